From an optimization exercise on the open Yosys and OpenROAD flow, aimed at small area, a short achievable clock period and few clock cycles; shortcuts taken in it are not production practice. The RTL was checked by simulation tests, not by an equivalence proof against the original design. The runs stand in the order in which they began. Some may have run side by side, so a run need not build on the results above it, and the first need not be the original design. Not every run is shown, and edits may drop behaviour that the tests do not exercise. Power figures rest on the tool's default switching activity, not on a simulated workload.

`flow/run.sh`:
```
#!/bin/bash
# synth_recipe.tcl (not shown) runs the flow's synth.tcl, then flattens the netlist and writes it again
# the make line also repeats each setting of config.mk as NAME=value (left out here)
make -C /OpenROAD-flow-scripts/flow DESIGN_CONFIG=/design/flow/config.mk WORK_HOME=/design/flow/orfs CLKGATE_MAP_FILE= SYNTH_SCRIPT=/design/flow/synth_recipe.tcl finish
```
`flow/config.mk`:
```
export PLATFORM = sky130hd
export DESIGN_NAME = rv_pipeline_top
export DESIGN_NICKNAME = rv_pipeline_top
export VERILOG_FILES = /design/flow/design.v
export SDC_FILE = /design/flow/constraint.sdc
export NUM_CORES = 4
export LEC_CHECK = 0
export CAP_MARGIN = 35
export CORE_MARGIN = 2
export CORE_UTILIZATION = 20
export PLACE_DENSITY = 0.4
export SLEW_MARGIN = 35
```
`flow/constraint.sdc`:
```
create_clock -name core_clock -period 7.0 [get_ports {clk_i}]
set_input_delay 1.4000 -clock core_clock [delete_from_list [all_inputs] [get_ports {clk_i}]]
set_output_delay 1.4000 -clock core_clock [all_outputs]
set_load 0.01 [all_outputs]
```
`flow/design.v`:
```
`timescale 1ns/1ns
package rv_pkg;
    localparam int XLEN        = 32;        
    localparam int REG_ADDR_W  = 5;         
    localparam int NUM_REGS    = 32;        
    localparam int DMEM_ADDR_W = 10;        
    localparam int PC_W        = 10;        
    typedef logic [XLEN-1:0]       word_t;
    typedef logic [REG_ADDR_W-1:0] reg_addr_t;
    typedef logic [PC_W-1:0]       pc_t;
endpackage
`timescale 1ns/1ns
module fetch_stage (
    input  logic              clk_i,
    input  logic              reset,
    output rv_pkg::word_t     imem_addr_o,
    input  rv_pkg::word_t     imem_data_i,
    input  logic              kill_i,
    input  rv_pkg::pc_t       kill_pc_i,
    output logic              halted_o,    
    output logic              x_valid_o,
    output rv_pkg::reg_addr_t x_rs1_o,
    output rv_pkg::reg_addr_t x_rs2_o,
    output rv_pkg::reg_addr_t x_rd_o,
    output logic              x_wr_o,      
    output logic              x_load_o,
    output logic              x_store_o,
    output logic              x_cbr_o,     
    output logic              x_pred_o,    
    output rv_pkg::pc_t       x_alt_o,     
    output logic              x_useimm_o,
    output logic              x_sub_o,
    output logic [2:0]        x_f3_o,      
    output logic [11:0]       x_imm_o,
    output logic              x_fwd_a_o,   
    output logic              x_fwd_b_o
);
    rv_pkg::pc_t pc_q, pc_next, seq, target, off;
    logic [31:0] ins;
    logic        is_op, is_opimm, is_load, is_store, is_br;
    logic        same, pred, selfloop, wr;
    rv_pkg::reg_addr_t rs1, rs2, rd;
    assign ins = imem_data_i;
    assign imem_addr_o = {20'd0, pc_q, 2'b00};
    assign is_op    = (ins[6:4] == 3'b011);
    assign is_opimm = (ins[6:4] == 3'b001);
    assign is_load  = (ins[6:4] == 3'b000);
    assign is_store = (ins[6:4] == 3'b010);
    assign is_br    = (ins[6:4] == 3'b110);
    assign rs1 = ins[19:15];
    assign rs2 = ins[24:20];
    assign rd  = ins[11:7];
    assign same     = (rs1 == rs2);
    assign pred     = is_br && (same || ins[31]);
    assign off      = {ins[7], ins[30:25], ins[11:9]};    
    assign seq      = pc_q + 10'd1;
    assign target   = pc_q + off;
    assign selfloop = is_br && same && !ins[31] && !ins[7] &&
                      (ins[30:25] == '0) && (ins[11:8] == '0);
    assign wr       = (is_op || is_opimm || is_load) && (rd != '0);
    always_comb begin
        if (kill_i)    pc_next = kill_pc_i;
        else if (pred) pc_next = target;
        else           pc_next = seq;
    end
    always_ff @(posedge clk_i or posedge reset) begin
        if (reset) begin
            pc_q      <= '0;
            halted_o  <= 1'b0;
            x_valid_o <= 1'b0;
        end else begin
            pc_q      <= pc_next;
            halted_o  <= halted_o || (selfloop && !kill_i);
            x_valid_o <= !kill_i;
        end
    end
    always_ff @(posedge clk_i) begin
        x_rs1_o    <= rs1;
        x_rs2_o    <= rs2;
        x_rd_o     <= rd;
        x_wr_o     <= wr;
        x_load_o   <= is_load;
        x_store_o  <= is_store;
        x_cbr_o    <= is_br && !same;
        x_pred_o   <= pred;
        x_alt_o    <= pred ? seq : target;
        x_useimm_o <= !is_op;
        x_sub_o    <= is_op && (ins[30] || ins[13]);
        x_f3_o     <= is_op ? ins[14:12] : 3'b000;
        x_imm_o    <= is_store ? {ins[31:25], ins[11:7]} : ins[31:20];
        x_fwd_a_o  <= x_valid_o && x_wr_o && (x_rd_o == rs1);
        x_fwd_b_o  <= x_valid_o && x_wr_o && (x_rd_o == rs2);
    end
endmodule
`timescale 1ns/1ns
module register_file (
    input  logic              clk_i,
    input  logic              reset,
    input  rv_pkg::reg_addr_t ra_addr_i,
    input  rv_pkg::reg_addr_t rb_addr_i,
    output rv_pkg::word_t     ra_data_o,
    output rv_pkg::word_t     rb_data_o,
    input  logic              we_i,
    input  rv_pkg::reg_addr_t wa_i,
    input  rv_pkg::word_t     wd_i
);
    rv_pkg::word_t regs [1:rv_pkg::NUM_REGS-1];
    logic [rv_pkg::NUM_REGS-1:1] written;
    always_ff @(posedge clk_i or posedge reset) begin
        if (reset) begin
            written <= '0;
        end else if (we_i && (wa_i != '0)) begin
            written[wa_i] <= 1'b1;
        end
    end
    always_ff @(posedge clk_i) begin
        if (we_i && (wa_i != '0)) begin
            regs[wa_i] <= wd_i;
        end
    end
    always_comb begin
        ra_data_o = '0;
        rb_data_o = '0;
        for (int i = 1; i < rv_pkg::NUM_REGS; i++) begin
            ra_data_o = ra_data_o | (regs[i] & {32{written[i] && (ra_addr_i == i[4:0])}});
            rb_data_o = rb_data_o | (regs[i] & {32{written[i] && (rb_addr_i == i[4:0])}});
        end
    end
endmodule
`timescale 1ns/1ns
`timescale 1ns/1ns
module execute_stage (
    input  logic              clk_i,
    input  logic              reset,
    input  logic              x_valid_i,
    input  rv_pkg::reg_addr_t x_rd_i,
    input  logic              x_wr_i,
    input  logic              x_load_i,
    input  logic              x_store_i,
    input  logic              x_cbr_i,
    input  logic              x_pred_i,
    input  logic              x_useimm_i,
    input  logic              x_sub_i,
    input  logic [2:0]        x_f3_i,
    input  logic [11:0]       x_imm_i,
    input  logic              x_fwd_a_i,
    input  logic              x_fwd_b_i,
    input  rv_pkg::word_t     ra_i,         
    input  rv_pkg::word_t     rb_i,
    input  rv_pkg::word_t     m_value_i,    
    output logic              kill_o,       
    output logic              m_wr_o,
    output logic              m_load_o,
    output logic              m_store_o,
    output rv_pkg::reg_addr_t m_rd_o,
    output rv_pkg::word_t     m_result_o,   
    output logic [rv_pkg::DMEM_ADDR_W-1:0] m_addr_o
);
    rv_pkg::word_t a, b, opb, sum, result;
    logic          slt;
    assign a   = x_fwd_a_i ? m_value_i : ra_i;
    assign b   = x_fwd_b_i ? m_value_i : rb_i;
    assign opb = x_useimm_i ? {{20{x_imm_i[11]}}, x_imm_i} : b;
    assign sum = a + (opb ^ {32{x_sub_i}}) + {31'd0, x_sub_i};
    assign slt = (a[31] != b[31]) ? a[31] : sum[31];
    always_comb begin
        case (x_f3_i)
            3'b111:  result = a & b;
            3'b110:  result = a | b;
            3'b010:  result = {31'd0, slt};
            default: result = sum;
        endcase
    end
    assign kill_o = x_valid_i && x_cbr_i && ((a == b) != x_pred_i);
    always_ff @(posedge clk_i or posedge reset) begin
        if (reset) begin
            m_wr_o    <= 1'b0;
            m_store_o <= 1'b0;
        end else begin
            m_wr_o    <= x_valid_i && x_wr_i;
            m_store_o <= x_valid_i && x_store_i;
        end
    end
    always_ff @(posedge clk_i) begin
        m_load_o   <= x_load_i;
        m_rd_o     <= x_rd_i;
        m_result_o <= x_store_i ? b : result;
        m_addr_o   <= sum[rv_pkg::DMEM_ADDR_W+1:2];
    end
endmodule
`timescale 1ns/1ns
`timescale 1ns/1ns
module rv_pipeline_top (
    input  logic                           clk_i,
    input  logic                           reset,
    output rv_pkg::word_t                  imem_addr_o,
    input  rv_pkg::word_t                  imem_data_i,
    output logic [rv_pkg::DMEM_ADDR_W-1:0] dmem_addr_o,
    output rv_pkg::word_t                  dmem_wdata_o,
    output logic                           dmem_we_o,
    input  rv_pkg::word_t                  dmem_rdata_i,
    input  rv_pkg::reg_addr_t              dbg_addr_i,
    output rv_pkg::word_t                  dbg_data_o
);
    logic              kill, halted;
    rv_pkg::pc_t       kill_pc;
    logic              x_valid, x_wr, x_load, x_store, x_cbr, x_pred;
    logic              x_useimm, x_sub, x_fwd_a, x_fwd_b;
    logic [2:0]        x_f3;
    logic [11:0]       x_imm;
    rv_pkg::reg_addr_t x_rs1, x_rs2, x_rd;
    rv_pkg::pc_t       x_alt;
    logic              m_wr, m_load, m_store;
    rv_pkg::reg_addr_t m_rd;
    rv_pkg::word_t     m_result, m_value;
    logic [rv_pkg::DMEM_ADDR_W-1:0] m_addr;
    rv_pkg::word_t     ra, rb;
    fetch_stage u_fetch (
        .clk_i       (clk_i),
        .reset       (reset),
        .imem_addr_o (imem_addr_o),
        .imem_data_i (imem_data_i),
        .kill_i      (kill),
        .kill_pc_i   (x_alt),
        .halted_o    (halted),
        .x_valid_o   (x_valid),
        .x_rs1_o     (x_rs1),
        .x_rs2_o     (x_rs2),
        .x_rd_o      (x_rd),
        .x_wr_o      (x_wr),
        .x_load_o    (x_load),
        .x_store_o   (x_store),
        .x_cbr_o     (x_cbr),
        .x_pred_o    (x_pred),
        .x_alt_o     (x_alt),
        .x_useimm_o  (x_useimm),
        .x_sub_o     (x_sub),
        .x_f3_o      (x_f3),
        .x_imm_o     (x_imm),
        .x_fwd_a_o   (x_fwd_a),
        .x_fwd_b_o   (x_fwd_b)
    );
    register_file u_regs (
        .clk_i     (clk_i),
        .reset     (reset),
        .ra_addr_i (halted ? dbg_addr_i : x_rs1),
        .rb_addr_i (x_rs2),
        .ra_data_o (ra),
        .rb_data_o (rb),
        .we_i      (m_wr),
        .wa_i      (m_rd),
        .wd_i      (m_value)
    );
    assign dbg_data_o = ra;
    execute_stage u_execute (
        .clk_i      (clk_i),
        .reset      (reset),
        .x_valid_i  (x_valid),
        .x_rd_i     (x_rd),
        .x_wr_i     (x_wr),
        .x_load_i   (x_load),
        .x_store_i  (x_store),
        .x_cbr_i    (x_cbr),
        .x_pred_i   (x_pred),
        .x_useimm_i (x_useimm),
        .x_sub_i    (x_sub),
        .x_f3_i     (x_f3),
        .x_imm_i    (x_imm),
        .x_fwd_a_i  (x_fwd_a),
        .x_fwd_b_i  (x_fwd_b),
        .ra_i       (ra),
        .rb_i       (rb),
        .m_value_i  (m_value),
        .kill_o     (kill),
        .m_wr_o     (m_wr),
        .m_load_o   (m_load),
        .m_store_o  (m_store),
        .m_rd_o     (m_rd),
        .m_result_o (m_result),
        .m_addr_o   (m_addr)
    );
    assign dmem_addr_o  = m_addr;
    assign dmem_wdata_o = m_result;
    assign dmem_we_o    = m_store;
    assign m_value      = m_load ? dmem_rdata_i : m_result;
endmodule
```
==> metrics.cfg, run 1 <==
[pwr]
p_per_area_nw_per_um2 = 300
p_leak_nw = 23.9
seqPwrFrac_pct = 43.1
power.share.switching_pct = 30.6
share_comb_of_total_power_pct = 21.9
p_total_w = 0.0202
peakVddDrop_uv = 284
p_sw_w = 0.00618
power_frac_clock_pct = 35.0
p_int_w = 0.0140

[hold_path]
hold_path_depth = 0
hold_path.startpoint = u_fetch.x_load_o
hold_class = register to register
holdPathEnd = u_execute.m_load_o

[cts]
cts_made_buffers = 133
htreeDepth = 4
path_clk_slew_ps = 60
cts_setup_buffers = 0
tritoncts = done
cts_root_buffer = clkbuf_16
postCtsHoldBufs = 0
clock_latency_ps = 810
clock_path_buffers = 3
clock-sinks = 1134

[final_layout]
num-nets-final = 4803
final_core_util_pct = 25.9
area_growth_pct = 28.8
fillers = 26900
layout-drive-gt1-share_pct = 20.2

[timing]
drv_slew = 0
tns_ps = 0
rsz0062_at_grt = false
hold_ws_ps = 337
fin_crit_ps = 6820
hold_viol = 0
tightest_slew_ps = 1050
worst_slack_ps = 185
finClkSkew_ps = 31.1
fin_crit_sh_pct = 97.4
max_freq_ghz = 0.147
slew-limit-headroom_pct = 29.7
setup_viol = 0

[setup_path]
required_ps = 5600
critPathCaptureType = primary output
worstSetupStartpointType = input pin
r2r_slack_ps = 250
r2r-start = u_fetch.x_rs2_o[4]
cp.arrival_ps = 5420
cp_max_fo = 9
r2r_cells = 24
critical_path_class = input pin to primary output
reg2reg_to = u_execute.m_result_o[28]

[drt]
drt_pass1_iterations = 8
wl_per_cell_um = 37.3
dr_wl_met2_um = 134000
drc = 0
vias = 45500
dr.max_layer_used = met5
drt_iter0_markers = 8282
met1_length_um = 114000
antenna_left = 0
routed_wl_um = 303000
dr_wl_met3_um = 36700
via_per_inst = 5.60

[synth]
yosysWarnings = 3
ys.flop_type = edfxtp_1
syn_inst = 3982
seq_area_frac_synth_pct = 62.9
synth_seq_cells = 1134
syn_area_per_cell_sq_um = 13.1
synth_commonest_cells = 992 x edfxtp_1, 496 x a22oi_1, 220 x clkbuf_1
synth_top_area_share_pct = 57.1
synth.most_common_cell = edfxtp_1
synthArstFlopShare_pct = 3.97
syn_area_sq_um = 52200
synth_top_area_cell = edfxtp_1
ys_types = 95
synth_edf_count = 992
synth_area_leaders = edfxtp_1 57%, a22oi_1 7.1%, dfxtp_1 3.7%

[floorplan]
coreArea_sq_um = 260000
dieWidth_um = 515
num_rows = 187
die_h_um = 515
ios = 178
dieArea_sq_um = 265000
initial_core_util_pct = 20.1

[grt]
grt_max_degree = 65
grt_util_all_layers_pct = 22.1
antenna_found_initial = 10
grt_pass1_vias = 43300
grt_overflow = 0
grt_pass1_wl_um = 398000

[placement]
io_buffers = 151
pre_cts_slack_ps = -607
gp_congestion = 0.919
dp_hpwl_um = 198000

[run_status]
status = finished clean

[run]
drv_cap = 0

==> routing by layer <==
metal	GRT usage, %	vias up
met5	0	-
met4	11.5	8
met3	6.94	940
met2	34.5	3770
met1	27.1	23200
li1	-	17600
==> flip-flops by register name (all words and copies together) (netlist names), 3 cells and up <==
name	count
u_execute.m_addr_o	10
u_regs.regs	992
u_fetch.x_rs1_o	5
u_fetch.pc_q	10
u_execute.m_result_o	32
u_fetch.x_imm_o	12
u_regs.written	31
u_fetch.x_f3_o	3
u_fetch.x_rs2_o	5
u_fetch.x_alt_o	10
u_execute.m_rd_o	5
u_fetch.x_rd_o	5
==> worst max-delay path, cell delays in order <==
cell and delay, ps:
clkdlybuf4s50_1 600, or4bb_1 610, buf_4 190, a221oi_4 430
buf_4 370, buf_4 360, a221oi_1 140, nand3_1 80
or4_1 380, buf_4 250, clkdlybuf4s50_1 550
==> cells by family (layout without fill, tap and decap cells) <==
| kind of cell | Yosys count | after routing | synth area share, % |
|---|---|---|---|
| compound gates | 1337 | 1337 | 19.8 |
| xor+xnor | 93 | 93 | 1.59 |
| fa+ha+maj | 119 | 119 | 2.88 |
| buf+inv | 437 | 1152 | 3.35 |
| flops | 1134 | 1134 | 62.9 |
| mux | 61 | 61 | 1.21 |
| other cells | 1 | 28 | 0.00718 |
| simple gates | 800 | 800 | 8.28 |
==> placed cells by master (no fill, tap or decap), types with 13 or more instances in the layout <==
cell and count:
edfxtp_1 992, buf_4 524, a22oi_1 496, nand2_1 198, a221oi_1 181, a22o_1 155
nand3_1 154, clkdlybuf4s50_1 151, clkbuf_16 140, o21ai_0 134, inv_1 131, a21oi_1 123
ha_1 117, nand4_1 108, a222oi_1 97, dfxtp_1 87, xor2_1 54, buf_12 52
nor3_1 51, nor2_1 47, dfrtp_1 45, mux2i_1 44, xnor2_1 38, clkinv_1 38
nor2_4 29, and3_2 28, buf_6 25, a21o_1 24, or4_1 22, conb_1 22
clkbuf_1 22, a32o_1 20, o21bai_1 17, clkinv_2 17, or3_1 15, nor2b_1 15
a221oi_4 15, nor4_1 14, mux2_2 13
==> how the worst max path moves through the flow <==
stage	from	end	depth (start not counted)
after floorplan	dbg_addr_i[4]	u_execute.m_result_o[28]	20
after global placement	dbg_addr_i[0]	u_execute.m_result_o[30]	25
after detailed placement	dbg_addr_i[0]	u_execute.m_result_o[28]	24
after CTS	dbg_addr_i[0]	dbg_data_o[26]	11
final	dbg_addr_i[3]	dbg_data_o[26]	11
after global routing	dbg_addr_i[0]	u_execute.m_result_o[28]	25
==> power by group through the flow <==
| stage | combinational, W | sequential (W) | clock (W) |
|---|---|---|---|
| 4_1_cts | 0.00428 | 0.00870 | 0.00712 |
| 3_5_place_dp | 0.00427 | 0.00884 | 0 |
| 3_3_place_gp | 0.00426 | 0.00884 | 0 |
| 6_report | 0.00442 | 0.00870 | 0.00706 |
| 2_1_floorplan | 0.00185 | 0.00872 | 0 |
| 5_1_grt | 0.00472 | 0.00873 | 0.00736 |
==> final cells by class <==
cell class	count	area (sq um)	area share, %
clock buffer	163	3600	5.35
inverter	145	544	0.809
antenna	6	15.0	0.0223
timing repair buffer	767	7110	10.6
clock inverter	77	707	1.05
tap	3402	4260	6.33
multi-input combinational	2432	18200	27.0
sequential	1134	32900	48.9
==> stage by stage <==
| stage | cell area, sq um | std cells |
|---|---|---|
| 2_1_floorplan | 52300 | 4003 |
| 3_3_place_gp | 62400 | 7855 |
| 3_5_place_dp | 62800 | 7870 |
| 4_1_cts | 67100 | 8110 |
| 5_1_grt | 67200 | 8121 |
| 6_report | 67300 | 8126 |
==> timing repair <==
action                                  in CTS  in global routing
hold endpoints to repair                     0                  0
gates resized for setup                      0                  9
endpoints found under the setup margin       0                  3
Testbench counts, summed over its fixed seeds: cycles 44,866.
==> run 2, diff against run 1 <==
--- a/flow/design.v
+++ b/flow/design.v
@@ -17,10 +17,17 @@
     input  rv_pkg::word_t     imem_data_i,
     input  logic              kill_i,
     input  rv_pkg::pc_t       kill_pc_i,
+    output rv_pkg::reg_addr_t ra_addr_o,
+    output rv_pkg::reg_addr_t rb_addr_o,
+    input  rv_pkg::word_t     ra_i,
+    input  rv_pkg::word_t     rb_i,
+    input  logic              m_wr_i,
+    input  rv_pkg::reg_addr_t m_rd_i,
+    input  rv_pkg::word_t     m_value_i,
     output logic              halted_o,    
     output logic              x_valid_o,
-    output rv_pkg::reg_addr_t x_rs1_o,
-    output rv_pkg::reg_addr_t x_rs2_o,
+    output rv_pkg::word_t     x_a_o,
+    output rv_pkg::word_t     x_b_o,
     output rv_pkg::reg_addr_t x_rd_o,
     output logic              x_wr_o,      
     output logic              x_load_o,
@@ -58,6 +65,8 @@
     assign selfloop = is_br && same && !ins[31] && !ins[7] &&
                       (ins[30:25] == '0) && (ins[11:8] == '0);
     assign wr       = (is_op || is_opimm || is_load) && (rd != '0);
+    assign ra_addr_o = rs1;
+    assign rb_addr_o = rs2;
     always_comb begin
         if (kill_i)    pc_next = kill_pc_i;
         else if (pred) pc_next = target;
@@ -75,8 +84,8 @@
         end
     end
     always_ff @(posedge clk_i) begin
-        x_rs1_o    <= rs1;
-        x_rs2_o    <= rs2;
+        x_a_o      <= (m_wr_i && (m_rd_i == rs1)) ? m_value_i : ra_i;
+        x_b_o      <= (m_wr_i && (m_rd_i == rs2)) ? m_value_i : rb_i;
         x_rd_o     <= rd;
         x_wr_o     <= wr;
         x_load_o   <= is_load;
@@ -145,8 +154,8 @@
     input  logic [11:0]       x_imm_i,
     input  logic              x_fwd_a_i,
     input  logic              x_fwd_b_i,
-    input  rv_pkg::word_t     ra_i,         
-    input  rv_pkg::word_t     rb_i,
+    input  rv_pkg::word_t     x_a_i,        
+    input  rv_pkg::word_t     x_b_i,
     input  rv_pkg::word_t     m_value_i,    
     output logic              kill_o,       
     output logic              m_wr_o,
@@ -158,10 +167,10 @@
 );
     rv_pkg::word_t a, b, opb, sum, result;
     logic          slt;
-    assign a   = x_fwd_a_i ? m_value_i : ra_i;
-    assign b   = x_fwd_b_i ? m_value_i : rb_i;
+    assign a   = x_fwd_a_i ? m_value_i : x_a_i;
+    assign b   = x_fwd_b_i ? m_value_i : x_b_i;
     assign opb = x_useimm_i ? {{20{x_imm_i[11]}}, x_imm_i} : b;
-    assign sum = a + (opb ^ {32{x_sub_i}}) + {31'd0, x_sub_i};
+    prefix_adder u_add (.a_i(a), .b_i(opb ^ {32{x_sub_i}}), .c_i(x_sub_i), .s_o(sum));
     assign slt = (a[31] != b[31]) ? a[31] : sum[31];
     always_comb begin
         case (x_f3_i)
@@ -188,6 +197,37 @@
         m_addr_o   <= sum[rv_pkg::DMEM_ADDR_W+1:2];
     end
 endmodule
+module prefix_adder (
+    input  rv_pkg::word_t a_i,
+    input  rv_pkg::word_t b_i,
+    input  logic          c_i,
+    output rv_pkg::word_t s_o
+);
+    logic [32:0] g [0:5];
+    logic [32:0] p [0:5];
+    always_comb begin
+        g[0][0] = c_i;
+        p[0][0] = 1'b0;
+        for (int i = 0; i < 32; i++) begin
+            g[0][i+1] = a_i[i] & b_i[i];
+            p[0][i+1] = a_i[i] ^ b_i[i];
+        end
+        for (int l = 0; l < 5; l++) begin
+            for (int i = 0; i < 33; i++) begin
+                if (((i >> l) & 1) == 1) begin
+                    g[l+1][i] = g[l][i] | (p[l][i] & g[l][((i >> l) << l) - 1]);
+                    p[l+1][i] = p[l][i] & p[l][((i >> l) << l) - 1];
+                end else begin
+                    g[l+1][i] = g[l][i];
+                    p[l+1][i] = p[l][i];
+                end
+            end
+        end
+        for (int i = 0; i < 32; i++) begin
+            s_o[i] = p[0][i+1] ^ g[5][i];
+        end
+    end
+endmodule
 `timescale 1ns/1ns
 `timescale 1ns/1ns
 module rv_pipeline_top (
@@ -203,17 +243,18 @@
     output rv_pkg::word_t                  dbg_data_o
 );
     logic              kill, halted;
-    rv_pkg::pc_t       kill_pc;
     logic              x_valid, x_wr, x_load, x_store, x_cbr, x_pred;
     logic              x_useimm, x_sub, x_fwd_a, x_fwd_b;
     logic [2:0]        x_f3;
     logic [11:0]       x_imm;
-    rv_pkg::reg_addr_t x_rs1, x_rs2, x_rd;
+    rv_pkg::reg_addr_t x_rd;
     rv_pkg::pc_t       x_alt;
+    rv_pkg::word_t     x_a, x_b;
     logic              m_wr, m_load, m_store;
     rv_pkg::reg_addr_t m_rd;
     rv_pkg::word_t     m_result, m_value;
     logic [rv_pkg::DMEM_ADDR_W-1:0] m_addr;
+    rv_pkg::reg_addr_t ra_addr, rb_addr;
     rv_pkg::word_t     ra, rb;
     fetch_stage u_fetch (
         .clk_i       (clk_i),
@@ -222,10 +263,17 @@
         .imem_data_i (imem_data_i),
         .kill_i      (kill),
         .kill_pc_i   (x_alt),
+        .ra_addr_o   (ra_addr),
+        .rb_addr_o   (rb_addr),
+        .ra_i        (ra),
+        .rb_i        (rb),
+        .m_wr_i      (m_wr),
+        .m_rd_i      (m_rd),
+        .m_value_i   (m_value),
         .halted_o    (halted),
         .x_valid_o   (x_valid),
-        .x_rs1_o     (x_rs1),
-        .x_rs2_o     (x_rs2),
+        .x_a_o       (x_a),
+        .x_b_o       (x_b),
         .x_rd_o      (x_rd),
         .x_wr_o      (x_wr),
         .x_load_o    (x_load),
@@ -243,8 +291,8 @@
     register_file u_regs (
         .clk_i     (clk_i),
         .reset     (reset),
-        .ra_addr_i (halted ? dbg_addr_i : x_rs1),
-        .rb_addr_i (x_rs2),
+        .ra_addr_i (halted ? dbg_addr_i : ra_addr),
+        .rb_addr_i (rb_addr),
         .ra_data_o (ra),
         .rb_data_o (rb),
         .we_i      (m_wr),
@@ -268,8 +316,8 @@
         .x_imm_i    (x_imm),
         .x_fwd_a_i  (x_fwd_a),
         .x_fwd_b_i  (x_fwd_b),
-        .ra_i       (ra),
-        .rb_i       (rb),
+        .x_a_i      (x_a),
+        .x_b_i      (x_b),
         .m_value_i  (m_value),
         .kill_o     (kill),
         .m_wr_o     (m_wr),
==> flow/config.mk (replaced) <==
export PLATFORM = sky130hd
export DESIGN_NAME = rv_pipeline_top
export DESIGN_NICKNAME = rv_pipeline_top
export VERILOG_FILES = /design/flow/design.v
export SDC_FILE = /design/flow/constraint.sdc
export NUM_CORES = 4
export LEC_CHECK = 0
export CAP_MARGIN = 20
export CORE_MARGIN = 2
export CORE_UTILIZATION = 35
export PLACE_DENSITY = 0.5
export SETUP_SLACK_MARGIN = 2.0
export SLEW_MARGIN = 20
==> run 2 against run 1 <==
Net effect: still clean on timing, DRC and antenna; setup slack improved by 1700 ps; sequential share of layout area increased by 2.2 points; hold slack got worse by 13 ps; non-clock buffer count decreased by 185; sequential power increased by 3.6%; clock skew increased by 5.6 ps; critical endpoint is now dbg_data_o[14]; largest cell class unchanged.
==> metrics.cfg, run 2 <==
[grt]
grt_pass1_wl_um = 368000
grt_max_degree = 63
grt_util_all_layers_pct = 34.6
antenna_found_initial = 13
grt_overflow = 0
grt_pass1_vias = 42200

[synth]
synth.most_common_cell = edfxtp_1
synthArstFlopShare_pct = 3.79
synth_edf_count = 992
ys_types = 75
syn_area_sq_um = 53200
synth_commonest_cells = 992 x edfxtp_1, 425 x a22oi_1, 286 x clkbuf_1
synth_area_leaders = edfxtp_1 56%, a22oi_1 6.0%, dfxtp_1 5.7%
seq_area_frac_synth_pct = 63.8
synth_top_area_cell = edfxtp_1
synth_top_area_share_pct = 56.0
syn_area_per_cell_sq_um = 13.1
synth_seq_cells = 1188
yosysWarnings = 6
ys.flop_type = edfxtp_1
syn_inst = 4075

[setup_path]
worstSetupStartpointType = input pin
cp_max_fo = 8
reg2reg_to = u_execute.m_result_o[29]
critical_path_class = input pin to primary output
critPathCaptureType = primary output
r2r_slack_ps = 2170
r2r_cells = 14
required_ps = 5600
cp.arrival_ps = 3720
r2r-start = u_fetch.x_useimm_o

[final_layout]
layout-drive-gt1-share_pct = 20.6
largest_reg_flops = 992
fillers = 13800
stdcell_count = 6591
regMostFlops = u_regs.regs
multi_input_area_sq_um = 18700
num-nets-final = 4648
area_growth_pct = 24.9
final_common_cell = edfxtp_1
final_cell_mix = 992 x edfxtp_1, 415 x a22oi_1, 278 x buf_4
final_core_util_pct = 43.9
seq_area_sq_um = 34000

[placement]
place_inst = 6133
gp_congestion = 0.951
io_buffers = 151
dp_hpwl_um = 153000

[pwr]
p_leak_nw = 23.7
peakVddDrop_uv = 194
p_per_area_nw_per_um2 = 296

[cts]
cts_root_buffer = clkbuf_16
htreeDepth = 4
clock-sinks = 1188
path_clk_slew_ps = 60
postCtsHoldBufs = 0
tritoncts = done
clock_path_buffers = 3
cts_made_buffers = 130
clock_latency_ps = 790

[hold_path]
hold_class = register to register
hold_path.startpoint = u_fetch.x_load_o
holdPathEnd = u_execute.m_load_o
hold_path_depth = 0

[drt]
wl_per_cell_um = 42.3
drt_pass1_iterations = 12
vias = 46200
drt_iter0_markers = 9719
via_per_inst = 7.00
antenna_left = 0
drc = 0
routed_wl_um = 279000

[floorplan]
die_h_um = 394
coreArea_sq_um = 152000
dieArea_sq_um = 155000
dieWidth_um = 394
initial_core_util_pct = 35.1
ios = 178
num_rows = 143

[timing]
tightest_slew_ps = 1340
setup_viol = 0
max_freq_ghz = 0.195
fin_crit_sh_pct = 73.1
slew-limit-headroom_pct = 10.6
finClkSkew_ps = 36.7
fin_crit_ps = 5120
tns_ps = 0
hold_viol = 0
drv_slew = 0
rsz0062_at_grt = true

[run_status]
status = finished clean

[run]
drv_cap = 0

[run 2: cell count changes in the layout (fill, tap and decap cells not counted), moves of 57 or more]
cell	delta
buf_4	-246
nor2_1	+111
nand2_1	-101
a22oi_1	-81
a22o_1	+78
dfxtp_1	+57
[run 2: timing repair]
item / 4_1_cts / 5_1_grt
endpoints found under the setup margin: 40 / 45
resized for setup: 421 / 99
pin swaps: 97 / 72
setup buffers: 146 / 61
gates cloned: 11 / 2
[run 2: logic make-up after synthesis]
group,synth area share (%)
other,0.00705
muxes,1.07
xor gates and xnor gates,1.65
buffers and inverters,3.60
adders and majority gates,2.92
and+or+nand+nor,7.28
AOI/OAI and AO/OA,19.7
DFF,63.8
[run 2: critical path, cell delays in order]
cell and delay (ps):
buf_8 100, nand2_4 70, buf_6 90, o32ai_4 130
buf_4 170, and3_4 280, a22o_4 290, a221oi_4 200
nand3_1 130, or4_4 550, buf_12 160, buf_6 120
[run 2: layout make-up]
cell class / count / share of cell area (%)
clock inverter: 68 / 1.17
inverter: 128 / 0.742
sequential: 1188 / 51.1
multi-input combinational: 2426 / 28.2
timing repair buffer: 582 / 9.71
tap: 2030 / 3.82
clock buffer: 165 / 5.30
antenna: 4 / 0.0151
[run 2: power by group]
part           leakage (nW)  internal, W  total [W]  switching [W]
logic                  10.8      0.00126    0.00363        0.00238
registers              10.8      0.00870    0.00901       0.000310
clock network          2.09      0.00407    0.00705        0.00298
[run 2: metrics by stage]
step           power [W]  setup slack [ps]  hold WS, ps  area [sq um]
3_3_place_gp      0.0125               415          311         58300
6_report          0.0197              1880          324         66500
3_5_place_dp      0.0125               408          314         58300
5_1_grt           0.0202              1840          327         66500
2_1_floorplan     0.0108              2070          310         53300
4_1_cts           0.0195              1920          325         65500
[run 2: layer usage]
| metal | track usage, % | wire, um |
|---|---|---|
| met5 | 0.985 | 435 |
| met4 | 20.5 | 21300 |
| met3 | 14.6 | 45000 |
| met2 | 50.0 | 115000 |
| met1 | 42.9 | 96600 |
[run 2: how the worst max path moves through the flow]
stage | cells past startpoint | end | from
2_1_floorplan | 11 | dbg_data_o[4] | imem_data_i[17]
3_3_place_gp | 9 | dbg_data_o[29] | imem_data_i[17]
3_5_place_dp | 9 | dbg_data_o[29] | imem_data_i[17]
4_1_cts | 12 | dbg_data_o[17] | dbg_addr_i[2]
5_1_grt | 11 | dbg_data_o[29] | imem_data_i[19]
6_report | 12 | dbg_data_o[14] | dbg_addr_i[2]
Testbench counts for the RTL of run 2, summed over its fixed seeds: cycles 44,866.
==> run 3, diff against run 2 <==
--- a/flow/design.v
+++ b/flow/design.v
@@ -127,14 +127,23 @@
             regs[wa_i] <= wd_i;
         end
     end
+    rv_pkg::word_t ra_lo, ra_hi, rb_lo, rb_hi;
     always_comb begin
-        ra_data_o = '0;
-        rb_data_o = '0;
-        for (int i = 1; i < rv_pkg::NUM_REGS; i++) begin
-            ra_data_o = ra_data_o | (regs[i] & {32{written[i] && (ra_addr_i == i[4:0])}});
-            rb_data_o = rb_data_o | (regs[i] & {32{written[i] && (rb_addr_i == i[4:0])}});
+        ra_lo = '0;
+        ra_hi = '0;
+        rb_lo = '0;
+        rb_hi = '0;
+        for (int i = 1; i < 16; i++) begin
+            ra_lo = ra_lo | (regs[i] & {32{written[i] && (ra_addr_i[3:0] == i[3:0])}});
+            rb_lo = rb_lo | (regs[i] & {32{written[i] && (rb_addr_i[3:0] == i[3:0])}});
+        end
+        for (int i = 16; i < 32; i++) begin
+            ra_hi = ra_hi | (regs[i] & {32{written[i] && (ra_addr_i[3:0] == i[3:0])}});
+            rb_hi = rb_hi | (regs[i] & {32{written[i] && (rb_addr_i[3:0] == i[3:0])}});
         end
     end
+    assign ra_data_o = ra_addr_i[4] ? ra_hi : ra_lo;
+    assign rb_data_o = rb_addr_i[4] ? rb_hi : rb_lo;
 endmodule
 `timescale 1ns/1ns
 `timescale 1ns/1ns
==> flow/flow/run.sh (new file) <==
#!/bin/bash
# The standard layout, with plain buffers (not delay cells) on the ports.
# Each tool's full output stays in the ORFS logs under orfs/logs; make's own
# output goes to standard.log in this folder.
set -euo pipefail
bash standard.sh "BUFFER_PORTS_ARGS=-buffer_cell sky130_fd_sc_hd__buf_2" finish > standard.log 2>&1
==> flow/standard.sh (new file) <==
#!/bin/bash
# synth_recipe.tcl (not shown) runs the flow's synth.tcl, then flattens the netlist and writes it again
# the make line also repeats each setting of config.mk as NAME=value (left out here)
make -C /OpenROAD-flow-scripts/flow DESIGN_CONFIG=/design/flow/config.mk WORK_HOME=/design/flow/orfs CLKGATE_MAP_FILE= SYNTH_SCRIPT=/design/flow/synth_recipe.tcl "${@:-finish}"
--- a/flow/config.mk
+++ b/flow/config.mk
@@ -7,7 +7,10 @@
 export LEC_CHECK = 0
 export CAP_MARGIN = 20
 export CORE_MARGIN = 2
-export CORE_UTILIZATION = 35
-export PLACE_DENSITY = 0.5
+export CORE_UTILIZATION = 45
+export CTS_BUF_LIST = sky130_fd_sc_hd__clkbuf_8 sky130_fd_sc_hd__clkbuf_16
+export CTS_CLUSTER_DIAMETER = 80
+export CTS_CLUSTER_SIZE = 24
+export PLACE_DENSITY = 0.6
 export SETUP_SLACK_MARGIN = 2.0
 export SLEW_MARGIN = 20
removed: flow/run.sh
==> run 3 against run 2 <==
Net effect: cell count shrank 6.8%; power decreased by 19%; sequential cell count unchanged; first-iteration DRC count fell by 3.8%; largest cell class unchanged; maximum frequency is 0.40% lower; still clean; critical path depth unchanged; area after synthesis grew 1.2%; largest power group unchanged; register-to-register slack improved by 130 ps; critical endpoint is now dbg_data_o[12]; via count shrank 3.4%; clock skew up 7.0 ps.
==> metrics.cfg, run 3 <==
[setup_path]
critPathCaptureType = primary output
worstPathCellList = buf_12 -> or3b_4 -> nand2_8 -> and3_4 -> buf_12 -> buf_16 -> a22oi_2 -> nand4_1 -> nor3_4 -> a31oi_2 -> buf_6 -> buf_6
cp_max_fo = 12
cpPeakStageDelay_ps = 530
critical_path_class = input pin to primary output
worstSetupStartpointType = input pin
required_ps = 5600
cp.arrival_ps = 3740
cpMaxStageDelayCell = nor3_4

[floorplan]
die_h_um = 350
ios = 178
num_rows = 126
initial_core_util_pct = 45.5
coreArea_sq_um = 118000
dieWidth_um = 350
dieArea_sq_um = 122000

[placement]
io_buffers = 151
place_inst = 5825
gp_congestion = 0.969
dp_hpwl_um = 132000
dpl-instance-area_sq_um = 56900

[grt]
grt_max_degree = 69
antenna_found_initial = 2
grt_pass1_wl_um = 318000
grt_util_all_layers_pct = 37.1
grt_pass1_vias = 40400
grt_overflow = 0

[timing]
fin_crit_sh_pct = 73.4
tns_ps = 0
rsz0062_at_grt = true
fin_crit_ps = 5140
setup_viol = 0
max_freq_ghz = 0.195
drv_slew = 0
hold_viol = 0
slew-limit-headroom_pct = 22.6
finClkSkew_ps = 43.8
tightest_slew_ps = 1160

[final_layout]
multi_input_area_sq_um = 19700
layout-drive-gt1-share_pct = 19.3
largest_reg_flops = 992
area_growth_pct = 16.4
final_core_util_pct = 52.9
stdcell_count = 6143
num-nets-final = 4679
regMostFlops = u_regs.regs
fin_area_sq_um = 62700
seq_area_sq_um = 34000
fillers = 9812
final_common_cell = edfxtp_1
final_cell_mix = 992 x edfxtp_1, 586 x a22oi_1, 256 x buf_4

[synth]
ys.flop_type = edfxtp_1
synth_edf_count = 992
synth_top_area_share_pct = 55.3
syn_inst = 4246
synth_top_area_cell = edfxtp_1
seq_area_frac_synth_pct = 63.0
yosysWarnings = 6
syn_area_sq_um = 53800
synthArstFlopShare_pct = 3.79
synth_commonest_cells = 992 x edfxtp_1, 603 x a22oi_1, 271 x clkbuf_1
synth.most_common_cell = edfxtp_1
synth_area_leaders = edfxtp_1 55%, a22oi_1 8.4%, dfxtp_1 5.6%
ys_types = 82
synth_seq_cells = 1188
syn_area_per_cell_sq_um = 12.7

[cts]
clock_latency_ps = 760
cts_root_buffer = clkbuf_16
tritoncts = done
path_clk_slew_ps = 90
clock_path_buffers = 3
clock-sinks = 1188
htreeDepth = 2
cts_made_buffers = 59
postCtsHoldBufs = 0

[drt]
drt_iter0_markers = 9347
routed_wl_um = 235000
vias = 44600
via_per_inst = 7.26
drt_pass1_iterations = 8
wl_per_cell_um = 38.3
drc = 0
antenna_left = 0

[pwr]
p_leak_nw = 21.6
p_total_w = 0.0160
p_per_area_nw_per_um2 = 255
peakVddDrop_uv = 207

[hold_path]
hold_class = register to register

[run_status]
status = finished clean

[run]
drv_cap = 0

run 3: changes by cell type after synthesis, sizes merged, moves of 36 or more:
cell and change:
a22o -135, o21ai +36, a22oi +179, and3 +40, nand2 +96, a221oi -109, a21oi +78
run 3: report_power, final:
group          switching (W)  total [W]  internal, W
Combinational        0.00221    0.00322      0.00101
Sequential          0.000302    0.00875      0.00844
Clock                0.00239    0.00405      0.00166
run 3: path summary, 6_finish.rpt:
| path | start | end | slack (ps) | cells after the start |
|---|---|---|---|---|
| setup / recovery | imem_data_i[17] | dbg_data_o[12] | 1860 | 12 |
| hold / removal | u_fetch.x_load_o | u_execute.m_load_o | 340 | 0 |
| setup reg to reg | u_execute.m_load_o | u_execute.m_result_o[31] | 2300 | 15 |
| hold reg to reg | u_fetch.x_load_o | u_execute.m_load_o | 340 | 0 |
| max in group asynchronous | reset | u_fetch.halted_o | 5510 | 2 |
| min in group asynchronous | reset | u_regs.written[10] | 850 | 2 |
run 3: logic make-up after synthesis:
kind of cell    Yosys count  synth area share [%]
xor+xnor                 92                  1.50
compound gates         1464                  19.8
buf+inv                 491                  3.68
simple gates            834                  7.98
other cells               1               0.00697
mux                      55                  1.08
fa+ha+maj               121                  2.88
flops                  1188                  63.0
run 3: area by class of cell:
| type | instances | share of cell area (%) |
|---|---|---|
| tap | 1600 | 3.19 |
| multi-input combinational | 2602 | 31.4 |
| inverter | 127 | 0.786 |
| clock inverter | 49 | 0.499 |
| antenna | 6 | 0.0240 |
| clock buffer | 62 | 2.44 |
| timing repair buffer | 509 | 7.45 |
| sequential | 1188 | 54.2 |
run 3: timing repair:
action	CTS	global route
endpoints found under the setup margin	33	51
pin swaps	69	84
cloned	19	4
gates resized for setup	266	122
setup buffers	135	41
run 3: per-layer routing:
metal  part of all wire (%)  track usage [%]  vias to the layer above
li1                       -                -                    17400
met1                     35             48.1                    21700
met2                     41             52.3                     4467
met3                     16             13.5                      965
met4                    8.3             24.2                        4
met5                  0.023            0.785                        -
run 3: metrics by stage:
step,hold slack (ps),setup slack (ps)
2_1_floorplan,310,2090
3_3_place_gp,325,595
3_5_place_dp,326,598
4_1_cts,342,1950
5_1_grt,352,1910
6_report,337,1860
run 3: critical path: cells and delay by family:
kind / cells / cell delay [ps]
AO/OA/AOI/OAI: 2 / 220
buffers and inverters: 5 / 720
AND/OR/NAND/NOR: 5 / 1360
Testbench counts for the RTL of run 3, summed over its fixed seeds: cycles 44,866.
==> run 4, diff against run 3 <==
--- a/flow/config.mk
+++ b/flow/config.mk
@@ -7,10 +7,10 @@
 export LEC_CHECK = 0
 export CAP_MARGIN = 20
 export CORE_MARGIN = 2
-export CORE_UTILIZATION = 45
+export CORE_UTILIZATION = 50
 export CTS_BUF_LIST = sky130_fd_sc_hd__clkbuf_8 sky130_fd_sc_hd__clkbuf_16
-export CTS_CLUSTER_DIAMETER = 80
-export CTS_CLUSTER_SIZE = 24
-export PLACE_DENSITY = 0.6
+export CTS_CLUSTER_DIAMETER = 70
+export CTS_CLUSTER_SIZE = 20
+export PLACE_DENSITY = 0.65
 export SETUP_SLACK_MARGIN = 2.0
 export SLEW_MARGIN = 20
==> run 4 against run 3 <==
Net effect: still clean on timing, DRC and antenna; wire length fell by 1.2%; sequential share of layout area fell by 0.055 points; critical path depth fell by 2; sequential power barely moved; combinational power barely moved; power rose by 3.9%; non-clock buffer count rose by 17; global-route usage rose by 3.5 points; critical path type unchanged; largest cell class unchanged.
==> metrics.cfg, run 4 <==
[synth]
yosysWarnings = 6
syn_inst = 4246
seq_area_frac_synth_pct = 63.0
synthArstFlopShare_pct = 3.79
synth_edf_count = 992
synth_commonest_cells = 992 x edfxtp_1, 603 x a22oi_1, 271 x clkbuf_1
synth_top_area_share_pct = 55.3
syn_area_sq_um = 53800
ys_types = 82
synth_area_leaders = edfxtp_1 55%, a22oi_1 8.4%, dfxtp_1 5.6%
ys.flop_type = edfxtp_1
synth.most_common_cell = edfxtp_1
syn_area_per_cell_sq_um = 12.7
synth_seq_cells = 1188
synth_top_area_cell = edfxtp_1

[drt]
drt_pass1_iterations = 13
antenna_left = 0
vias = 45300
wl_per_cell_um = 38.8
routed_wl_um = 232000
via_per_inst = 7.57
drt_iter0_markers = 10200
drc = 0

[pwr]
p_per_area_nw_per_um2 = 265
power.share.switching_pct = 30.2
peakVddDrop_uv = 174
p_leak_nw = 21.8
p_int_w = 0.0116
p_total_w = 0.0166
share_comb_of_total_power_pct = 19.3
seqPwrFrac_pct = 52.6
p_sw_w = 0.00503
power_frac_clock_pct = 28.1

[grt]
grt_max_degree = 69
grt_util_all_layers_pct = 40.6
grt_overflow = 0
antenna_found_initial = 11
grt_pass1_wl_um = 317000
grt_pass1_vias = 41600

[floorplan]
ios = 178
initial_core_util_pct = 50.4
num_rows = 120
die_h_um = 332
dieWidth_um = 332
coreArea_sq_um = 107000
dieArea_sq_um = 110000

[hold_path]
hold_class = register to register
hold_path_depth = 0

[setup_path]
critPathCaptureType = primary output
path_delay_family = compound AO/OA/AOI/OAI gates
critical_path_class = input pin to primary output
critPathMostFrequentCell = buf_6
required_ps = 5600
cp_max_fo = 11
crit_cells = 10
worstPathCellList = buf_6 -> inv_2 -> a32o_4 -> and3_4 -> buf_6 -> a22o_1 -> a221oi_2 -> nand4_1 -> o21a_4 -> buf_6
worstSetupStartpointType = input pin
cp.arrival_ps = 3840
r2r_slack_ps = 2240
cp.buffers_inverters = 4
cpMaxStageDelayCell = nand4_1
cpPeakStageDelay_ps = 550
r2r_cells = 17

[placement]
gp_congestion = 0.995
pre_cts_slack_ps = 999
io_buffers = 151
dp_hpwl_um = 128000

[timing]
drv_slew = 0
max_freq_ghz = 0.191
slew-limit-headroom_pct = 14.9
setup_viol = 0
tns_ps = 0
rsz0062_at_grt = true
fin_crit_ps = 5240
tightest_slew_ps = 1280
hold_viol = 0
worst_slack_ps = 1760
finClkSkew_ps = 42.8
fin_crit_sh_pct = 74.9

[run_status]
status = finished clean

[run]
drv_cap = 0

[final_layout]
area_growth_pct = 16.6
num-nets-final = 4717
largest_reg_flops = 992
regMostFlops = u_regs.regs
final_cell_mix = 992 x edfxtp_1, 590 x a22oi_1, 279 x buf_4
fillers = 8387
final_common_cell = edfxtp_1
layout-drive-gt1-share_pct = 19.9

[cts]
htreeDepth = 3
tritoncts = done
cts_made_buffers = 76
postCtsHoldBufs = 0
cts_root_buffer = clkbuf_16
clock-sinks = 1188
path_clk_slew_ps = 80
clock_path_buffers = 3
clock_latency_ps = 710

## run 4: cell counts after synthesis
No cell type changed its count.
## run 4: metrics by stage
stage | area (sq um) | instances | hold WS (ps) | util (%)
final | 62800 | 5985 | 342 | 58.7
after global routing | 62700 | 5976 | 343 | 58.7
after CTS | 61700 | 5931 | 328 | 57.7
after detailed placement | 56700 | 5632 | 331 | 53.0
after global placement | 56700 | 5632 | 322 | 53.0
after floorplan | 53900 | 4267 | 310 | -
## run 4: power groups by stage
stage | combinational [W] | sequential (W) | clock [W]
6_report | 0.00320 | 0.00876 | 0.00468
5_1_grt | 0.00335 | 0.00878 | 0.00489
4_1_cts | 0.00296 | 0.00872 | 0.00465
3_5_place_dp | 0.00279 | 0.00883 | 0
3_3_place_gp | 0.00274 | 0.00883 | 0
2_1_floorplan | 0.00156 | 0.00877 | 0
## run 4: logic make-up (layout without fill, tap and decap cells)
| group | after synthesis | in the layout | share of synthesized area, % |
|---|---|---|---|
| adders and majority gates | 121 | 121 | 2.88 |
| muxes | 55 | 55 | 1.08 |
| other | 1 | 33 | 0.00697 |
| buffers and inverters | 491 | 777 | 3.68 |
| DFF | 1188 | 1188 | 63.0 |
| AOI/OAI and AO/OA | 1464 | 1465 | 19.8 |
| xor gates and xnor gates | 92 | 92 | 1.50 |
| and+or+nand+nor | 834 | 851 | 7.98 |
## run 4: layout make-up
type / instances / area [sq um] / share of cell area, %
Sequential cell: 1188 / 34000 / 54.1
Multi-Input combinational cell: 2606 / 19600 / 31.3
Timing Repair Buffer: 526 / 4610 / 7.35
Clock buffer: 79 / 1950 / 3.11
Tap cell: 1403 / 1760 / 2.80
Inverter: 127 / 479 / 0.764
Clock inverter: 45 / 360 / 0.574
Antenna cell: 11 / 27.5 / 0.0439
## run 4: worst paths after layout
check	to	startpoint
worst max-delay path	dbg_data_o[24]	dbg_addr_i[2]
worst min-delay path	u_execute.m_load_o	u_fetch.x_load_o
worst max register to register	u_execute.m_result_o[31]	u_execute.m_load_o
worst min register to register	u_execute.m_load_o	u_fetch.x_load_o
max in group asynchronous	u_fetch.halted_o	reset
min in group asynchronous	u_execute.m_wr_o	reset
## run 4: metal layers
metal	vias to the layer above	global-route usage [%]	routed length, um	part of all wire (%)
met4	22	27.5	19500	8.4
met1	21700	50.8	77500	33
met5	-	1.87	445	0.19
met3	1131	19.7	42800	18
met2	4944	55.1	92200	40
li1	17500	-	-	-
## run 4: repair_timing
| action | CTS | global route |
|---|---|---|
| endpoints found under the setup margin | 54 | 45 |
| pin swaps | 58 | 70 |
| setup buffers | 149 | 41 |
| resized for setup | 237 | 116 |
| cloned | 26 | 0 |
==> run 5, diff against run 4 <==
--- a/flow/design.v
+++ b/flow/design.v
@@ -21,9 +21,7 @@
     output rv_pkg::reg_addr_t rb_addr_o,
     input  rv_pkg::word_t     ra_i,
     input  rv_pkg::word_t     rb_i,
-    input  logic              m_wr_i,
-    input  rv_pkg::reg_addr_t m_rd_i,
-    input  rv_pkg::word_t     m_value_i,
+    input  rv_pkg::word_t     x_value_i,
     output logic              halted_o,    
     output logic              x_valid_o,
     output rv_pkg::word_t     x_a_o,
@@ -38,9 +36,7 @@
     output logic              x_useimm_o,
     output logic              x_sub_o,
     output logic [2:0]        x_f3_o,      
-    output logic [11:0]       x_imm_o,
-    output logic              x_fwd_a_o,   
-    output logic              x_fwd_b_o
+    output logic [11:0]       x_imm_o
 );
     rv_pkg::pc_t pc_q, pc_next, seq, target, off;
     logic [31:0] ins;
@@ -84,8 +80,8 @@
         end
     end
     always_ff @(posedge clk_i) begin
-        x_a_o      <= (m_wr_i && (m_rd_i == rs1)) ? m_value_i : ra_i;
-        x_b_o      <= (m_wr_i && (m_rd_i == rs2)) ? m_value_i : rb_i;
+        x_a_o      <= (x_valid_o && x_wr_o && (x_rd_o == rs1)) ? x_value_i : ra_i;
+        x_b_o      <= (x_valid_o && x_wr_o && (x_rd_o == rs2)) ? x_value_i : rb_i;
         x_rd_o     <= rd;
         x_wr_o     <= wr;
         x_load_o   <= is_load;
@@ -97,8 +93,6 @@
         x_sub_o    <= is_op && (ins[30] || ins[13]);
         x_f3_o     <= is_op ? ins[14:12] : 3'b000;
         x_imm_o    <= is_store ? {ins[31:25], ins[11:7]} : ins[31:20];
-        x_fwd_a_o  <= x_valid_o && x_wr_o && (x_rd_o == rs1);
-        x_fwd_b_o  <= x_valid_o && x_wr_o && (x_rd_o == rs2);
     end
 endmodule
 `timescale 1ns/1ns
@@ -148,10 +142,7 @@
 `timescale 1ns/1ns
 `timescale 1ns/1ns
 module execute_stage (
-    input  logic              clk_i,
-    input  logic              reset,
     input  logic              x_valid_i,
-    input  rv_pkg::reg_addr_t x_rd_i,
     input  logic              x_wr_i,
     input  logic              x_load_i,
     input  logic              x_store_i,
@@ -161,23 +152,21 @@
     input  logic              x_sub_i,
     input  logic [2:0]        x_f3_i,
     input  logic [11:0]       x_imm_i,
-    input  logic              x_fwd_a_i,
-    input  logic              x_fwd_b_i,
-    input  rv_pkg::word_t     x_a_i,        
+    input  rv_pkg::word_t     x_a_i,
     input  rv_pkg::word_t     x_b_i,
-    input  rv_pkg::word_t     m_value_i,    
     output logic              kill_o,       
-    output logic              m_wr_o,
-    output logic              m_load_o,
-    output logic              m_store_o,
-    output rv_pkg::reg_addr_t m_rd_o,
-    output rv_pkg::word_t     m_result_o,   
-    output logic [rv_pkg::DMEM_ADDR_W-1:0] m_addr_o
+    output logic              we_o,
+    output rv_pkg::word_t     value_o,
+    output logic [rv_pkg::DMEM_ADDR_W-1:0] dmem_addr_o,
+    output rv_pkg::word_t     dmem_wdata_o,
+    output logic              dmem_we_o,
+    input  rv_pkg::word_t     dmem_rdata_i
 );
     rv_pkg::word_t a, b, opb, sum, result;
+    logic [11:0]   addr;
     logic          slt;
-    assign a   = x_fwd_a_i ? m_value_i : x_a_i;
-    assign b   = x_fwd_b_i ? m_value_i : x_b_i;
+    assign a   = x_a_i;
+    assign b   = x_b_i;
     assign opb = x_useimm_i ? {{20{x_imm_i[11]}}, x_imm_i} : b;
     prefix_adder u_add (.a_i(a), .b_i(opb ^ {32{x_sub_i}}), .c_i(x_sub_i), .s_o(sum));
     assign slt = (a[31] != b[31]) ? a[31] : sum[31];
@@ -190,21 +179,12 @@
         endcase
     end
     assign kill_o = x_valid_i && x_cbr_i && ((a == b) != x_pred_i);
-    always_ff @(posedge clk_i or posedge reset) begin
-        if (reset) begin
-            m_wr_o    <= 1'b0;
-            m_store_o <= 1'b0;
-        end else begin
-            m_wr_o    <= x_valid_i && x_wr_i;
-            m_store_o <= x_valid_i && x_store_i;
-        end
-    end
-    always_ff @(posedge clk_i) begin
-        m_load_o   <= x_load_i;
-        m_rd_o     <= x_rd_i;
-        m_result_o <= x_store_i ? b : result;
-        m_addr_o   <= sum[rv_pkg::DMEM_ADDR_W+1:2];
-    end
+    assign addr         = a[11:0] + x_imm_i;
+    assign dmem_addr_o  = addr[rv_pkg::DMEM_ADDR_W+1:2];
+    assign dmem_wdata_o = b;
+    assign dmem_we_o    = x_valid_i && x_store_i;
+    assign we_o    = x_valid_i && x_wr_i;
+    assign value_o = x_load_i ? dmem_rdata_i : result;
 endmodule
 module prefix_adder (
     input  rv_pkg::word_t a_i,
@@ -253,16 +233,14 @@
 );
     logic              kill, halted;
     logic              x_valid, x_wr, x_load, x_store, x_cbr, x_pred;
-    logic              x_useimm, x_sub, x_fwd_a, x_fwd_b;
+    logic              x_useimm, x_sub;
     logic [2:0]        x_f3;
     logic [11:0]       x_imm;
     rv_pkg::reg_addr_t x_rd;
     rv_pkg::pc_t       x_alt;
     rv_pkg::word_t     x_a, x_b;
-    logic              m_wr, m_load, m_store;
-    rv_pkg::reg_addr_t m_rd;
-    rv_pkg::word_t     m_result, m_value;
-    logic [rv_pkg::DMEM_ADDR_W-1:0] m_addr;
+    logic              x_we;
+    rv_pkg::word_t     x_value;
     rv_pkg::reg_addr_t ra_addr, rb_addr;
     rv_pkg::word_t     ra, rb;
     fetch_stage u_fetch (
@@ -276,9 +254,7 @@
         .rb_addr_o   (rb_addr),
         .ra_i        (ra),
         .rb_i        (rb),
-        .m_wr_i      (m_wr),
-        .m_rd_i      (m_rd),
-        .m_value_i   (m_value),
+        .x_value_i   (x_value),
         .halted_o    (halted),
         .x_valid_o   (x_valid),
         .x_a_o       (x_a),
@@ -293,9 +269,7 @@
         .x_useimm_o  (x_useimm),
         .x_sub_o     (x_sub),
         .x_f3_o      (x_f3),
-        .x_imm_o     (x_imm),
-        .x_fwd_a_o   (x_fwd_a),
-        .x_fwd_b_o   (x_fwd_b)
+        .x_imm_o     (x_imm)
     );
     register_file u_regs (
         .clk_i     (clk_i),
@@ -304,40 +278,30 @@
         .rb_addr_i (rb_addr),
         .ra_data_o (ra),
         .rb_data_o (rb),
-        .we_i      (m_wr),
-        .wa_i      (m_rd),
-        .wd_i      (m_value)
+        .we_i      (x_we),
+        .wa_i      (x_rd),
+        .wd_i      (x_value)
     );
     assign dbg_data_o = ra;
     execute_stage u_execute (
-        .clk_i      (clk_i),
-        .reset      (reset),
-        .x_valid_i  (x_valid),
-        .x_rd_i     (x_rd),
-        .x_wr_i     (x_wr),
-        .x_load_i   (x_load),
-        .x_store_i  (x_store),
-        .x_cbr_i    (x_cbr),
-        .x_pred_i   (x_pred),
-        .x_useimm_i (x_useimm),
-        .x_sub_i    (x_sub),
-        .x_f3_i     (x_f3),
-        .x_imm_i    (x_imm),
-        .x_fwd_a_i  (x_fwd_a),
-        .x_fwd_b_i  (x_fwd_b),
-        .x_a_i      (x_a),
-        .x_b_i      (x_b),
-        .m_value_i  (m_value),
-        .kill_o     (kill),
-        .m_wr_o     (m_wr),
-        .m_load_o   (m_load),
-        .m_store_o  (m_store),
-        .m_rd_o     (m_rd),
-        .m_result_o (m_result),
-        .m_addr_o   (m_addr)
+        .x_valid_i    (x_valid),
+        .x_wr_i       (x_wr),
+        .x_load_i     (x_load),
+        .x_store_i    (x_store),
+        .x_cbr_i      (x_cbr),
+        .x_pred_i     (x_pred),
+        .x_useimm_i   (x_useimm),
+        .x_sub_i      (x_sub),
+        .x_f3_i       (x_f3),
+        .x_imm_i      (x_imm),
+        .x_a_i        (x_a),
+        .x_b_i        (x_b),
+        .kill_o       (kill),
+        .we_o         (x_we),
+        .value_o      (x_value),
+        .dmem_addr_o  (dmem_addr_o),
+        .dmem_wdata_o (dmem_wdata_o),
+        .dmem_we_o    (dmem_we_o),
+        .dmem_rdata_i (dmem_rdata_i)
     );
-    assign dmem_addr_o  = m_addr;
-    assign dmem_wdata_o = m_result;
-    assign dmem_we_o    = m_store;
-    assign m_value      = m_load ? dmem_rdata_i : m_result;
 endmodule
--- a/flow/config.mk
+++ b/flow/config.mk
@@ -7,10 +7,10 @@
 export LEC_CHECK = 0
 export CAP_MARGIN = 20
 export CORE_MARGIN = 2
-export CORE_UTILIZATION = 50
+export CORE_UTILIZATION = 45
 export CTS_BUF_LIST = sky130_fd_sc_hd__clkbuf_8 sky130_fd_sc_hd__clkbuf_16
-export CTS_CLUSTER_DIAMETER = 70
-export CTS_CLUSTER_SIZE = 20
-export PLACE_DENSITY = 0.65
+export CTS_CLUSTER_DIAMETER = 80
+export CTS_CLUSTER_SIZE = 24
+export PLACE_DENSITY = 0.6
 export SETUP_SLACK_MARGIN = 2.0
 export SLEW_MARGIN = 20
==> run 5 against run 4 <==
Net effect: largest cell class unchanged; via count decreased by 4.2%; largest power group unchanged; still clean; cell area decreased by 0.70%; clock skew is 8.3 ps higher; clock power shrank 18%; critical path depth grew 3; highest routed layer unchanged; sequential cell count shrank 52; non-clock buffer count rose by 41; cell count is 2.4% lower; global-route usage decreased by 2.3 points; hold slack gained 110 ps; setup slack better by 71 ps; power is 5.0% lower.
==> metrics.cfg, run 5 <==
[timing]
slew-limit-headroom_pct = 22.0
fin_crit_ps = 5170
tightest_slew_ps = 1160
drv_slew = 0
tns_ps = 0
rsz0062_at_grt = true
finClkSkew_ps = 51.0
hold_viol = 0
setup_viol = 0
max_freq_ghz = 0.193
fin_crit_sh_pct = 73.8

[final_layout]
regMostFlops = u_regs.regs
area_growth_pct = 20.2
final_core_util_pct = 54.5
layout-drive-gt1-share_pct = 21.3
largest_reg_flops = 992
largest_registers = u_regs.regs x992, u_fetch.x_a_o x32, u_fetch.x_b_o x32
num-nets-final = 4494
final_cell_mix = 992 x edfxtp_1, 543 x a22oi_1, 249 x buf_4
final_common_cell = edfxtp_1

[synth]
synth_commonest_cells = 992 x edfxtp_1, 560 x a22oi_1, 252 x clkbuf_1
synth_edf_count = 992
synth_top_area_share_pct = 57.5
synth_top_area_cell = edfxtp_1
yosysWarnings = 6
synth_seq_cells = 1136
ys.flop_type = edfxtp_1
ys_types = 78
synth.most_common_cell = edfxtp_1
syn_area_per_cell_sq_um = 13.1
syn_inst = 3951
seq_area_frac_synth_pct = 63.4
synth_area_leaders = edfxtp_1 57%, a22oi_1 8.1%, dfxtp_1 3.9%
synthArstFlopShare_pct = 3.79
syn_area_sq_um = 51800

[floorplan]
dieWidth_um = 343
coreArea_sq_um = 114000
dieArea_sq_um = 118000
initial_core_util_pct = 45.3
ios = 178
num_rows = 124
die_h_um = 343

[setup_path]
path_delay_family = buffers and inverters
critical_path_class = input pin to primary output
cp.arrival_ps = 3770
critPathCaptureType = primary output
worstSetupStartpointType = input pin
reg2reg_to = u_regs.regs[11][20]
required_ps = 5600
cpMaxStageDelayCell = a2111oi_1
cpPeakStageDelay_ps = 390
crit_cells = 13
worstPathCellList = buf_12 -> or3b_4 -> buf_4 -> a221oi_4 -> buf_12 -> buf_16 -> buf_12 -> a22oi_1 -> nand4_1 -> a2111oi_1 -> nor2_1 -> buf_4 -> buf_6
crit_end = dbg_data_o[6]
cp_max_fo = 8
r2r_cells = 14
critPathMostFrequentCell = buf_12
cp.buffers_inverters = 7
crit_start = imem_data_i[18]
r2r_slack_ps = 2180
r2r-start = u_fetch.x_imm_o[11]

[grt]
grt_max_degree = 50
grt_overflow = 0
grt_util_all_layers_pct = 38.3
grt_pass1_wl_um = 315000
antenna_found_initial = 8
grt_pass1_vias = 39700

[pwr]
peakVddDrop_uv = 220
p_per_area_nw_per_um2 = 254
p_leak_nw = 21.4

[drt]
antenna_left = 0
drc = 0
drt_iter0_markers = 10500
drt_pass1_iterations = 14
wl_per_cell_um = 40.3
routed_wl_um = 235000
via_per_inst = 7.43
vias = 43400

[cts]
clock-sinks = 1136
clock_path_buffers = 3
clock_latency_ps = 750
cts_made_buffers = 56
path_clk_slew_ps = 90
htreeDepth = 2
cts_root_buffer = clkbuf_16
tritoncts = done
postCtsHoldBufs = 0

[run]
drv_cap = 0

[placement]
dp_hpwl_um = 129000
gp_congestion = 0.951
io_buffers = 151

[hold_path]
hold_class = register to register

[run_status]
status = finished clean

run 5: cell count changes in the layout (fill, tap and decap cells not counted), moves of 34 or more:
cell	change
nand2_1	-64
dfxtp_1	-48
and3_4	-38
a21o_1	-45
buf_12	+34
a222oi_1	+59
a22oi_1	-47
a21oi_1	-76
a22o_1	-38
run 5: what timing repair did:
| item | CTS | global route |
|---|---|---|
| endpoints found under the hold margin | 0 | 0 |
| cloned | 33 | 8 |
| pin swaps | 87 | 88 |
| endpoints found under the setup margin | 187 | 350 |
| setup buffers | 116 | 69 |
| gates resized for setup | 248 | 113 |
run 5: cell families (layout without fill, tap and decap cells):
logic type	Yosys count	count (layout)	synth area share, %
other cells	1	27	0.00723
xor+xnor	93	93	1.57
mux	75	75	1.53
fa+ha+maj	132	132	3.26
simple gates	713	713	7.11
buf+inv	461	816	3.56
flops	1136	1136	63.4
compound gates	1340	1340	19.5
run 5: cell type report:
class | count | area [sq um]
fillers | 9257 | 52000
multi-input cells | 2375 | 19000
flip-flops and latches | 1136 | 32900
well taps | 1512 | 1890
clock buffers | 57 | 1430
repair inverters | 5 | 37.5
inverters | 150 | 586
repair buffers | 567 | 6150
clock inverters | 37 | 269
diodes | 5 | 12.5
run 5: through the flow:
step,worst slack (ps),std cells,hold WS (ps),power [W],area (sq um)
6_report,1830,5844,456,0.0158,62300
4_1_cts,1940,5760,460,0.0155,60900
2_1_floorplan,2100,3972,410,0.0101,51900
3_3_place_gp,916,5516,426,0.0115,56000
3_5_place_dp,986,5517,438,0.0115,56000
5_1_grt,1780,5839,480,0.0162,62300
run 5: metal layers:
layer,track usage (%),vias to the layer above,share of wire [%]
met4,24.3,12,8.3
li1,-,16800,-
met1,49.4,21100,34
met3,14.9,973,17
met2,54.0,4555,41
met5,0,-,0.076
run 5: worst min-delay path by stage:
| stage | end | slack [ps] | cells after the start | start |
|---|---|---|---|---|
| 6_report | u_fetch.pc_q[2] | 460 | 2 | u_fetch.x_alt_o[2] |
| 5_1_grt | u_fetch.pc_q[2] | 480 | 2 | u_fetch.x_alt_o[2] |
| 4_1_cts | u_fetch.pc_q[2] | 460 | 2 | u_fetch.x_alt_o[2] |
| 3_5_place_dp | u_fetch.pc_q[2] | 440 | 2 | u_fetch.x_alt_o[2] |
| 3_3_place_gp | u_fetch.pc_q[2] | 430 | 2 | u_fetch.x_alt_o[2] |
| 2_1_floorplan | u_fetch.pc_q[2] | 410 | 2 | u_fetch.x_alt_o[2] |
run 5: power by group:
part | switching, W | internal [W]
Sequential | 0.000224 | 0.00817
Combinational | 0.00248 | 0.00112
Clock | 0.00228 | 0.00155
run 5: worst min-delay path, stage by stage (launching register included):
cell and delay (ps):
dfxtp_1 320, nand2_1 40, o21ai_0 70
Testbench counts for the RTL of run 5, summed over its fixed seeds: cycles 44,786.
==> run 6, diff against run 5 <==
--- a/flow/config.mk
+++ b/flow/config.mk
@@ -9,8 +9,9 @@
 export CORE_MARGIN = 2
 export CORE_UTILIZATION = 45
 export CTS_BUF_LIST = sky130_fd_sc_hd__clkbuf_8 sky130_fd_sc_hd__clkbuf_16
-export CTS_CLUSTER_DIAMETER = 80
-export CTS_CLUSTER_SIZE = 24
+export CTS_CLUSTER_DIAMETER = 75
+export CTS_CLUSTER_SIZE = 22
 export PLACE_DENSITY = 0.6
-export SETUP_SLACK_MARGIN = 2.0
+export SETUP_SLACK_MARGIN = 2.3
 export SLEW_MARGIN = 20
+export TNS_END_PERCENT = 10
==> run 6 against run 5 <==
Net effect: still clean; largest cell class unchanged; non-clock buffer count down 13; clock power up 11%; register-to-register slack better by 70 ps; critical endpoint is now dbg_data_o[1]; critical path depth up 1; via count down 1.2%; first-iteration DRC count down 9.5%.
==> metrics.cfg, run 6 <==
[synth]
synthArstFlopShare_pct = 3.79
syn_area_per_cell_sq_um = 13.1
ys.flop_type = edfxtp_1
synth_seq_cells = 1136
synth_edf_count = 992
synth.most_common_cell = edfxtp_1
syn_inst = 3951
ys_types = 78
synth_area_leaders = edfxtp_1 57%, a22oi_1 8.1%, dfxtp_1 3.9%
seq_area_frac_synth_pct = 63.4
yosysWarnings = 6
synth_top_area_cell = edfxtp_1
synth_commonest_cells = 992 x edfxtp_1, 560 x a22oi_1, 252 x clkbuf_1
synth_top_area_share_pct = 57.5
syn_area_sq_um = 51800

[drt]
drt_iter0_markers = 9475
routed_wl_um = 225000
wl_per_cell_um = 38.5
drc = 0
via_per_inst = 7.35
vias = 42900
drt_pass1_iterations = 13
antenna_left = 0

[grt]
grt_overflow = 0
grt_pass1_vias = 40300
grt_pass1_wl_um = 307000
grt_max_degree = 45
grt_util_all_layers_pct = 37.1
antenna_found_initial = 11

[cts]
cts_made_buffers = 67
tritoncts = done
cts_root_buffer = clkbuf_16
htreeDepth = 3
clock_path_buffers = 3
clock-sinks = 1136
postCtsHoldBufs = 0
clock_latency_ps = 700
path_clk_slew_ps = 80

[floorplan]
ios = 178
coreArea_sq_um = 114000
num_rows = 124
dieWidth_um = 343
dieArea_sq_um = 118000
die_h_um = 343
initial_core_util_pct = 45.3

[run]
drv_cap = 0

[timing]
setup_viol = 0
max_freq_ghz = 0.194
finClkSkew_ps = 47.1
fin_crit_sh_pct = 73.7
hold_viol = 0
slew-limit-headroom_pct = 19.2
fin_crit_ps = 5160
tns_ps = 0
tightest_slew_ps = 1210
rsz0062_at_grt = true
drv_slew = 0

[final_layout]
largest_registers = u_regs.regs x992, u_fetch.x_a_o x32, u_fetch.x_b_o x32
area_growth_pct = 19.5
largest_reg_flops = 992
num-nets-final = 4492
regMostFlops = u_regs.regs
layout-drive-gt1-share_pct = 21.3
final_common_cell = edfxtp_1
final_cell_mix = 992 x edfxtp_1, 548 x a22oi_1, 270 x buf_4
final_core_util_pct = 54.2

[pwr]
peakVddDrop_uv = 156
p_leak_nw = 21.3
power.share.switching_pct = 30.8
p_per_area_nw_per_um2 = 260
power_frac_clock_pct = 26.5
p_sw_w = 0.00496
p_int_w = 0.0111
seqPwrFrac_pct = 52.1
share_comb_of_total_power_pct = 21.4

[setup_path]
cp.arrival_ps = 3760
cp_max_fo = 6
worstSetupStartpointType = input pin
required_ps = 5600
critPathCaptureType = primary output
critical_path_class = input pin to primary output

[placement]
gp_congestion = 0.943
dp_hpwl_um = 133000
io_buffers = 151

[hold_path]
hold_class = register to register

[run_status]
status = finished clean

## run 6: cell counts after synthesis
No cell type changed its count.
## run 6: layout make-up
class / instances / area [sq um]
Inverter: 150 / 586
Fill cell: 9371 / 52400
Multi-Input combinational cell: 2375 / 19100
Timing Repair inverter: 5 / 32.5
Antenna cell: 4 / 10.0
Tap cell: 1512 / 1890
Timing Repair Buffer: 554 / 5350
Clock buffer: 69 / 1730
Sequential cell: 1136 / 32900
Clock inverter: 37 / 340
## run 6: cell families after synthesis
family,synth area share [%]
buffers and inverters,3.56
other,0.00723
AO/OA/AOI/OAI,19.5
multiplexers,1.53
flip-flops,63.4
adder cells (fa/ha/maj),3.26
XOR/XNOR,1.57
AND/OR/NAND/NOR,7.11
## run 6: final timing paths
path / startpoint / end / slack [ps] / cells past startpoint
max: imem_data_i[16] / dbg_data_o[1] / 1840 / 14
min: u_fetch.x_alt_o[2] / u_fetch.pc_q[2] / 450 / 2
max reg2reg: u_fetch.x_useimm_o / u_regs.regs[11][19] / 2250 / 14
min reg2reg: u_fetch.x_alt_o[2] / u_fetch.pc_q[2] / 450 / 2
max in group asynchronous: reset / u_fetch.halted_o / 5680 / 3
min in group asynchronous: reset / u_fetch.pc_q[6] / 860 / 3
## run 6: through the flow
step,instance area [sq um],instances,hold slack [ps],setup WS [ps],power (W)
CTS,61700,5831,450,1950,0.0159
finish,62000,5842,445,1840,0.0161
floorplan,52300,3972,410,2230,0.0101
global route,61900,5840,459,1830,0.0165
detailed placement,56200,5541,429,823,0.0115
global placement,56200,5540,428,815,0.0115
## run 6: worst max-delay path, cell delays in order
cell	delay (ps)
buf_12	110
or3b_4	420
buf_12	160
buf_6	110
a221oi_4	300
buf_12	210
buf_6	130
buf_6	110
a22oi_2	40
nand4_1	120
nor3_4	80
a31oi_1	210
buf_4	220
buf_6	110
## run 6: timing repair
item,CTS,global route
setup endpoints to repair,413,549
pin swaps,119,27
setup buffers,169,7
resized for setup,311,39
gates cloned,15,0
## run 6: routing by layer
layer / vias to the layer above / GRT usage [%] / wire (um)
met5: - / 0.200 / 69
met4: 10 / 25.6 / 19000
met3: 946 / 12.8 / 36600
met2: 4315 / 52.2 / 91500
met1: 20800 / 48.1 / 77500
li1: 16800 / - / -
## run 6: power by group through the flow
stage,Sequential [W],Combinational (W),Clock (W)
floorplan,0.00847,0.00165,0
global placement,0.00853,0.00297,0
detailed placement,0.00853,0.00300,0
CTS,0.00838,0.00327,0.00428
global route,0.00841,0.00360,0.00451
finish,0.00839,0.00344,0.00427
==> run 7, diff against run 6 <==
--- a/flow/config.mk
+++ b/flow/config.mk
@@ -7,11 +7,10 @@
 export LEC_CHECK = 0
 export CAP_MARGIN = 20
 export CORE_MARGIN = 2
-export CORE_UTILIZATION = 45
+export CORE_UTILIZATION = 40
 export CTS_BUF_LIST = sky130_fd_sc_hd__clkbuf_8 sky130_fd_sc_hd__clkbuf_16
 export CTS_CLUSTER_DIAMETER = 75
 export CTS_CLUSTER_SIZE = 22
-export PLACE_DENSITY = 0.6
-export SETUP_SLACK_MARGIN = 2.3
+export PLACE_DENSITY = 0.55
+export SETUP_SLACK_MARGIN = 2.0
 export SLEW_MARGIN = 20
-export TNS_END_PERCENT = 10
==> run 7 against run 6 <==
Net effect: now fails the layout checks on max-capacitance violations; setup slack lost 4.1 ps; clock power fell by 2%; non-clock buffer count up 50; die area increased by 12%; sequential power is essentially flat; global-route usage is 1.9 points lower; critical endpoint is now dbg_data_o[10]; highest routed layer unchanged.
==> metrics.cfg, run 7 <==
[run_status]
status = finished with violations
check-failures = max-capacitance violations

[cts]
path_clk_slew_ps = 80
cts_made_buffers = 66
clock_path_buffers = 3
clock_latency_ps = 720
htreeDepth = 3
tritoncts = done
cts_root_buffer = clkbuf_16
clock-sinks = 1136

[pwr]
p_per_area_nw_per_um2 = 256
power_frac_clock_pct = 25.9
peakVddDrop_uv = 192
seqPwrFrac_pct = 51.8
power.share.switching_pct = 31.3
p_sw_w = 0.00506
p_leak_nw = 21.7
share_comb_of_total_power_pct = 22.3
p_total_w = 0.0162
p_int_w = 0.0111

[setup_path]
cp.arrival_ps = 3760
worstSetupStartpointType = input pin
r2r_cells = 14
reg2reg_to = u_regs.regs[8][30]
r2r_slack_ps = 2110
cp_max_fo = 8
crit_start = imem_data_i[18]
critPathCaptureType = primary output
required_ps = 5600
critical_path_class = input pin to primary output
r2r-start = u_fetch.x_useimm_o
crit_end = dbg_data_o[10]

[run]
drv_cap = 1

[grt]
grt_max_degree = 53
grt_util_all_layers_pct = 35.2
antenna_found_initial = 6
grt_pass1_wl_um = 323000
grt_pass1_vias = 40400
grt_overflow = 0

[timing]
setup_viol = 0
hold_ws_ps = 456
tns_ps = 0
max_freq_ghz = 0.194
tightest_slew_ps = 1490
fin_crit_ps = 5160
slew-limit-headroom_pct = 0.311
rsz0062_at_grt = true
drv_slew = 0
finClkSkew_ps = 42.3
hold_viol = 0
fin_crit_sh_pct = 73.7

[floorplan]
dieArea_sq_um = 133000
num_rows = 132
die_h_um = 364
coreArea_sq_um = 129000
ios = 178
initial_core_util_pct = 40.2
dieWidth_um = 364

[drt]
antenna_left = 0
wl_per_cell_um = 39.7
drc = 0
vias = 43400
drt_pass1_iterations = 14
via_per_inst = 7.10
routed_wl_um = 243000
drt_iter0_markers = 9839

[final_layout]
largest_reg_flops = 992
stdcell_count = 6117
regMostFlops = u_regs.regs
largest_registers = u_regs.regs x992, u_fetch.x_a_o x32, u_fetch.x_b_o x32
area_growth_pct = 21.9
num-nets-final = 4543
final_cell_mix = 992 x edfxtp_1, 536 x a22oi_1, 280 x buf_4
layout-drive-gt1-share_pct = 22.6
fin_area_sq_um = 63200
fillers = 11100
final_common_cell = edfxtp_1

[synth]
syn_area_sq_um = 51800
yosysWarnings = 6
synth_edf_count = 992
synth_top_area_cell = edfxtp_1
ys_types = 78
syn_inst = 3951
seq_area_frac_synth_pct = 63.4
synth_top_area_share_pct = 57.5
syn_area_per_cell_sq_um = 13.1
synthArstFlopShare_pct = 3.79
synth.most_common_cell = edfxtp_1
synth_area_leaders = edfxtp_1 57%, a22oi_1 8.1%, dfxtp_1 3.9%
synth_seq_cells = 1136
synth_commonest_cells = 992 x edfxtp_1, 560 x a22oi_1, 252 x clkbuf_1
ys.flop_type = edfxtp_1

[placement]
dp_hpwl_um = 135000
dpl-instance-area_sq_um = 56500
gp_congestion = 0.921
place_inst = 5771
io_buffers = 151

[hold_path]
hold_path.startpoint = u_fetch.x_alt_o[2]
hold_class = register to register

[run 7: cell counts after synthesis]
No cell type changed its count.
[run 7: power groups by stage]
| stage | logic (W) | registers, W | clock network [W] |
|---|---|---|---|
| 2_1_floorplan | 0.00162 | 0.00847 | 0 |
| 3_3_place_gp | 0.00304 | 0.00853 | 0 |
| 3_5_place_dp | 0.00306 | 0.00853 | 0 |
| 4_1_cts | 0.00332 | 0.00837 | 0.00419 |
| 5_1_grt | 0.00375 | 0.00841 | 0.00440 |
| 6_report | 0.00360 | 0.00838 | 0.00419 |
[run 7: critical path: stages]
cell and delay, ps:
buf_12 110, or3b_4 520, buf_6 170, a221oi_4 400
buf_12 220, buf_6 140, a22oi_1 60, nand2_1 110
nor3_4 80, a31oi_1 180, buf_4 210, buf_6 120
[run 7: layer usage]
layer	part of all wire (%)	GRT usage (%)	vias up
met3	16	11.5	969
met2	41	49.8	4339
met4	8.5	24.8	8
met1	35	45.4	21200
li1	-	-	16900
met5	0.098	0.0726	-
[run 7: layout make-up]
type,count,area [sq um],area share (%)
antenna,4,10.0,0.0158
tap,1742,2180,3.45
timing repair inverter,6,37.5,0.0594
clock buffer,70,1740,2.75
timing repair buffer,604,6360,10.1
sequential,1136,32900,52.1
multi-input combinational,2376,19200,30.3
clock inverter,29,210,0.333
inverter,150,586,0.927
[run 7: per-stage QoR]
stage	utilization, %	setup slack, ps
detailed placement	43.8	872
finish	49.0	1840
CTS	47.7	1920
global route	49.0	1820
global placement	43.8	852
floorplan	-	2100
[run 7: cell families after synthesis]
family	Yosys count	share of synthesized area, %
AO/OA/AOI/OAI	1340	19.5
XOR/XNOR	93	1.57
adder cells (fa/ha/maj)	132	3.26
buffers and inverters	461	3.56
flip-flops	1136	63.4
multiplexers	75	1.53
other	1	0.00723
AND/OR/NAND/NOR	713	7.11
[run 7: worst min-delay path by stage]
stage                            to  slack, ps  cells past startpoint
global placement    u_fetch.pc_q[2]        430                      2
detailed placement  u_fetch.pc_q[2]        430                      2
finish              u_fetch.pc_q[2]        460                      2
global route        u_fetch.pc_q[5]        480                      1
CTS                 u_fetch.pc_q[2]        460                      2
floorplan           u_fetch.pc_q[2]        410                      2
[run 7: repair_timing]
item / CTS / global route
setup buffers: 130 / 72
setup endpoints to repair: 376 / 376
gates resized for setup: 229 / 156
hold buffers: 0 / 0
gates cloned: 28 / 13
pin swaps: 78 / 96
==> run 8, diff against run 7 <==
--- a/flow/config.mk
+++ b/flow/config.mk
@@ -7,10 +7,11 @@
 export LEC_CHECK = 0
 export CAP_MARGIN = 20
 export CORE_MARGIN = 2
-export CORE_UTILIZATION = 40
+export CORE_UTILIZATION = 45
 export CTS_BUF_LIST = sky130_fd_sc_hd__clkbuf_8 sky130_fd_sc_hd__clkbuf_16
 export CTS_CLUSTER_DIAMETER = 75
 export CTS_CLUSTER_SIZE = 22
-export PLACE_DENSITY = 0.55
-export SETUP_SLACK_MARGIN = 2.0
+export PLACE_DENSITY = 0.6
+export SETUP_SLACK_MARGIN = 2.6
 export SLEW_MARGIN = 20
+export TNS_END_PERCENT = 5
==> run 8 against run 7 <==
Net effect: now clean on timing, DRC and antenna; combinational power is 3% higher; wire length is 1.4% lower; largest power group unchanged; non-clock buffer count is 38 higher; maximum frequency is 0.86% lower; critical path depth is 1 higher; cell count is 3.2% lower; sequential cell count stayed put; die area is 11% lower; power is 1.1% higher; sequential power hardly changed; synthesized cell count stayed put; setup slack worse by 45 ps.
==> metrics.cfg, run 8 <==
[setup_path]
cp_max_fo = 7
required_ps = 5600
critPathCaptureType = primary output
critical_path_class = input pin to primary output
r2r-start = u_fetch.x_useimm_o
r2r_slack_ps = 2220
r2r_cells = 14
crit_start = imem_data_i[18]
reg2reg_to = u_regs.regs[10][22]
worstSetupStartpointType = input pin
cp.arrival_ps = 3810

[pwr]
p_total_w = 0.0164
p_per_area_nw_per_um2 = 256
p_leak_nw = 22.1
peakVddDrop_uv = 202

[synth]
synthArstFlopShare_pct = 3.79
syn_inst = 3951
seq_area_frac_synth_pct = 63.4
synth_edf_count = 992
syn_area_per_cell_sq_um = 13.1
synth_commonest_cells = 992 x edfxtp_1, 560 x a22oi_1, 252 x clkbuf_1
synth_xor_area_share_pct = 1.57
ys_types = 78
yosysWarnings = 6
synth_comb_area_leader = compound AO/OA/AOI/OAI gates
synth.most_common_cell = edfxtp_1
synth_top_area_cell = edfxtp_1
synth_top_area_share_pct = 57.5
synth_fa_ha_area_share_pct = 3.26
muxShareOfSynthArea_pct = 1.53
synth_area_leaders = edfxtp_1 57%, a22oi_1 8.1%, dfxtp_1 3.9%
synth_compound_area_share_pct = 19.5
syn_area_sq_um = 51800
synthSimpleGateAreaFrac_pct = 7.11
synth_seq_cells = 1136
ys.flop_type = edfxtp_1

[drt]
wl_per_cell_um = 40.4
drt_pass1_iterations = 12
drc = 0
drt_iter0_markers = 10500
routed_wl_um = 239000
via_per_inst = 7.45
vias = 44100
antenna_left = 0

[final_layout]
largest_registers = u_regs.regs x992, u_fetch.x_a_o x32, u_fetch.x_b_o x32
num-nets-final = 4581
regMostFlops = u_regs.regs
largest_reg_flops = 992
layout-drive-gt1-share_pct = 23.9
final_cell_mix = 992 x edfxtp_1, 536 x a22oi_1, 285 x buf_4
final_common_cell = edfxtp_1
area_growth_pct = 23.2

[timing]
setup_viol = 0
finClkSkew_ps = 51.7
fin_crit_sh_pct = 74.4
drv_slew = 0
hold_viol = 0
max_freq_ghz = 0.192
fin_crit_ps = 5210
tns_ps = 0
slew-limit-headroom_pct = 20.5
rsz0062_at_grt = true
tightest_slew_ps = 1190

[hold_path]
hold_path_depth = 1
hold_class = register to register
hold_path.startpoint = u_fetch.x_alt_o[1]
holdPathEnd = u_fetch.pc_q[1]

[floorplan]
num_rows = 124
coreArea_sq_um = 114000
dieArea_sq_um = 118000
die_h_um = 343
dieWidth_um = 343
ios = 178
initial_core_util_pct = 45.3

[cts]
tritoncts = done
htreeDepth = 3
path_clk_slew_ps = 90
clock_latency_ps = 710
clock-sinks = 1136
cts_root_buffer = clkbuf_16
cts_made_buffers = 67
clock_path_buffers = 3

[placement]
gp_congestion = 0.939
dp_hpwl_um = 130000
io_buffers = 151

[grt]
antenna_found_initial = 12
grt_pass1_vias = 40400
grt_max_degree = 53
grt_pass1_wl_um = 320000
grt_util_all_layers_pct = 39.0
grt_overflow = 0

[run_status]
status = finished clean

[run]
drv_cap = 0

run 8: cell counts after synthesis:
No cell type changed its count.
run 8: cell families after synthesis:
family	count (synthesis)
compound gates	1340
flops	1136
simple gates	713
buf+inv	461
fa+ha+maj	132
xor+xnor	93
mux	75
other cells	1
run 8: per-stage QoR:
step                worst slack [ps]  std cells  instance area, sq um  utilization (%)  hold WS (ps)
floorplan                       2260       3972                 52700                -           410
global placement                 867       5522                 56000             49.0           431
detailed placement               834       5522                 56000             49.0           445
CTS                             1930       5844                 62500             54.7           471
global route                    1800       5919                 63900             55.9           488
finish                          1790       5920                 63900             55.9           464
run 8: layout make-up:
cell class              count  area [sq um]
diodes                      1          2.50
clock buffers              69          1730
clock inverters            29           254
fillers                  9048         50500
inverters                 150           587
multi-input cells        2376         19400
flip-flops and latches   1136         32900
well taps                1512          1890
repair buffers            642          7040
repair inverters            5          37.5
run 8: power breakdown:
| part | internal, W | switching [W] |
|---|---|---|
| Combinational | 0.00118 | 0.00254 |
| Sequential | 0.00817 | 0.000221 |
| Clock | 0.00187 | 0.00237 |
run 8: worst max path at each step:
| stage | end | slack [ps] | cells past startpoint |
|---|---|---|---|
| 2_1_floorplan | u_regs.regs[10][29] | 2260 | 12 |
| 3_3_place_gp | dbg_data_o[15] | 870 | 10 |
| 3_5_place_dp | dbg_data_o[12] | 830 | 10 |
| 4_1_cts | dbg_data_o[8] | 1930 | 11 |
| 5_1_grt | dbg_data_o[30] | 1800 | 13 |
| 6_report | dbg_data_o[15] | 1790 | 13 |
run 8: what timing repair did:
action                                  4_1_cts  5_1_grt
hold buffers                                  0        0
endpoints found under the setup margin      879      670
gates cloned                                 38        7
pin swaps                                   137      100
resized for setup                           355      118
setup buffers                               186       68
run 8: critical path, stage by stage:
cell and delay (ps):
buf_12 110, or3b_4 450, buf_12 180, a221oi_4 350
buf_6 200, buf_12 170, buf_4 170, a221oi_2 70
nand3_1 130, nor2_4 100, nor2_4 190, buf_6 150
buf_6 100
run 8: routing by layer:
metal,wire length [um],track usage [%],up-vias
met3,42200,16.4,1059
met5,299,0.521,-
met4,21700,28.3,22
li1,-,-,17000
met2,94800,53.3,4650
met1,80400,49.4,21400
==> run 9, diff against run 8 <==
--- a/flow/config.mk
+++ b/flow/config.mk
@@ -7,11 +7,11 @@
 export LEC_CHECK = 0
 export CAP_MARGIN = 20
 export CORE_MARGIN = 2
-export CORE_UTILIZATION = 45
+export CORE_UTILIZATION = 48
 export CTS_BUF_LIST = sky130_fd_sc_hd__clkbuf_8 sky130_fd_sc_hd__clkbuf_16
 export CTS_CLUSTER_DIAMETER = 75
 export CTS_CLUSTER_SIZE = 22
-export PLACE_DENSITY = 0.6
-export SETUP_SLACK_MARGIN = 2.6
+export PLACE_DENSITY = 0.63
+export SETUP_SLACK_MARGIN = 2.3
 export SLEW_MARGIN = 20
-export TNS_END_PERCENT = 5
+export TNS_END_PERCENT = 10
==> run 9 against run 8 <==
Net effect: sequential share of layout area up 0.68 points; critical endpoint is now dbg_data_o[10]; sequential cell count stayed put; still clean; cell count is 2.4% lower; largest power group unchanged; clock power increased by 1%; setup slack got worse by 2.1 ps; utilization is 3.0 points higher; count of clock-buffer cells in the layout is 2 higher; first-iteration DRC count is 4.7% higher.
==> metrics.cfg, run 9 <==
[run_status]
status = finished clean

[cts]
clock_path_buffers = 3
htreeDepth = 3
cts_made_buffers = 67
path_clk_slew_ps = 90
clock-sinks = 1136
tritoncts = done
cts_root_buffer = clkbuf_16
clock_latency_ps = 690

[placement]
io_buffers = 151
dp_hpwl_um = 125000
gp_congestion = 0.948
pre_cts_slack_ps = 798

[timing]
worst_slack_ps = 1790
setup_viol = 0
fin_crit_ps = 5210
tns_ps = 0
slew-limit-headroom_pct = 10.6
finClkSkew_ps = 35.9
hold_ws_ps = 447
fin_crit_sh_pct = 74.4
drv_slew = 0
max_freq_ghz = 0.192
rsz0062_at_grt = true
hold_viol = 0
tightest_slew_ps = 1330

[drt]
vias = 44100
drt_iter0_markers = 11000
routed_wl_um = 235000
drc = 0
drt_pass1_iterations = 14
via_per_inst = 7.64
antenna_left = 0
wl_per_cell_um = 40.6

[floorplan]
initial_core_util_pct = 48.4
coreArea_sq_um = 107000
ios = 178
dieArea_sq_um = 111000
dieWidth_um = 333
die_h_um = 333
num_rows = 120

[setup_path]
required_ps = 5600
reg2reg_to = u_regs.regs[14][4]
r2r-start = u_fetch.x_sub_o
r2r_slack_ps = 2040
worstSetupStartpointType = input pin
crit_end = dbg_data_o[10]
cp.arrival_ps = 3810
cp_max_fo = 32
critical_path_class = input pin to primary output
crit_start = dbg_addr_i[2]
critPathCaptureType = primary output
r2r_cells = 10

[final_layout]
multi_input_area_sq_um = 19200
seq_area_sq_um = 32900
final_cell_mix = 992 x edfxtp_1, 534 x a22oi_1, 273 x buf_4
largest_reg_flops = 992
layout-drive-gt1-share_pct = 22.6
final_common_cell = edfxtp_1
area_growth_pct = 21.6
final_core_util_pct = 58.9
fillers = 8222
largest_registers = u_regs.regs x992, u_fetch.x_a_o x32, u_fetch.x_b_o x32
regMostFlops = u_regs.regs
num-nets-final = 4533

[grt]
antenna_found_initial = 17
grt_overflow = 0
grt_max_degree = 53
grt_pass1_vias = 40500
grt_pass1_wl_um = 319000
grt_util_all_layers_pct = 41.1

[pwr]
p_per_area_nw_per_um2 = 259
p_total_w = 0.0163
peakVddDrop_uv = 166
p_leak_nw = 21.7

[synth]
synth_top_area_share_pct = 57.5
synth_top_area_cell = edfxtp_1
syn_area_per_cell_sq_um = 13.1
synthArstFlopShare_pct = 3.79
ys_types = 78
seq_area_frac_synth_pct = 63.4
synth_edf_count = 992
synth_area_leaders = edfxtp_1 57%, a22oi_1 8.1%, dfxtp_1 3.9%
synth.most_common_cell = edfxtp_1
syn_inst = 3951
synth_seq_cells = 1136
yosysWarnings = 6
synth_commonest_cells = 992 x edfxtp_1, 560 x a22oi_1, 252 x clkbuf_1
ys.flop_type = edfxtp_1
syn_area_sq_um = 51800

[run]
drv_cap = 0

[hold_path]
hold_class = register to register

-- run 9: cell counts after synthesis --
Identical to the previous run, type by type.
-- run 9: cells by family after synthesis --
family	after synthesis	share of synthesized area [%]
compound gates	1340	19.5
xor+xnor	93	1.57
buf+inv	461	3.56
other cells	1	0.00723
mux	75	1.53
flops	1136	63.4
simple gates	713	7.11
fa+ha+maj	132	3.26
-- run 9: cell type report --
class | count | area share (%)
flip-flops and latches | 1136 | 52.2
clock inverters | 30 | 0.437
multi-input cells | 2375 | 30.4
clock buffers | 71 | 2.82
inverters | 150 | 0.941
well taps | 1403 | 2.79
repair buffers | 594 | 10.3
diodes | 10 | 0.0397
repair inverters | 6 | 0.0715
-- run 9: critical path, cell delays in order --
cell and delay, ps:
buf_2 130, nand3b_1 250, buf_6 210, a221oi_4 80
buf_12 190, a22oi_2 240, nand4_1 170, nor3_4 660
a31oi_2 70, buf_6 180, buf_6 120
-- run 9: what timing repair did --
item                                    4_1_cts  5_1_grt
resized for setup                           332       39
pin swaps                                   159       27
hold buffers                                  0        0
setup buffers                               172       51
gates cloned                                 47        2
endpoints found under the setup margin      449      618
-- run 9: how the worst min path moves through the flow --
stage	start	cells past startpoint	slack, ps	endpoint
global placement	u_fetch.x_alt_o[2]	2	430	u_fetch.pc_q[2]
CTS	u_fetch.x_alt_o[2]	2	450	u_fetch.pc_q[2]
finish	u_fetch.x_alt_o[2]	2	450	u_fetch.pc_q[2]
global route	u_fetch.x_alt_o[5]	1	480	u_fetch.pc_q[5]
detailed placement	u_fetch.x_alt_o[2]	2	430	u_fetch.pc_q[2]
floorplan	u_fetch.x_alt_o[2]	2	410	u_fetch.pc_q[2]
-- run 9: where the power goes --
part / internal (W) / switching, W / total [W]
Clock: 0.00195 / 0.00234 / 0.00429
Sequential: 0.00816 / 0.000222 / 0.00839
Combinational: 0.00115 / 0.00250 / 0.00365
Total: 0.0113 / 0.00506 / 0.0163
-- run 9: metal layers --
| metal | share of wire, % | GRT usage (%) | wire, um |
|---|---|---|---|
| met1 | 33 | 51.6 | 76900 |
| met5 | 0.13 | 0.738 | 306 |
| met2 | 39 | 55.3 | 92200 |
| met4 | 8.9 | 29.3 | 20900 |
| met3 | 19 | 19.2 | 44200 |
-- run 9: through the flow --
stage,area [sq um],instances
2_1_floorplan,52300,3972
3_3_place_gp,55800,5391
3_5_place_dp,55800,5392
4_1_cts,62300,5712
5_1_grt,63000,5766
6_report,63000,5775

-- afterwards: timing with drivers on the ports --
No port has a modelled driver above. Below, the same layouts with a new extraction and two added sets of constraints. Step 1 assumes that a clkbuf_16 drives the clock port and a buf_2 every other input. Step 2 also shifts input and output timing later by t, the mid clock arrival at the registers, as if the neighbouring blocks saw the same clock. a / b / c = ideal ports / drivers / drivers and shift; a / b = the first two.
| run | shift t [ns] | setup WS [ns] | latest minus earliest clock arrival (ns) | worst slew at a driven data input, ns | cell pins on the clock port's net |
|---|---|---|---|---|---|
| run 1 | 0.885 | 0.185 / 0.152 / -0.560 | 0.034 / 0.034 | 0.09 | 1 |
| run 2 | 0.864 | 1.880 / 1.832 / 1.245 | 0.040 / 0.040 | 0.12 | 1 |
| run 3 | 0.804 | 1.860 / 1.811 / 1.459 | 0.049 / 0.049 | 0.08 | 1 |
| run 4 | 0.760 | 1.760 / 1.697 / 1.506 | 0.045 / 0.045 | 0.11 | 1 |
| run 5 | 0.794 | 1.831 / 1.776 / 1.750 | 0.051 / 0.051 | 0.07 | 1 |
| run 6 | 0.744 | 1.842 / 1.785 / 1.552 | 0.049 / 0.049 | 0.07 | 1 |
| run 7 | 0.783 | 1.838 / 1.789 / 1.789 | 0.052 / 0.052 | 0.11 | 1 |
| run 8 | 0.762 | 1.794 / 1.731 / 1.399 | 0.052 / 0.052 | 0.09 | 1 |
| run 9 | 0.743 | 1.792 / 1.724 / 1.559 | 0.036 / 0.036 | 0.09 | 1 |
With both steps, setup timing fails in run 1, where it was met with ideal ports. The setup slack of run 1, which loses most, moves by -0.033 ns with the drivers and by -0.745 ns with both steps.
